From an optimization exercise on the open Yosys and OpenROAD flow, aimed at small area, a short achievable clock period and few clock cycles; shortcuts taken in it are not production practice. The RTL was checked by simulation tests, not by an equivalence proof against the original design. Runs are listed by start time; runs that overlapped did not see each other's results, and the first one shown may already differ from the original design. The series may have gaps, and a smaller design here may also do less where the tests do not look. Power is estimated from default activity; no workload was simulated.

==> run.sh <==
#!/bin/bash
# synth_recipe.tcl (not shown) runs the flow's synth.tcl, then flattens the netlist and writes it again
# the make line also repeats each setting of config.mk as NAME=value (left out here)
make -C /OpenROAD-flow-scripts/flow DESIGN_CONFIG=/design/flow/config.mk WORK_HOME=/design/flow/orfs CLKGATE_MAP_FILE= SYNTH_SCRIPT=/design/flow/synth_recipe.tcl finish
==> config.mk <==
export PLATFORM = sky130hd
export DESIGN_NAME = riscv_core
export DESIGN_NICKNAME = riscv_core
export VERILOG_FILES = /design/flow/design.v
export SDC_FILE = /design/flow/constraint.sdc
export NUM_CORES = 4
export LEC_CHECK = 0
export CAP_MARGIN = 40
export CORE_MARGIN = 2
export CORE_UTILIZATION = 40
export SLEW_MARGIN = 20
==> design.v <==
`timescale 1ns/1ns
package riscv_pkg;
    localparam int xlen     = 32;                      
    localparam int num_regs = 32;                      
    typedef logic [xlen-1:0]             word_t;       
    typedef logic [$clog2(num_regs)-1:0] reg_addr_t;   
    typedef logic [2:0]                  funct3_t;
    typedef logic [6:0]                  funct7_t;
    typedef logic [xlen/8-1:0]           byte_en_t;    
    typedef enum logic [6:0] {
        op_lui    = 7'b0110111,
        op_auipc  = 7'b0010111,
        op_jal    = 7'b1101111,
        op_jalr   = 7'b1100111,
        op_branch = 7'b1100011,
        op_load   = 7'b0000011,
        op_store  = 7'b0100011,
        op_imm    = 7'b0010011,
        op_reg    = 7'b0110011
    } opcode_t;
    typedef struct packed {
        logic lui;
        logic auipc;
        logic jal;
        logic jalr;
        logic bcc;     
        logic lcc;     
        logic scc;     
        logic mcc;     
        logic rcc;     
    } inst_class_t;
    typedef struct packed {
        inst_class_t cls;       
        reg_addr_t   rd_ptr;    
        reg_addr_t   rs1_ptr;
        reg_addr_t   rs2_ptr;
        funct3_t     funct3;    
        funct7_t     funct7;    
        word_t       simm;      
        word_t       uimm;      
    } dec_t;
    localparam word_t     reset_pc   = 32'h0000_0000;   
    localparam word_t     reset_sp   = 32'h0000_1000;   
    localparam reg_addr_t sp_index   = 5'd2;            
    localparam word_t     inst_bytes = 32'd4;           
endpackage
`timescale 1ns/1ns
module fetch_decode
(
    input  logic              CLK,
    input  logic              hlt,
    input  logic              sweep_active,
    input  logic              flush,
    input  riscv_pkg::word_t  idata,
    output riscv_pkg::dec_t   dec
);
    riscv_pkg::opcode_t     opc;       
    riscv_pkg::word_t       sfill;     
    riscv_pkg::inst_class_t cls_d;
    riscv_pkg::inst_class_t cls_q;
    riscv_pkg::word_t       simm_d;
    riscv_pkg::word_t       uimm_d;
    riscv_pkg::word_t       simm_q;
    riscv_pkg::word_t       uimm_q;
    riscv_pkg::word_t       inst_q;    
    assign opc   = riscv_pkg::opcode_t'(idata[6:0]);
    assign sfill = {riscv_pkg::xlen{idata[31]}};
    always_comb
    begin
        cls_d       = '0;
        cls_d.lui   = (opc == riscv_pkg::op_lui);
        cls_d.auipc = (opc == riscv_pkg::op_auipc);
        cls_d.jal   = (opc == riscv_pkg::op_jal);
        cls_d.jalr  = (opc == riscv_pkg::op_jalr);
        cls_d.bcc   = (opc == riscv_pkg::op_branch);
        cls_d.lcc   = (opc == riscv_pkg::op_load);
        cls_d.scc   = (opc == riscv_pkg::op_store);
        cls_d.mcc   = (opc == riscv_pkg::op_imm);
        cls_d.rcc   = (opc == riscv_pkg::op_reg);
    end
    always_comb
    begin
        case (opc)
            riscv_pkg::op_store:
            begin
                simm_d = {sfill[31:12], idata[31:25], idata[11:7]};           
                uimm_d = {20'b0, idata[31:25], idata[11:7]};
            end
            riscv_pkg::op_branch:
            begin
                simm_d = {sfill[31:13], idata[31], idata[7], idata[30:25], idata[11:8], 1'b0};
                uimm_d = {19'b0, idata[31], idata[7], idata[30:25], idata[11:8], 1'b0};
            end
            riscv_pkg::op_jal:
            begin
                simm_d = {sfill[31:21], idata[31], idata[19:12], idata[20], idata[30:21], 1'b0};
                uimm_d = {11'b0, idata[31], idata[19:12], idata[20], idata[30:21], 1'b0};
            end
            riscv_pkg::op_lui, riscv_pkg::op_auipc:
            begin
                simm_d = {idata[31:12], 12'b0};                               
                uimm_d = {idata[31:12], 12'b0};
            end
            default:
            begin
                simm_d = {sfill[31:12], idata[31:20]};                        
                uimm_d = {20'b0, idata[31:20]};
            end
        endcase
    end
    always_ff @(posedge CLK)
    begin
        if (sweep_active)
        begin
            inst_q <= '0;        
            cls_q  <= '0;
            simm_q <= '0;
            uimm_q <= '0;
        end
        else if (!hlt)
        begin
            inst_q <= idata;
            cls_q  <= cls_d;
            simm_q <= simm_d;
            uimm_q <= uimm_d;
        end
    end
    assign dec.cls     = flush ? '0 : cls_q;    
    assign dec.rd_ptr  = inst_q[11:7];
    assign dec.rs1_ptr = inst_q[19:15];
    assign dec.rs2_ptr = inst_q[24:20];
    assign dec.funct3  = inst_q[14:12];
    assign dec.funct7  = inst_q[31:25];
    assign dec.simm    = simm_q;
    assign dec.uimm    = uimm_q;
endmodule
`timescale 1ns/1ns
module reg_file
(
    input  logic                  CLK,
    input  logic                  hlt,
    input  logic                  sweep_active,
    input  riscv_pkg::reg_addr_t  sweep_ptr,
    input  riscv_pkg::dec_t       dec,
    input  riscv_pkg::word_t      wb_data,
    output riscv_pkg::word_t      rs1_val,
    output riscv_pkg::word_t      rs2_val
);
    riscv_pkg::word_t     regs_a [riscv_pkg::num_regs];   
    riscv_pkg::word_t     regs_b [riscv_pkg::num_regs];   
    riscv_pkg::reg_addr_t waddr;
    riscv_pkg::word_t     wdata;
    logic                 writes_rd;                      
    logic                 we;
    assign writes_rd = dec.cls.lui | dec.cls.auipc | dec.cls.jal | dec.cls.jalr |
                       dec.cls.lcc | dec.cls.mcc | dec.cls.rcc;
    always_comb
    begin
        if (sweep_active)
        begin
            waddr = sweep_ptr;                        
            wdata = (sweep_ptr == riscv_pkg::sp_index) ? riscv_pkg::reset_sp : '0;
            we    = 1'b1;
        end
        else
        begin
            waddr = dec.rd_ptr;
            wdata = wb_data;
            we    = writes_rd && (dec.rd_ptr != '0);  
        end
    end
    always_ff @(posedge CLK)
    begin
        if (we && !hlt)
        begin
            regs_a[waddr] <= wdata;
            regs_b[waddr] <= wdata;
        end
    end
    assign rs1_val = regs_a[dec.rs1_ptr];
    assign rs2_val = regs_b[dec.rs2_ptr];
endmodule
`timescale 1ns/1ns
module alu
(
    input  riscv_pkg::dec_t    dec,
    input  riscv_pkg::word_t   rs1_val,
    input  riscv_pkg::word_t   rs2_val,
    output riscv_pkg::word_t   rm_result,
    output logic               branch_taken
);
    riscv_pkg::word_t op2;        
    riscv_pkg::word_t sra_val;    
    logic [4:0]       shamt;
    logic             lt_s;
    logic             lt_u;
    logic             eq;
    logic             cond;       
    assign op2     = dec.cls.mcc ? dec.simm : rs2_val;
    assign shamt   = dec.cls.mcc ? dec.uimm[4:0] : rs2_val[4:0];
    assign sra_val = $signed(rs1_val) >>> shamt;
    assign lt_s = $signed(rs1_val) < $signed(op2);
    assign lt_u = rs1_val < op2;
    assign eq   = (rs1_val == op2);
    always_comb
    begin
        case (dec.funct3)
            3'd0:    rm_result = (dec.cls.rcc && dec.funct7[5]) ? rs1_val - op2 : rs1_val + op2;
            3'd1:    rm_result = rs1_val << shamt;                                
            3'd2:    rm_result = {{(riscv_pkg::xlen-1){1'b0}}, lt_s};             
            3'd3:    rm_result = {{(riscv_pkg::xlen-1){1'b0}}, lt_u};             
            3'd4:    rm_result = rs1_val ^ op2;
            3'd5:    rm_result = dec.funct7[5] ? sra_val : rs1_val >> shamt;      
            3'd6:    rm_result = rs1_val | op2;
            default: rm_result = rs1_val & op2;
        endcase
    end
    always_comb
    begin
        case (dec.funct3)
            3'd0:    cond = eq;       
            3'd1:    cond = !eq;      
            3'd4:    cond = lt_s;     
            3'd5:    cond = !lt_s;    
            3'd6:    cond = lt_u;     
            3'd7:    cond = !lt_u;    
            default: cond = 1'b0;
        endcase
    end
    assign branch_taken = dec.cls.bcc && cond;
endmodule
`timescale 1ns/1ns
module lsu
(
    input  riscv_pkg::dec_t     dec,
    input  riscv_pkg::word_t    rs1_val,
    input  riscv_pkg::word_t    rs2_val,
    input  riscv_pkg::word_t    datai,
    output riscv_pkg::word_t    daddr,
    output riscv_pkg::word_t    datao,
    output riscv_pkg::word_t    load_data,
    output riscv_pkg::byte_en_t be,
    output logic                rd,
    output logic                wr
);
    logic [1:0]       lane;        
    logic             sext;        
    riscv_pkg::word_t byte_src;    
    riscv_pkg::word_t half_src;    
    assign daddr = rs1_val + dec.simm;    
    assign lane  = daddr[1:0];
    assign rd    = dec.cls.lcc;
    assign wr    = dec.cls.scc;
    always_comb
    begin
        case (dec.funct3[1:0])
            2'd0:
            begin
                be    = 4'b0001 << lane;
                datao = riscv_pkg::word_t'(rs2_val[7:0]) << {lane, 3'b000};
            end
            2'd1:
            begin
                be    = 4'b0011 << {lane[1], 1'b0};
                datao = riscv_pkg::word_t'(rs2_val[15:0]) << {lane[1], 4'b0000};
            end
            default:
            begin
                be    = 4'b1111;    
                datao = rs2_val;
            end
        endcase
    end
    assign sext     = !dec.funct3[2];
    assign byte_src = datai >> {lane, 3'b000};
    assign half_src = datai >> {lane[1], 4'b0000};
    always_comb
    begin
        case (dec.funct3[1:0])
            2'd0:    load_data = {{24{sext & byte_src[7]}}, byte_src[7:0]};
            2'd1:    load_data = {{16{sext & half_src[15]}}, half_src[15:0]};
            default: load_data = datai;
        endcase
    end
endmodule
`timescale 1ns/1ns
module pc_control
(
    input  logic                  CLK,
    input  logic                  rst,
    input  logic                  hlt,
    input  logic                  branch_taken,
    input  riscv_pkg::dec_t       dec,
    input  riscv_pkg::word_t      daddr,
    output riscv_pkg::word_t      pc,
    output riscv_pkg::word_t      next_pc,
    output logic                  flush,
    output logic                  sweep_active,
    output riscv_pkg::reg_addr_t  sweep_ptr
);
    logic             jreq;           
    riscv_pkg::word_t jump_target;
    assign jreq        = dec.cls.jal | dec.cls.jalr | branch_taken;
    assign jump_target = dec.cls.jalr ? {daddr[riscv_pkg::xlen-1:1], 1'b0}   
                                      : pc + dec.simm;
    always_ff @(posedge CLK)
    begin
        if (rst)
        begin
            sweep_active <= 1'b1;
            sweep_ptr    <= riscv_pkg::reg_addr_t'(riscv_pkg::num_regs - 1);
        end
        else if (!hlt && sweep_active)
        begin
            sweep_active <= (sweep_ptr != '0);    
            sweep_ptr    <= sweep_ptr - 1'b1;
        end
    end
    always_ff @(posedge CLK)
    begin
        if (rst || sweep_active)
        begin
            next_pc <= riscv_pkg::reset_pc;
            pc      <= riscv_pkg::reset_pc;
            flush   <= 1'b1;                      
        end
        else if (!hlt)
        begin
            next_pc <= jreq ? jump_target : next_pc + riscv_pkg::inst_bytes;
            pc      <= next_pc;                   
            flush   <= jreq;                      
        end
    end
endmodule
`timescale 1ns/1ns
module riscv_core
(
    input  logic                CLK,
    input  logic                rst,
    input  logic                hlt,      
    input  riscv_pkg::word_t    idata,
    input  riscv_pkg::word_t    datai,
    output riscv_pkg::word_t    iaddr,
    output riscv_pkg::word_t    datao,
    output riscv_pkg::word_t    daddr,
    output riscv_pkg::byte_en_t be,
    output logic                wr,
    output logic                rd,
    output logic                idle
);
    riscv_pkg::dec_t      dec;         
    riscv_pkg::word_t     rs1_val;
    riscv_pkg::word_t     rs2_val;
    riscv_pkg::word_t     rm_result;
    riscv_pkg::word_t     load_data;
    riscv_pkg::word_t     pc;
    riscv_pkg::word_t     next_pc;     
    riscv_pkg::word_t     pc_simm;     
    riscv_pkg::word_t     wb_data;
    riscv_pkg::reg_addr_t sweep_ptr;
    logic                 branch_taken;
    logic                 flush;
    logic                 sweep_active;
    assign pc_simm = pc + dec.simm;
    assign wb_data = dec.cls.auipc                 ? pc_simm   :
                     (dec.cls.jal || dec.cls.jalr) ? next_pc   :
                     dec.cls.lui                   ? dec.simm  :
                     dec.cls.lcc                   ? load_data :
                                                     rm_result;
    assign iaddr = next_pc;
    assign idle  = flush;    
    fetch_decode u_fetch_decode (
        .CLK          (CLK),
        .hlt          (hlt),
        .sweep_active (sweep_active),
        .flush        (flush),
        .idata        (idata),
        .dec          (dec)
    );
    reg_file u_reg_file (
        .CLK          (CLK),
        .hlt          (hlt),
        .sweep_active (sweep_active),
        .sweep_ptr    (sweep_ptr),
        .dec          (dec),
        .wb_data      (wb_data),
        .rs1_val      (rs1_val),
        .rs2_val      (rs2_val)
    );
    alu u_alu (
        .dec          (dec),
        .rs1_val      (rs1_val),
        .rs2_val      (rs2_val),
        .rm_result    (rm_result),
        .branch_taken (branch_taken)
    );
    lsu u_lsu (
        .dec          (dec),
        .rs1_val      (rs1_val),
        .rs2_val      (rs2_val),
        .datai        (datai),
        .daddr        (daddr),
        .datao        (datao),
        .load_data    (load_data),
        .be           (be),
        .rd           (rd),
        .wr           (wr)
    );
    pc_control u_pc_control (
        .CLK          (CLK),
        .rst          (rst),
        .hlt          (hlt),
        .branch_taken (branch_taken),
        .dec          (dec),
        .daddr        (daddr),
        .pc           (pc),
        .next_pc      (next_pc),
        .flush        (flush),
        .sweep_active (sweep_active),
        .sweep_ptr    (sweep_ptr)
    );
endmodule
==> constraint.sdc <==
create_clock -name core_clock -period 10.0 [get_ports {CLK}]
set_input_delay 2.0000 -clock core_clock [delete_from_list [all_inputs] [get_ports {CLK}]]
set_output_delay 2.0000 -clock core_clock [all_outputs]
set_load 0.01 [all_outputs]
==> impl_metrics.env, run 1 <==
export IMPL_synth_top_area_cell="edfxtp_1"
export IMPL_synth_seq_area_share=0.487
export IMPL_hpwl_mm=212
export IMPL_drt_iter0_drc=8276
export IMPL_crit_type="flip-flop to output port"
export IMPL_synth_seq_cells=1165
export IMPL_vias=55603
export IMPL_wl_per_cell_microns=36.6
export IMPL_met2_length_mm=133
export IMPL_fin_skew_ns=0.0645
export IMPL_grt_max_degree=72
export IMPL_ys_warn_count=5
export IMPL_nNetsFinal=6027
export IMPL_holdBufCountCts=0
export IMPL_critPathSlowestCell="nor3_2"
export IMPL_slew_violations=0
export IMPL_netlist_instances=5609
export IMPL_cts_buffers=130
export IMPL_overflow=0
export IMPL_synth_comb_area_leader="multiplexers"
export IMPL_fin_setup_tns_ns=0
export IMPL_slowest_delay_ns=0.68
export IMPL_cp_data_arrival_time_ns=7.49
export IMPL_place_congestion=1.07
export IMPL_cts_root_buf="clkbuf_16"
export IMPL_yosys_area_share_simple=0.0881
export IMPL_slew_headroom=0.302
export IMPL_fillers=15436
export IMPL_clock_fmax_mhz=105
export IMPL_tritoncts="done"
export IMPL_tightest_slew_ns=1.05
export IMPL_top_layer="met5"
export IMPL_clock_sinks=1165
export IMPL_cp_top_family="compound AO/OA/AOI/OAI gates"
export IMPL_drc=0
export IMPL_synthFlopType="edfxtp_1"
export IMPL_finalWirelength_mm=301
export IMPL_dr_pass1_iters=9
export IMPL_worstPathRequired_ns=8.00
export IMPL_multi_input_area_sq_um=33500
export IMPL_synth_edff_count=1024
export IMPL_grt_pass1_wl_mm=414
export IMPL_post_drt_via_cell_ratio=6.76
export IMPL_insertion_delay_ns=0.82
export IMPL_drv_cap=0
export IMPL_die_height_microns=419
export IMPL_grt_total_usage=0.336
export IMPL_synth_common_cells="edfxtp_1 (1024), mux2i_1 (484), nor2_1 (477)"
export IMPL_antenna_found_initial=9
export IMPL_ant_nets=0
export IMPL_period_share=0.949
export IMPL_core_region_area_sq_um=172000
export IMPL_yosysMostFrequentCell="edfxtp_1"
export IMPL_grt_pass1_vias=52725
export IMPL_startpoint_type="flip-flop"
export IMPL_post_cts_buffers=0
export IMPL_dieArea_sq_um=176000
export IMPL_fin_ws_ns=0.512
export IMPL_placementRows=152
export IMPL_ctsResizeCount=0
export IMPL_die_w_microns=419
export IMPL_synth_top_area_frac=0.446
export IMPL_avgSynthCellArea_sq_um=12.3
export IMPL_synth_compound_area_frac=0.139
export IMPL_hold_viol_final=0
export IMPL_path_cells="buf_12, buf_4, mux4_2, a22o_1, nor3_2, inv_1, ha_1, o21ai_0, nor2_1, o21ai_0, a31oi_1, a211oi_1, a21oi_1, nand3_1, a311o_1, o21ai_0, xnor2_1, clkdlybuf4s50_1"
export IMPL_status="finished clean"
export IMPL_synth_xor_area_share=0.0112
export IMPL_synthMuxAreaShare=0.208
export IMPL_regArea_sq_um=33600
export IMPL_setup_viol=0
export IMPL_initial_utilization=0.402
export IMPL_drive_above_1_share=0.187
export IMPL_ys_top_cells_by_area="edfxtp_1 (45%), mux4_2 (13%), mux2i_1 (7.0%)"
export IMPL_numPortBuffers=169
export IMPL_post_synth_instance_area_sq_um=69000
export IMPL_grt_setup_unrepaired="no"
export IMPL_h_tree_depth=4
export IMPL_clockBufferDepth=3
export IMPL_critPathMaxFanout=27
export IMPL_path_common_cell="o21ai_0"
export IMPL_dp_slack_ns=1.49
export IMPL_synth_adder_area_share=0.0304
export IMPL_worst_path_buf_inv=4
export IMPL_ys_types=108
export IMPL_cts_clk_slew_worst_paths_ns=0.06
export IMPL_syn_to_final_growth_pct=15.3
export IMPL_wl_met3_mm=32.0
export IMPL_hold_class="flip-flop to flip-flop"
export IMPL_wl_met1_mm=112
export IMPL_fin_crit_ns=9.49
export IMPL_cp_end_kind="output port"
export IMPL_synthArstFlopShare=0
export IMPL_io_pins=170
[layer usage]
layer  vias up  GRT usage
met2      4063      0.507
met1     27977      0.435
li1      22623          -
met4         4      0.233
met5         -          0
met3       936     0.0689
[registers in the layout, indices dropped and copies added (netlist names), named ones only]
name / cells
u_fetch_decode.uimm_q: 4
u_pc_control.sweep_ptr: 5
u_pc_control.sweep_active: 1
u_fetch_decode.cls_q: 9
u_fetch_decode.inst_q: 19
u_pc_control.flush: 1
u_reg_file.regs_b: 1024
u_pc_control.pc: 32
u_fetch_decode.simm_q: 28
u_pc_control.next_pc: 32
[metrics by stage]
stage / area, sq um / utilization / hold WS [ns] / cells
floorplan: 69000 / - / 0.449 / 5609
global placement: 74100 / 0.432 / 0.471 / 7900
detailed placement: 75100 / 0.438 / 0.475 / 7960
CTS: 79300 / 0.462 / 0.489 / 8199
global route: 79500 / 0.464 / 0.523 / 8212
finish: 79600 / 0.464 / 0.487 / 8221
[worst register-to-register path, cell delays in order (launching register included)]
cell and delay (ns):
dfxtp_4 0.65, buf_12 0.33, buf_12 0.32, mux4_2 0.59
mux4_2 0.52, mux2i_1 0.28, buf_4 0.27, nand2_1 0.18
o21ai_0 0.21, ha_1 0.52, and3_1 0.39, o31ai_1 0.16
a211o_1 0.37, o31a_1 0.48, o21ai_0 0.62, nand2_1 0.13
o31a_1 0.15, xnor2_1 0.59, a21oi_1 0.26, a221oi_4 0.30
buf_4 0.42
[cell families (layout without fill, tap and decap cells)]
logic type	count (synthesis)	in the layout
AO/OA/AOI/OAI	1418	1418
AND/OR/NAND/NOR	1300	1300
multiplexers	928	928
buffers and inverters	545	838
other	0	9
adder cells (fa/ha/maj)	165	165
XOR/XNOR	88	88
flip-flops	1165	1165
[path summary, 6_finish.rpt]
kind	start	end	slack (ns)	depth (start not counted)
max	flip-flop	daddr[31]	0.51	18
max reg2reg	flip-flop	u_reg_file.regs_b[30][14]	1.91	20
min	u_fetch_decode.cls_q[2]	u_fetch_decode.cls_q[2]	0.49	2
min reg2reg	u_fetch_decode.cls_q[2]	u_fetch_decode.cls_q[2]	0.49	2
[cells in the final DEF (no fill, tap or decap), drive strengths merged, types with 50 or more instances in the layout]
cell type	count
edfxtp	1024
mux2i	484
nor2	479
mux4	398
a21oi	372
buf	301
nand2	298
o21ai	258
a22oi	187
clkdlybuf4s50	168
clkbuf	164
ha	161
nand3	155
dfxtp	141
inv	137
nor3	97
a211oi	73
xnor2	61
clkinv	58
a21o	54
a221oi	50
[final cells by class]
cell class | instances | share of cell area
flip-flops and latches | 1165 | 0.422
diodes | 9 | 0.000283
clock inverters | 76 | 0.0108
repair buffers | 470 | 0.0602
well taps | 2310 | 0.0363
multi-input cells | 3899 | 0.421
inverters | 129 | 0.00612
clock buffers | 163 | 0.0428
Testbench counts, summed over its fixed seeds: cycles 25,866.
Power of run 1 is not shown: the default activity estimate is doubtful for this run.
==> inputs of run 2 (changes only) <==
==> design.v (replaced) <==
`timescale 1ns/1ns
package riscv_pkg;
    localparam logic [31:0] reset_sp = 32'h0000_1000;   
    function automatic logic [32:0] add32(input logic [31:0] a, input logic [31:0] b,
                                          input logic cin);
        logic [31:0] g;
        logic [31:0] p;
        logic [31:0] gg;
        logic [31:0] pp;
        g     = a & b;
        p     = a ^ b;
        gg    = g;
        pp    = p;
        gg[0] = g[0] | (p[0] & cin);
        for (int l = 0; l < 5; l++)
            for (int i = 0; i < 32; i++)
                if (((i >> l) & 1) == 1)
                begin
                    gg[i] = gg[i] | (pp[i] & gg[((i >> l) << l) - 1]);
                    pp[i] = pp[i] & pp[((i >> l) << l) - 1];
                end
        add32 = {gg[31], p ^ {gg[30:0], cin}};
    endfunction
endpackage
`timescale 1ns/1ns
module riscv_core
(
    input  logic        CLK,
    input  logic        rst,
    input  logic        hlt,      
    input  logic [31:0] idata,
    input  logic [31:0] datai,
    output logic [31:0] iaddr,
    output logic [31:0] datao,
    output logic [31:0] daddr,
    output logic [3:0]  be,
    output logic        wr,
    output logic        rd,
    output logic        idle
);
    logic [31:2] pc_f;               
    logic [31:1] rvalid;             
    logic        v_e;                
    logic        c_load;
    logic        c_store;
    logic        c_br;
    logic        c_pred;             
    logic        c_jalr;             
    logic        c_neg;              
    logic        c_sra;              
    logic        w_alu;              
    logic        w_load;             
    logic        we_e;               
    logic [4:0]  rd_e;
    logic [2:0]  f3_e;
    logic [31:0] op1;
    logic [31:0] op2;                
    logic [31:0] addr_e;             
    logic [31:2] alt;                
    logic [31:0] rf [1:31];
    logic [32:0] sum;
    logic [31:0] xr;
    logic        eq;
    logic        ltu;
    logic        lts;
    logic        cond;
    logic        mis;                
    logic [31:2] fix;                
    logic [4:0]  shamt;
    logic        sleft;
    logic [31:0] sin;
    logic [31:0] sout;
    logic [31:0] shr;
    logic [31:0] alu;
    logic [31:0] ld;
    logic [31:0] wb;
    logic [7:0]  lbyte;
    logic [15:0] lhalf;
    logic        wen;
    assign sum  = riscv_pkg::add32(op1, op2, c_neg);
    assign xr   = op1 ^ op2;
    assign eq   = &xr;               
    assign ltu  = !sum[32];
    assign lts  = (op1[31] == op2[31]) ? op1[31] : sum[31];
    always_comb
    begin
        case (f3_e[2:1])
            2'b00:   cond = eq;
            2'b10:   cond = lts;
            2'b11:   cond = ltu;
            default: cond = 1'b0;
        endcase
        cond = cond ^ f3_e[0];
    end
    assign mis = v_e & ((c_br & (cond ^ c_pred)) | c_jalr);
    assign fix = c_jalr ? addr_e[31:2] : alt;
    assign shamt = op2[4:0];
    assign sleft = !f3_e[2];
    always_comb
        for (int i = 0; i < 32; i++)
            sin[i] = sleft ? op1[31-i] : op1[i];
    assign shr = $signed({c_sra & op1[31], sin}) >>> shamt;
    always_comb
        for (int i = 0; i < 32; i++)
            sout[i] = sleft ? shr[31-i] : shr[i];
    always_comb
    begin
        case (f3_e)
            3'd0:    alu = sum[31:0];
            3'd1:    alu = sout;
            3'd2:    alu = {31'd0, lts};
            3'd3:    alu = {31'd0, ltu};
            3'd4:    alu = xr;
            3'd5:    alu = sout;
            3'd6:    alu = op1 | op2;
            default: alu = op1 & op2;
        endcase
    end
    assign lbyte = datai[{addr_e[1:0], 3'b000} +: 8];
    assign lhalf = addr_e[1] ? datai[31:16] : datai[15:0];
    always_comb
    begin
        case (f3_e[1:0])
            2'd0:    ld = {{24{!f3_e[2] & lbyte[7]}}, lbyte};
            2'd1:    ld = {{16{!f3_e[2] & lhalf[15]}}, lhalf};
            default: ld = datai;
        endcase
    end
    assign wb = w_load ? ld : w_alu ? alu : {alt, 2'b00};
    always_comb
    begin
        case (f3_e[1:0])
            2'd0:
            begin
                be    = 4'b0001 << addr_e[1:0];
                datao = {4{op2[7:0]}};
            end
            2'd1:
            begin
                be    = addr_e[1] ? 4'b1100 : 4'b0011;
                datao = {2{op2[15:0]}};
            end
            default:
            begin
                be    = 4'b1111;
                datao = op2;
            end
        endcase
    end
    assign daddr = addr_e;
    assign rd    = v_e & c_load;
    assign wr    = v_e & c_store;
    assign idle  = !v_e;
    assign wen   = v_e & we_e;
    assign iaddr = {pc_f, 2'b00};
    logic [4:0]  opc;
    logic [4:0]  rs1;
    logic [4:0]  rs2;
    logic [4:0]  rdi;
    logic [2:0]  f3;
    logic        d_lui;
    logic        d_auipc;
    logic        d_jal;
    logic        d_jalr;
    logic        d_br;
    logic        d_load;
    logic        d_store;
    logic        d_opi;
    logic        d_op;
    logic        d_neg;
    logic        d_x0;               
    logic        d_pred;             
    logic        stall;              
    logic [31:0] immi;
    logic [31:0] imms;
    logic [31:2] off;
    logic [31:2] inc;
    logic [31:2] tsum;
    logic [31:2] nf;
    logic [31:2] d_alt;
    logic [31:0] a1;                 
    logic [31:0] a2;
    logic [31:0] r1;
    logic [31:0] r2;
    assign opc = idata[6:2];
    assign rdi = idata[11:7];
    assign f3  = idata[14:12];
    assign rs1 = idata[19:15];
    assign rs2 = idata[24:20];
    assign d_lui   = (opc == 5'b01101);
    assign d_auipc = (opc == 5'b00101);
    assign d_jal   = (opc == 5'b11011);
    assign d_jalr  = (opc == 5'b11001);
    assign d_br    = (opc == 5'b11000);
    assign d_load  = (opc == 5'b00000);
    assign d_store = (opc == 5'b01000);
    assign d_opi   = (opc == 5'b00100);
    assign d_op    = (opc == 5'b01100);
    assign d_neg = d_br | ((d_op | d_opi) & (f3 == 3'd2 || f3 == 3'd3)) |
                   (d_op & f3 == 3'd0 & idata[30]);
    assign d_x0   = d_jalr & (rs1 == 5'd0);
    assign d_pred = d_jal | d_x0 | (d_br & idata[31]);    
    assign immi = {{21{idata[31]}}, idata[30:20]};
    assign imms = {{21{idata[31]}}, idata[30:25], idata[11:7]};
    always_comb
    begin
        if (d_br)
            off = {{20{idata[31]}}, idata[7], idata[30:25], idata[11:9]};
        else if (d_jal)
            off = {{12{idata[31]}}, idata[19:12], idata[20], idata[30:22]};
        else
            off = idata[31:12] << 10;
    end
    assign inc   = pc_f + 30'd1;
    assign tsum  = 30'(riscv_pkg::add32({pc_f, 2'b00}, {off, 2'b00}, 1'b0) >> 2);
    assign nf    = !d_pred ? inc : d_x0 ? immi[31:2] : tsum;
    assign d_alt = d_lui ? (idata[31:12] << 10) :
                   (d_auipc | (d_br & !idata[31])) ? tsum : inc;
    always_comb
    begin
        a1 = '0;
        a2 = '0;
        for (int i = 1; i < 32; i++)
        begin
            if (rs1 == 5'(i) && rvalid[i])
                a1 = a1 | rf[i];
            if (rs2 == 5'(i) && rvalid[i])
                a2 = a2 | rf[i];
        end
        if (rs1 == 5'd2 && !rvalid[2])
            a1 = riscv_pkg::reset_sp;
        if (rs2 == 5'd2 && !rvalid[2])
            a2 = riscv_pkg::reset_sp;
    end
    assign r1    = (wen && rd_e == rs1) ? wb : a1;
    assign r2    = (wen && rd_e == rs2) ? wb : a2;
    assign stall = (d_load | d_store | d_jalr) & wen & (rd_e == rs1);
    always_ff @(posedge CLK)
    begin
        if (rst)
        begin
            v_e    <= 1'b0;
            pc_f   <= '0;
            rvalid <= '0;
        end
        else if (!hlt)
        begin
            v_e <= !mis & !stall;
            if (mis)
                pc_f <= fix;
            else if (!stall)
                pc_f <= nf;
            if (wen)
                rvalid[rd_e] <= 1'b1;
        end
    end
    always_ff @(posedge CLK)
    begin
        if (!hlt)
        begin
            c_load  <= d_load;
            c_store <= d_store;
            c_br    <= d_br;
            c_pred  <= idata[31];
            c_jalr  <= d_jalr & !d_x0;
            c_neg   <= d_neg;
            c_sra   <= idata[30];
            w_alu   <= d_op | d_opi;
            w_load  <= d_load;
            we_e    <= (d_lui | d_auipc | d_jal | d_jalr | d_load | d_opi | d_op) & (rdi != 5'd0);
            rd_e    <= rdi;
            f3_e    <= f3;
            addr_e  <= 32'(riscv_pkg::add32(a1, d_store ? imms : immi, 1'b0));
            alt     <= d_alt;
            op1     <= r1;
            op2     <= (d_opi ? immi : r2) ^ {32{d_neg}};
        end
    end
    always_ff @(posedge CLK)
    begin
        if (!hlt && wen)
            rf[rd_e] <= wb;
    end
endmodule
--- a/config.mk
+++ b/config.mk
@@ -8,4 +8,5 @@
 export CAP_MARGIN = 40
 export CORE_MARGIN = 2
 export CORE_UTILIZATION = 40
+export SETUP_SLACK_MARGIN = 5.0
 export SLEW_MARGIN = 20
==> run 2 against run 1 <==
  * Routed wire length increased by 5.1%
  * Sequential share of layout area increased by 4.8 points
  * Synthesized cell count decreased by 7.5%
  * Clock-buffer cell count decreased by 25
  * Still clean
  * Register-to-register slack improved by 3.3 ns
==> impl_metrics.env, run 2 <==
export IMPL_status="finished clean"
export IMPL_synth_common_cells="edfxtp_1 (1135), a22oi_1 (363), clkbuf_1 (335)"
export IMPL_clock_sinks=1197
export IMPL_grt_max_degree=65
export IMPL_hold_path_cell_count=2
export IMPL_h_tree_depth=3
export IMPL_tightest_slew_ns=1.05
export IMPL_setup_viol=0
export IMPL_dieArea_sq_um=161000
export IMPL_final_cell_mix="edfxtp_1 (1135), a22oi_1 (360), a22o_1 (289)"
export IMPL_startpoint_type="primary input"
export IMPL_ant_nets=0
export IMPL_power_density_nw_per_um2=158
export IMPL_hold_end="rvalid[30]"
export IMPL_grt_setup_unrepaired="yes"
export IMPL_intPower_uw=8760
export IMPL_yosysMostFrequentCell="edfxtp_1"
export IMPL_p_comb_frac=0.110
export IMPL_post_synth_instance_area_sq_um=63100
export IMPL_reg2reg_depth=14
export IMPL_fin_skew_ns=0.0820
export IMPL_grt_pass1_vias=52456
export IMPL_grt_total_usage=0.378
export IMPL_hold_start="rvalid[30]"
export IMPL_drive_above_1_share=0.181
export IMPL_placementRows=145
export IMPL_dr_pass1_iters=13
export IMPL_synth_top_area_frac=0.540
export IMPL_syn_to_final_growth_pct=18.9
export IMPL_fin_ws_ns=4.29
export IMPL_overflow=0
export IMPL_reg2reg_from="op1[13]"
export IMPL_grt_pass1_wl_mm=428
export IMPL_r2r_slack_ns=5.16
export IMPL_worst_r2r_endpoint="pc_f[23]"
export IMPL_tritoncts="done"
export IMPL_finalWirelength_mm=316
export IMPL_drt_iter0_drc=12851
export IMPL_synth_seq_area_share=0.560
export IMPL_p_switching_uw=3090
export IMPL_switching_share=0.261
export IMPL_die_w_microns=401
export IMPL_cts_clk_slew_worst_paths_ns=0.06
export IMPL_ys_warn_count=1
export IMPL_hold_viol_final=0
export IMPL_placedInstanceArea_sq_um=68700
export IMPL_design_area_sq_um=75000
export IMPL_period_share=0.571
export IMPL_cp_end_kind="flip-flop"
export IMPL_top_register="rf"
export IMPL_synth_edff_count=1135
export IMPL_core_region_area_sq_um=156000
export IMPL_dp_slack_ns=2.07
export IMPL_cp_data_arrival_time_ns=6.23
export IMPL_drv_cap=0
export IMPL_ys_types=100
export IMPL_mostFrequentLayoutCell="edfxtp_1"
export IMPL_ys_top_cells_by_area="edfxtp_1 (54%), a22oi_1 (4.3%), a221oi_1 (4.0%)"
export IMPL_critPathMaxFanout=23
export IMPL_numPortBuffers=165
export IMPL_clockBufferDepth=3
export IMPL_antenna_found_initial=11
export IMPL_ir_drop_mv=0.184
export IMPL_drc=0
export IMPL_insertion_delay_ns=0.81
export IMPL_netlist_instances=5187
export IMPL_die_height_microns=401
export IMPL_seqPwrFrac=0.488
export IMPL_synthArstFlopShare=0
export IMPL_avgSynthCellArea_sq_um=12.2
export IMPL_slew_violations=0
export IMPL_vias=57045
export IMPL_place_congestion=1.01
export IMPL_synth_seq_cells=1197
export IMPL_instances_no_fill=7577
export IMPL_fin_setup_tns_ns=0
export IMPL_slew_headroom=0.303
export IMPL_clock_fmax_mhz=175
export IMPL_synthFlopType="edfxtp_1"
export IMPL_cts_root_buf="clkbuf_16"
export IMPL_clkPwrFrac=0.402
export IMPL_hpwl_mm=195
export IMPL_power_leakage_uw=0.0258
export IMPL_fin_crit_ns=5.71
export IMPL_place_inst=7225
export IMPL_crit_type="primary input to flip-flop"
export IMPL_largest_register_ffs=992
export IMPL_nNetsFinal=5624
export IMPL_io_pins=170
export IMPL_wl_per_cell_microns=41.8
export IMPL_post_route_util=0.480
export IMPL_cts_buffers=119
export IMPL_post_drt_via_cell_ratio=7.53
export IMPL_initial_utilization=0.403
export IMPL_hold_class="flip-flop to flip-flop"
export IMPL_synth_top_area_cell="edfxtp_1"
export IMPL_worstPathRequired_ns=10.52
run 2: layout make-up:
class                           count  area, sq um
Timing Repair inverter              1         7.51
Sequential cell                  1197        35300
Tap cell                         2058         2570
Multi-Input combinational cell   3409        26700
Fill cell                       13765        81400
Clock inverter                     89         1020
Inverter                          135          515
Clock buffer                      138         3070
Antenna cell                        6         15.0
Timing Repair Buffer              544         5760
run 2: layer usage:
layer | global-route usage | vias to the layer above | wire [microns]
met5 | 0 | - | 132
met4 | 0.261 | 16 | 29900
met3 | 0.166 | 1805 | 54300
met2 | 0.538 | 6017 | 128000
met1 | 0.459 | 27642 | 105000
li1 | - | 21565 | -
run 2: power groups by stage:
stage / clock, uW / combinational, uW / sequential [uW]
global route: 4960 / 1370 / 5780
floorplan: 0 / 723 / 5840
global placement: 0 / 1200 / 5880
finish: 4770 / 1300 / 5780
detailed placement: 0 / 1220 / 5880
CTS: 4750 / 1250 / 5770
run 2: critical path, stage by stage:
cell,delay (ns)
buf_12,0.09
buf_12,0.10
buf_16,0.12
nor2_1,0.10
and3_4,0.32
buf_8,0.26
a221oi_1,0.37
nand3_1,0.13
or4_4,0.56
ha_2,0.42
nand4_1,0.10
o31a_1,0.39
o21ai_2,0.20
inv_2,0.08
o21ai_4,0.19
buf_4,0.15
a21oi_4,0.05
a311oi_1,0.39
xnor2_1,0.10
run 2: kinds of logic (layout without fill, tap and decap cells):
group,Yosys count,after routing,share of synthesized area
compound gates,1775,1776,0.211
flops,1197,1197,0.560
simple gates,1158,1159,0.0907
buf+inv,584,907,0.0404
mux,195,195,0.0485
fa+ha+maj,150,150,0.0315
xor+xnor,127,127,0.0179
other cells,1,8,0.0000595
run 2: timing repair:
item / in CTS / in global routing
setup endpoints to repair: 189 / 145
setup buffers: 96 / 9
hold buffers: 0 / 0
pin swaps: 64 / 28
gates resized for setup: 257 / 66
cloned: 5 / 1
run 2: worst max-delay path by stage:
stage / start / end
final: idata[19] / addr_e[29]
after global routing: idata[19] / addr_e[31]
after CTS: idata[19] / addr_e[31]
after detailed placement: idata[17] / addr_e[31]
after global placement: idata[19] / addr_e[31]
after floorplan: idata[19] / addr_e[31]
run 2: metrics by stage:
step / hold WS (ns) / power, uW
floorplan: 0.442 / 6560
global placement: 0.459 / 7080
detailed placement: 0.467 / 7110
CTS: 0.493 / 11800
global route: 0.538 / 12100
finish: 0.497 / 11800
Testbench counts for the RTL of run 2, summed over its fixed seeds: cycles 22,473.
==> inputs of run 3 (changes only) <==
--- a/design.v
+++ b/design.v
@@ -40,24 +40,63 @@
 );
     logic [31:2] pc_f;               
     logic [31:1] rvalid;             
-    logic        v_e;                
-    logic        c_load;
-    logic        c_store;
-    logic        c_br;
-    logic        c_pred;             
-    logic        c_jalr;             
-    logic        c_neg;              
-    logic        c_sra;              
-    logic        w_alu;              
-    logic        w_load;             
-    logic        we_e;               
-    logic [4:0]  rd_e;
-    logic [2:0]  f3_e;
+    logic        v_x;
+    logic        x_load;
+    logic        x_store;
+    logic        x_br;
+    logic        x_pred;             
+    logic        x_jalr;             
+    logic        x_neg;              
+    logic        x_sra;              
+    logic        x_alt;              
+    logic        x_we;               
+    logic [4:0]  x_rd;
+    logic [2:0]  x_f3;               
+    logic [2:0]  x_op;               
     logic [31:0] op1;
     logic [31:0] op2;                
-    logic [31:0] addr_e;             
+    logic [31:0] x_sd;               
     logic [31:2] alt;                
+    logic        v_m;
+    logic        m_load;
+    logic        m_store;
+    logic        m_we;
+    logic [4:0]  m_rd;
+    logic [2:0]  m_f3;
+    logic [31:0] m_val;              
+    logic [31:0] m_sd;               
     logic [31:0] rf [1:31];
+    logic [31:0] ld;
+    logic [31:0] wb;
+    logic [7:0]  lbyte;
+    logic [15:0] lhalf;
+    logic        m_wen;
+    assign lbyte = datai[{m_val[1:0], 3'b000} +: 8];
+    assign lhalf = m_val[1] ? datai[31:16] : datai[15:0];
+    always_comb
+    begin
+        case (m_f3[1:0])
+            2'd0:    ld = {{24{!m_f3[2] & lbyte[7]}}, lbyte};
+            2'd1:    ld = {{16{!m_f3[2] & lhalf[15]}}, lhalf};
+            default: ld = datai;
+        endcase
+    end
+    assign wb    = m_load ? ld : m_val;
+    assign m_wen = v_m & m_we;
+    always_comb
+    begin
+        case (m_f3[1:0])
+            2'd0:    be = 4'b0001 << m_val[1:0];
+            2'd1:    be = m_val[1] ? 4'b1100 : 4'b0011;
+            default: be = 4'b1111;
+        endcase
+    end
+    assign daddr = m_val;
+    assign datao = m_sd;
+    assign rd    = v_m & m_load;
+    assign wr    = v_m & m_store;
+    assign idle  = !v_m;
+    assign iaddr = {pc_f, 2'b00};
     logic [32:0] sum;
     logic [31:0] xr;
     logic        eq;
@@ -72,40 +111,37 @@
     logic [31:0] sout;
     logic [31:0] shr;
     logic [31:0] alu;
-    logic [31:0] ld;
-    logic [31:0] wb;
-    logic [7:0]  lbyte;
-    logic [15:0] lhalf;
-    logic        wen;
-    assign sum  = riscv_pkg::add32(op1, op2, c_neg);
+    logic [31:0] x_res;
+    logic        x_wen;
+    assign sum  = riscv_pkg::add32(op1, op2, x_neg);
     assign xr   = op1 ^ op2;
     assign eq   = &xr;               
     assign ltu  = !sum[32];
     assign lts  = (op1[31] == op2[31]) ? op1[31] : sum[31];
     always_comb
     begin
-        case (f3_e[2:1])
+        case (x_f3[2:1])
             2'b00:   cond = eq;
             2'b10:   cond = lts;
             2'b11:   cond = ltu;
             default: cond = 1'b0;
         endcase
-        cond = cond ^ f3_e[0];
-    end
-    assign mis = v_e & ((c_br & (cond ^ c_pred)) | c_jalr);
-    assign fix = c_jalr ? addr_e[31:2] : alt;
+        cond = cond ^ x_f3[0];
+    end
+    assign mis = v_x & ((x_br & (cond ^ x_pred)) | x_jalr);
+    assign fix = x_jalr ? sum[31:2] : alt;
     assign shamt = op2[4:0];
-    assign sleft = !f3_e[2];
+    assign sleft = !x_op[2];
     always_comb
         for (int i = 0; i < 32; i++)
             sin[i] = sleft ? op1[31-i] : op1[i];
-    assign shr = $signed({c_sra & op1[31], sin}) >>> shamt;
+    assign shr = $signed({x_sra & op1[31], sin}) >>> shamt;
     always_comb
         for (int i = 0; i < 32; i++)
             sout[i] = sleft ? shr[31-i] : shr[i];
     always_comb
     begin
-        case (f3_e)
+        case (x_op)
             3'd0:    alu = sum[31:0];
             3'd1:    alu = sout;
             3'd2:    alu = {31'd0, lts};
@@ -116,43 +152,8 @@
             default: alu = op1 & op2;
         endcase
     end
-    assign lbyte = datai[{addr_e[1:0], 3'b000} +: 8];
-    assign lhalf = addr_e[1] ? datai[31:16] : datai[15:0];
-    always_comb
-    begin
-        case (f3_e[1:0])
-            2'd0:    ld = {{24{!f3_e[2] & lbyte[7]}}, lbyte};
-            2'd1:    ld = {{16{!f3_e[2] & lhalf[15]}}, lhalf};
-            default: ld = datai;
-        endcase
-    end
-    assign wb = w_load ? ld : w_alu ? alu : {alt, 2'b00};
-    always_comb
-    begin
-        case (f3_e[1:0])
-            2'd0:
-            begin
-                be    = 4'b0001 << addr_e[1:0];
-                datao = {4{op2[7:0]}};
-            end
-            2'd1:
-            begin
-                be    = addr_e[1] ? 4'b1100 : 4'b0011;
-                datao = {2{op2[15:0]}};
-            end
-            default:
-            begin
-                be    = 4'b1111;
-                datao = op2;
-            end
-        endcase
-    end
-    assign daddr = addr_e;
-    assign rd    = v_e & c_load;
-    assign wr    = v_e & c_store;
-    assign idle  = !v_e;
-    assign wen   = v_e & we_e;
-    assign iaddr = {pc_f, 2'b00};
+    assign x_res = x_alt ? {alt, 2'b00} : alu;
+    assign x_wen = v_x & x_we;
     logic [4:0]  opc;
     logic [4:0]  rs1;
     logic [4:0]  rs2;
@@ -170,6 +171,8 @@
     logic        d_neg;
     logic        d_x0;               
     logic        d_pred;             
+    logic        use1;
+    logic        use2;
     logic        stall;              
     logic [31:0] immi;
     logic [31:0] imms;
@@ -232,53 +235,68 @@
         if (rs2 == 5'd2 && !rvalid[2])
             a2 = riscv_pkg::reset_sp;
     end
-    assign r1    = (wen && rd_e == rs1) ? wb : a1;
-    assign r2    = (wen && rd_e == rs2) ? wb : a2;
-    assign stall = (d_load | d_store | d_jalr) & wen & (rd_e == rs1);
+    assign r1 = (x_wen && x_rd == rs1) ? x_res : (m_wen && m_rd == rs1) ? wb : a1;
+    assign r2 = (x_wen && x_rd == rs2) ? x_res : (m_wen && m_rd == rs2) ? wb : a2;
+    assign use1  = d_jalr | d_br | d_load | d_store | d_opi | d_op;
+    assign use2  = d_br | d_store | d_op;
+    assign stall = x_wen & x_load & ((use1 & x_rd == rs1) | (use2 & x_rd == rs2));
     always_ff @(posedge CLK)
     begin
         if (rst)
         begin
-            v_e    <= 1'b0;
+            v_x    <= 1'b0;
+            v_m    <= 1'b0;
             pc_f   <= '0;
             rvalid <= '0;
         end
         else if (!hlt)
         begin
-            v_e <= !mis & !stall;
+            v_x <= !mis & !stall;
+            v_m <= v_x;
             if (mis)
                 pc_f <= fix;
             else if (!stall)
                 pc_f <= nf;
-            if (wen)
-                rvalid[rd_e] <= 1'b1;
+            if (m_wen)
+                rvalid[m_rd] <= 1'b1;
         end
     end
     always_ff @(posedge CLK)
     begin
         if (!hlt)
         begin
-            c_load  <= d_load;
-            c_store <= d_store;
-            c_br    <= d_br;
-            c_pred  <= idata[31];
-            c_jalr  <= d_jalr & !d_x0;
-            c_neg   <= d_neg;
-            c_sra   <= idata[30];
-            w_alu   <= d_op | d_opi;
-            w_load  <= d_load;
-            we_e    <= (d_lui | d_auipc | d_jal | d_jalr | d_load | d_opi | d_op) & (rdi != 5'd0);
-            rd_e    <= rdi;
-            f3_e    <= f3;
-            addr_e  <= 32'(riscv_pkg::add32(a1, d_store ? imms : immi, 1'b0));
+            x_load  <= d_load;
+            x_store <= d_store;
+            x_br    <= d_br;
+            x_pred  <= idata[31];
+            x_jalr  <= d_jalr & !d_x0;
+            x_neg   <= d_neg;
+            x_sra   <= idata[30];
+            x_alt   <= d_lui | d_auipc | d_jal | d_jalr;
+            x_we    <= (d_lui | d_auipc | d_jal | d_jalr | d_load | d_opi | d_op) & (rdi != 5'd0);
+            x_rd    <= rdi;
+            x_f3    <= f3;
+            x_op    <= (d_opi | d_op) ? f3 : 3'd0;
             alt     <= d_alt;
             op1     <= r1;
-            op2     <= (d_opi ? immi : r2) ^ {32{d_neg}};
+            op2     <= ((d_opi | d_load | d_jalr) ? immi : d_store ? imms : r2) ^ {32{d_neg}};
+            x_sd    <= r2;
+            m_load  <= x_load;
+            m_store <= x_store;
+            m_we    <= x_we;
+            m_rd    <= x_rd;
+            m_f3    <= x_f3;
+            m_val   <= x_res;
+            case (x_f3[1:0])
+                2'd0:    m_sd <= {4{x_sd[7:0]}};
+                2'd1:    m_sd <= {2{x_sd[15:0]}};
+                default: m_sd <= x_sd;
+            endcase
         end
     end
     always_ff @(posedge CLK)
     begin
-        if (!hlt && wen)
-            rf[rd_e] <= wb;
+        if (!hlt && m_wen)
+            rf[m_rd] <= wb;
     end
 endmodule
==> run 3 against run 2 <==
  * Still clean on timing, DRC and antenna
  * First-iteration DRC count rose by 11%
  * Die area rose by 6.3%
  * Fmax up 11%
  * Synthesized area is 6.4% higher
  * Utilization decreased by 0.38 points
  * Final cell count rose by 9.4%
  * Design area rose by 5.8%
  * Clock-buffer cell count increased by 37
  * Critical endpoint is now op2[16]
  * Largest power group unchanged
==> impl_metrics.env, run 3 <==
export IMPL_overflow=0
export IMPL_hold_end="m_load"
export IMPL_dr_pass1_iters=14
export IMPL_cp_data_arrival_time_ns=5.73
export IMPL_clock_fmax_mhz=195
export IMPL_antenna_found_initial=30
export IMPL_finalWirelength_mm=351
export IMPL_die_w_microns=414
export IMPL_drc=0
export IMPL_largest_register_ffs=992
export IMPL_tritoncts="done"
export IMPL_design_area_sq_um=79400
export IMPL_hold_start="x_load"
export IMPL_placedInstanceArea_sq_um=73100
export IMPL_reg2reg_from="op2[1]"
export IMPL_fin_skew_ns=0.0868
export IMPL_post_drt_via_cell_ratio=7.54
export IMPL_grt_total_usage=0.398
export IMPL_avgSynthCellArea_sq_um=11.7
export IMPL_cp_end_kind="flip-flop"
export IMPL_ant_nets=0
export IMPL_power_leakage_uw=0.0276
export IMPL_worstPathRequired_ns=10.59
export IMPL_crit_type="primary input to flip-flop"
export IMPL_slew_violations=0
export IMPL_period_share=0.514
export IMPL_synth_edff_count=1213
export IMPL_grt_max_degree=157
export IMPL_insertion_delay_ns=0.85
export IMPL_dieArea_sq_um=171000
export IMPL_startpoint_type="primary input"
export IMPL_mostFrequentLayoutCell="edfxtp_1"
export IMPL_initial_utilization=0.402
export IMPL_synth_common_cells="edfxtp_1 (1213), a22oi_1 (591), clkbuf_1 (370)"
export IMPL_synthFlopType="edfxtp_1"
export IMPL_power_density_nw_per_um2=164
export IMPL_critPathMaxFanout=18
export IMPL_slew_headroom=0.281
export IMPL_h_tree_depth=4
export IMPL_clock_sinks=1276
export IMPL_cts_buffers=140
export IMPL_grt_pass1_vias=57594
export IMPL_synthArstFlopShare=0
export IMPL_reg2reg_depth=20
export IMPL_numPortBuffers=165
export IMPL_hpwl_mm=220
export IMPL_grt_setup_unrepaired="yes"
export IMPL_critPathSlowestCell="a31oi_1"
export IMPL_hold_viol_final=0
export IMPL_vias=62549
export IMPL_slowest_delay_ns=0.60
export IMPL_yosysMostFrequentCell="edfxtp_1"
export IMPL_synth_seq_area_share=0.562
export IMPL_hold_class="flip-flop to flip-flop"
export IMPL_path_cells="clkdlybuf4s50_1, buf_12, and3b_4, and2_2, buf_6, a2111oi_0, and3_1, a31oi_1, nor2_1, a2bb2oi_1, a21oi_1, xnor2_1"
export IMPL_place_congestion=1.02
export IMPL_synth_top_area_frac=0.543
export IMPL_syn_to_final_growth_pct=18.4
export IMPL_placementRows=150
export IMPL_wl_per_cell_microns=42.3
export IMPL_holdBufCountCts=0
export IMPL_ir_drop_mv=0.143
export IMPL_top_register="rf"
export IMPL_nNetsFinal=6135
export IMPL_status="finished clean"
export IMPL_die_height_microns=414
export IMPL_ys_warn_count=1
export IMPL_core_region_area_sq_um=167000
export IMPL_setup_viol=0
export IMPL_io_pins=170
export IMPL_worst_r2r_endpoint="op2[16]"
export IMPL_drt_iter0_drc=14222
export IMPL_tightest_slew_ns=1.08
export IMPL_synth_top_area_cell="edfxtp_1"
export IMPL_ys_types=98
export IMPL_cts_root_buf="clkbuf_16"
export IMPL_ys_top_cells_by_area="edfxtp_1 (54%), a22oi_1 (6.6%), nand3_1 (2.6%)"
export IMPL_drive_above_1_share=0.159
export IMPL_netlist_instances=5752
export IMPL_grt_pass1_wl_mm=469
export IMPL_final_cell_mix="edfxtp_1 (1213), a22oi_1 (589), nand3_1 (353)"
export IMPL_drv_cap=0
export IMPL_cts_clk_slew_worst_paths_ns=0.06
export IMPL_fin_setup_tns_ns=0
export IMPL_synth_seq_cells=1276
export IMPL_fin_crit_ns=5.14
export IMPL_hold_path_cell_count=0
export IMPL_r2r_slack_ns=5.03
export IMPL_clockBufferDepth=3
export IMPL_post_synth_instance_area_sq_um=67100
==> run 3: cell count changes in the layout (fill, tap and decap cells not counted), moves of 22 or more <==
cell	previous run	this run
nand4_1	111	70
buf_4	249	271
a21oi_1	248	216
nand3_1	170	353
clkbuf_16	120	142
nor2_1	233	299
a221oi_1	273	111
edfxtp_1	1135	1213
and3_4	44	13
nand2_1	249	302
nor4_1	9	43
and3_1	15	163
a22o_1	289	115
a22oi_1	360	589
==> run 3: repair_timing <==
item,CTS,global route
setup buffers,25,30
pin swaps,15,33
endpoints found under the setup margin,127,87
resized for setup,167,123
==> run 3: critical path: cells and delay by family <==
| kind | cells | cell delay [ns] |
|---|---|---|
| AOI/OAI and AO/OA | 4 | 1.28 |
| xor gates and xnor gates | 1 | 0.14 |
| buffers and inverters | 3 | 1.17 |
| and+or+nand+nor | 4 | 1.10 |
==> run 3: how the worst max path moves through the flow <==
stage,slack (ns),from,end
global route,4.96,idata[20],pc_f[24]
floorplan,3.78,hlt,pc_f[31]
detailed placement,3.05,idata[20],x_sd[1]
finish,4.86,idata[20],op2[16]
CTS,4.86,idata[20],op2[8]
global placement,2.76,idata[21],x_sd[1]
==> run 3: routing by layer <==
layer / vias up / track usage / routed length [microns]
met3: 2221 / 0.180 / 56900
li1: 23510 / - / -
met2: 6765 / 0.571 / 144000
met5: - / 0.0328 / 1030
met4: 33 / 0.312 / 37700
met1: 30020 / 0.456 / 112000
==> run 3: area by class of cell <==
| class | count | area (sq um) |
|---|---|---|
| Timing Repair Buffer | 544 | 5430 |
| Tap cell | 2204 | 2760 |
| Sequential cell | 1276 | 37700 |
| Clock inverter | 77 | 998 |
| Multi-Input combinational cell | 3856 | 28300 |
| Fill cell | 14772 | 87400 |
| Clock buffer | 175 | 3670 |
| Antenna cell | 25 | 62.6 |
| Inverter | 135 | 513 |
==> run 3: logic make-up after synthesis <==
| family | count (synthesis) | synth area share |
|---|---|---|
| DFF | 1276 | 0.562 |
| buffers and inverters | 621 | 0.0369 |
| other | 1 | 0.0000559 |
| adders and majority gates | 115 | 0.0226 |
| xor gates and xnor gates | 129 | 0.0168 |
| and+or+nand+nor | 1641 | 0.124 |
| muxes | 182 | 0.0415 |
| AOI/OAI and AO/OA | 1787 | 0.196 |
==> run 3: report_power, final <==
| group | internal, uW | switching (uW) |
|---|---|---|
| registers | 6040 | 131 |
| clock network | 2940 | 2360 |
| logic | 515 | 1020 |
==> run 3: stage by stage <==
| stage | hold WS [ns] | instances | setup slack [ns] | total power [uW] | utilization |
|---|---|---|---|---|---|
| after floorplan | 0.400 | 5753 | 3.78 | 7040 | - |
| after global placement | 0.412 | 7887 | 2.76 | 7680 | 0.432 |
| after detailed placement | 0.421 | 7950 | 3.05 | 7710 | 0.438 |
| after CTS | 0.451 | 8227 | 4.86 | 12900 | 0.471 |
| after global routing | 0.473 | 8269 | 4.96 | 13300 | 0.476 |
| final | 0.458 | 8292 | 4.86 | 13000 | 0.476 |
Testbench counts for the RTL of run 3, summed over its fixed seeds: cycles 22,579.
==> inputs of run 4 (changes only) <==
--- a/design.v
+++ b/design.v
@@ -39,6 +39,9 @@
     output logic        idle
 );
     logic [31:2] pc_f;               
+    logic        v_d;
+    logic [31:0] ir;
+    logic [31:2] pc_d;
     logic [31:1] rvalid;             
     logic        v_x;
     logic        x_load;
@@ -65,6 +68,9 @@
     logic [2:0]  m_f3;
     logic [31:0] m_val;              
     logic [31:0] m_sd;               
+    logic [3:0]  m_be;
+    logic        m_rdo;              
+    logic        m_wro;              
     logic [31:0] rf [1:31];
     logic [31:0] ld;
     logic [31:0] wb;
@@ -83,18 +89,11 @@
     end
     assign wb    = m_load ? ld : m_val;
     assign m_wen = v_m & m_we;
-    always_comb
-    begin
-        case (m_f3[1:0])
-            2'd0:    be = 4'b0001 << m_val[1:0];
-            2'd1:    be = m_val[1] ? 4'b1100 : 4'b0011;
-            default: be = 4'b1111;
-        endcase
-    end
+    assign be    = m_be;
     assign daddr = m_val;
     assign datao = m_sd;
-    assign rd    = v_m & m_load;
-    assign wr    = v_m & m_store;
+    assign rd    = m_rdo;
+    assign wr    = m_wro;
     assign idle  = !v_m;
     assign iaddr = {pc_f, 2'b00};
     logic [32:0] sum;
@@ -154,6 +153,17 @@
     end
     assign x_res = x_alt ? {alt, 2'b00} : alu;
     assign x_wen = v_x & x_we;
+    logic        f_x0;               
+    logic        f_back;             
+    logic [10:0] f_lo;               
+    logic [31:12] hi_m1;
+    logic [31:2] nf;
+    assign f_x0   = (idata[6:2] == 5'b11001) & (idata[19:15] == 5'd0);
+    assign f_back = (idata[6:2] == 5'b11000) & idata[31];
+    assign f_lo  = {1'b0, pc_f[11:2]} + {1'b0, idata[7], idata[30:25], idata[11:9]};
+    assign hi_m1 = pc_f[31:12] - 20'd1;
+    assign nf    = f_back ? {f_lo[10] ? pc_f[31:12] : hi_m1, f_lo[9:0]} :
+                   f_x0   ? {{21{idata[31]}}, idata[30:22]} : pc_f + 30'd1;
     logic [4:0]  opc;
     logic [4:0]  rs1;
     logic [4:0]  rs2;
@@ -177,19 +187,18 @@
     logic [31:0] immi;
     logic [31:0] imms;
     logic [31:2] off;
-    logic [31:2] inc;
+    logic [31:2] inc;                
     logic [31:2] tsum;
-    logic [31:2] nf;
     logic [31:2] d_alt;
     logic [31:0] a1;                 
     logic [31:0] a2;
     logic [31:0] r1;
     logic [31:0] r2;
-    assign opc = idata[6:2];
-    assign rdi = idata[11:7];
-    assign f3  = idata[14:12];
-    assign rs1 = idata[19:15];
-    assign rs2 = idata[24:20];
+    assign opc = ir[6:2];
+    assign rdi = ir[11:7];
+    assign f3  = ir[14:12];
+    assign rs1 = ir[19:15];
+    assign rs2 = ir[24:20];
     assign d_lui   = (opc == 5'b01101);
     assign d_auipc = (opc == 5'b00101);
     assign d_jal   = (opc == 5'b11011);
@@ -200,25 +209,24 @@
     assign d_opi   = (opc == 5'b00100);
     assign d_op    = (opc == 5'b01100);
     assign d_neg = d_br | ((d_op | d_opi) & (f3 == 3'd2 || f3 == 3'd3)) |
-                   (d_op & f3 == 3'd0 & idata[30]);
+                   (d_op & f3 == 3'd0 & ir[30]);
     assign d_x0   = d_jalr & (rs1 == 5'd0);
-    assign d_pred = d_jal | d_x0 | (d_br & idata[31]);    
-    assign immi = {{21{idata[31]}}, idata[30:20]};
-    assign imms = {{21{idata[31]}}, idata[30:25], idata[11:7]};
+    assign d_pred = d_jal | d_x0 | (d_br & ir[31]);       
+    assign immi = {{21{ir[31]}}, ir[30:20]};
+    assign imms = {{21{ir[31]}}, ir[30:25], ir[11:7]};
     always_comb
     begin
         if (d_br)
-            off = {{20{idata[31]}}, idata[7], idata[30:25], idata[11:9]};
+            off = {{20{ir[31]}}, ir[7], ir[30:25], ir[11:9]};
         else if (d_jal)
-            off = {{12{idata[31]}}, idata[19:12], idata[20], idata[30:22]};
+            off = {{12{ir[31]}}, ir[19:12], ir[20], ir[30:22]};
         else
-            off = idata[31:12] << 10;
+            off = ir[31:12] << 10;
     end
-    assign inc   = pc_f + 30'd1;
-    assign tsum  = 30'(riscv_pkg::add32({pc_f, 2'b00}, {off, 2'b00}, 1'b0) >> 2);
-    assign nf    = !d_pred ? inc : d_x0 ? immi[31:2] : tsum;
-    assign d_alt = d_lui ? (idata[31:12] << 10) :
-                   (d_auipc | (d_br & !idata[31])) ? tsum : inc;
+    assign inc   = pc_d + 30'd1;
+    assign tsum  = 30'(riscv_pkg::add32({pc_d, 2'b00}, {off, 2'b00}, 1'b0) >> 2);
+    assign d_alt = d_lui ? (ir[31:12] << 10) :
+                   (d_auipc | (d_br & !ir[31])) ? tsum : inc;
     always_comb
     begin
         a1 = '0;
@@ -244,34 +252,84 @@
     begin
         if (rst)
         begin
+            v_d    <= 1'b0;
             v_x    <= 1'b0;
             v_m    <= 1'b0;
+            m_rdo  <= 1'b0;
+            m_wro  <= 1'b0;
             pc_f   <= '0;
             rvalid <= '0;
         end
         else if (!hlt)
         begin
-            v_x <= !mis & !stall;
-            v_m <= v_x;
+            v_m   <= v_x;
+            m_rdo <= v_x & x_load;
+            m_wro <= v_x & x_store;
             if (mis)
-                pc_f <= fix;
-            else if (!stall)
+            begin
+                pc_f <= fix;                      
+                v_d  <= 1'b0;
+                v_x  <= 1'b0;
+            end
+            else if (stall)
+                v_x  <= 1'b0;                     
+            else if (v_d & d_jal)
+            begin
+                pc_f <= tsum;                     
+                v_d  <= 1'b0;
+                v_x  <= 1'b1;
+            end
+            else
+            begin
                 pc_f <= nf;
+                v_d  <= 1'b1;
+                v_x  <= v_d;
+            end
             if (m_wen)
                 rvalid[m_rd] <= 1'b1;
         end
     end
     always_ff @(posedge CLK)
     begin
+        if (!hlt && !stall)
+        begin
+            ir   <= idata;
+            pc_d <= pc_f;
+        end
+    end
+    always_ff @(posedge CLK)
+    begin
+        if (!hlt)
+        begin
+            m_load  <= x_load;
+            m_store <= x_store;
+            m_we    <= x_we;
+            m_rd    <= x_rd;
+            m_f3    <= x_f3;
+            m_val   <= x_res;
+            case (x_f3[1:0])
+                2'd0:    m_be <= 4'b0001 << x_res[1:0];
+                2'd1:    m_be <= x_res[1] ? 4'b1100 : 4'b0011;
+                default: m_be <= 4'b1111;
+            endcase
+            case (x_f3[1:0])
+                2'd0:    m_sd <= {4{x_sd[7:0]}};
+                2'd1:    m_sd <= {2{x_sd[15:0]}};
+                default: m_sd <= x_sd;
+            endcase
+        end
+    end
+    always_ff @(posedge CLK)
+    begin
         if (!hlt)
         begin
             x_load  <= d_load;
             x_store <= d_store;
             x_br    <= d_br;
-            x_pred  <= idata[31];
+            x_pred  <= ir[31];
             x_jalr  <= d_jalr & !d_x0;
             x_neg   <= d_neg;
-            x_sra   <= idata[30];
+            x_sra   <= ir[30];
             x_alt   <= d_lui | d_auipc | d_jal | d_jalr;
             x_we    <= (d_lui | d_auipc | d_jal | d_jalr | d_load | d_opi | d_op) & (rdi != 5'd0);
             x_rd    <= rdi;
@@ -281,17 +339,6 @@
             op1     <= r1;
             op2     <= ((d_opi | d_load | d_jalr) ? immi : d_store ? imms : r2) ^ {32{d_neg}};
             x_sd    <= r2;
-            m_load  <= x_load;
-            m_store <= x_store;
-            m_we    <= x_we;
-            m_rd    <= x_rd;
-            m_f3    <= x_f3;
-            m_val   <= x_res;
-            case (x_f3[1:0])
-                2'd0:    m_sd <= {4{x_sd[7:0]}};
-                2'd1:    m_sd <= {2{x_sd[15:0]}};
-                default: m_sd <= x_sd;
-            endcase
         end
     end
     always_ff @(posedge CLK)
==> flow/run.sh (new file) <==
#!/bin/bash
# Standard ORFS layout (standard.sh), with two changes to how it is made:
# the port buffers are buf_4 instead of the smallest buffer, and timing repair aims
# for 6 ns of setup slack at the design's 10 ns clock.
set -euo pipefail
bash standard.sh SETUP_SLACK_MARGIN=6 'BUFFER_PORTS_ARGS=-buffer_cell sky130_fd_sc_hd__buf_4' finish > make_finish.log 2>&1
==> standard.sh (new file) <==
#!/bin/bash
# synth_recipe.tcl (not shown) runs the flow's synth.tcl, then flattens the netlist and writes it again
# the make line also repeats each setting of config.mk as NAME=value (left out here)
make -C /OpenROAD-flow-scripts/flow DESIGN_CONFIG=/design/flow/config.mk WORK_HOME=/design/flow/orfs CLKGATE_MAP_FILE= SYNTH_SCRIPT=/design/flow/synth_recipe.tcl "${@:-finish}"
--- a/config.mk
+++ b/config.mk
@@ -8,5 +8,6 @@
 export CAP_MARGIN = 40
 export CORE_MARGIN = 2
 export CORE_UTILIZATION = 40
-export SETUP_SLACK_MARGIN = 5.0
+export CTS_CLUSTER_DIAMETER = 100
+export CTS_CLUSTER_SIZE = 24
 export SLEW_MARGIN = 20
removed: run.sh
==> run 4 against run 3 <==
  * Still clean on timing, DRC and antenna
  * Sequential power rose by 4.7%
  * Power fell by 12%
  * Critical path depth rose by 4
  * Die area rose by 2.0%
  * Synthesized area rose by 2.0%
  * Largest power group unchanged
  * Highest routed layer unchanged
==> impl_metrics.env, run 4 <==
export IMPL_die_w_microns=418
export IMPL_insertion_delay_ns=0.75
export IMPL_drc=0
export IMPL_synth_adder_area_share=0.0250
export IMPL_reg2reg_from="op2[3]"
export IMPL_r2r_slack_ns=5.86
export IMPL_h_tree_depth=3
export IMPL_tightest_slew_ns=1.09
export IMPL_grt_pass1_wl_mm=451
export IMPL_hpwl_mm=206
export IMPL_place_congestion=1.02
export IMPL_netlist_instances=5706
export IMPL_fin_crit_ns=4.14
export IMPL_ys_types=97
export IMPL_p_comb_frac=0.135
export IMPL_drive_above_1_share=0.187
export IMPL_clockBufferDepth=3
export IMPL_core_region_area_sq_um=170000
export IMPL_setup_viol=0
export IMPL_worstPathRequired_ns=10.48
export IMPL_synth_top_area_cell="edfxtp_1"
export IMPL_synth_seq_area_share=0.579
export IMPL_io_pins=170
export IMPL_power_leakage_uw=0.0269
export IMPL_cp_end_kind="flip-flop"
export IMPL_yosys_area_share_simple=0.0986
export IMPL_reg2reg_depth=16
export IMPL_synth_seq_cells=1342
export IMPL_fin_skew_ns=0.0618
export IMPL_critPathMaxFanout=14
export IMPL_wl_per_cell_microns=41.4
export IMPL_ir_drop_mv=0.128
export IMPL_nNetsFinal=6089
export IMPL_numPortBuffers=165
export IMPL_synthFlopType="edfxtp_1"
export IMPL_placementRows=151
export IMPL_crit_type="flip-flop to flip-flop"
export IMPL_drv_cap=0
export IMPL_vias=60728
export IMPL_grt_setup_unrepaired="yes"
export IMPL_ys_warn_count=1
export IMPL_antenna_found_initial=19
export IMPL_power_density_nw_per_um2=145
export IMPL_intPower_uw=8280
export IMPL_synth_edff_count=1276
export IMPL_cts_root_buf="clkbuf_16"
export IMPL_final_cell_mix="edfxtp_1 (1276), buf_4 (459), a22oi_1 (397)"
export IMPL_syn_to_final_growth_pct=15.4
export IMPL_fin_setup_tns_ns=0
export IMPL_cts_clk_slew_worst_paths_ns=0.10
export IMPL_overflow=0
export IMPL_synth_comb_area_leader="compound AO/OA/AOI/OAI gates"
export IMPL_yosysMostFrequentCell="edfxtp_1"
export IMPL_synth_common_cells="edfxtp_1 (1276), a22oi_1 (397), clkbuf_1 (380)"
export IMPL_initial_utilization=0.403
export IMPL_slew_headroom=0.273
export IMPL_worst_r2r_endpoint="x_sd[7]"
export IMPL_fillers=15220
export IMPL_post_drt_via_cell_ratio=7.45
export IMPL_clkPwrFrac=0.299
export IMPL_hold_class="flip-flop to flip-flop"
export IMPL_grt_pass1_vias=55564
export IMPL_synth_xor_area_share=0.0205
export IMPL_die_height_microns=418
export IMPL_synthMuxAreaShare=0.0329
export IMPL_hold_viol_final=0
export IMPL_ys_top_cells_by_area="edfxtp_1 (56%), a22oi_1 (4.4%), a221oi_1 (3.6%)"
export IMPL_synth_compound_area_frac=0.208
export IMPL_tritoncts="done"
export IMPL_cts_buffers=72
export IMPL_hold_path_cell_count=2
export IMPL_switching_share=0.275
export IMPL_clock_sinks=1342
export IMPL_hold_start="rvalid[14]"
export IMPL_largest_register_ffs=992
export IMPL_hold_end="rvalid[14]"
export IMPL_post_route_util=0.465
export IMPL_synthArstFlopShare=0
export IMPL_dr_pass1_iters=13
export IMPL_finalWirelength_mm=338
export IMPL_mostFrequentLayoutCell="edfxtp_1"
export IMPL_grt_max_degree=173
export IMPL_drt_iter0_drc=13034
export IMPL_top_register="rf"
export IMPL_startpoint_type="flip-flop"
export IMPL_dieArea_sq_um=174000
export IMPL_avgSynthCellArea_sq_um=12.0
export IMPL_grt_total_usage=0.370
export IMPL_slew_violations=0
export IMPL_ant_nets=0
export IMPL_seqPwrFrac=0.566
export IMPL_cp_data_arrival_time_ns=4.62
export IMPL_clock_fmax_mhz=241
export IMPL_synth_top_area_frac=0.560
export IMPL_post_synth_instance_area_sq_um=68400
export IMPL_status="finished clean"
export IMPL_p_switching_uw=3150
export IMPL_period_share=0.414
## run 4: routing by layer
metal  part of all wire  routed length [microns]  track usage
met1               0.33                   111000        0.439
met3               0.16                    52600        0.147
met2               0.42                   141000        0.548
met5             0.0015                      519       0.0114
met4              0.095                    32100        0.257
## run 4: worst max-delay path: stages, from the launching register on
cell,delay (ns)
edfxtp_1,0.43
buf_12,0.17
clkinvlp_4,0.13
buf_6,0.18
ha_4,0.32
nand3b_1,0.21
buf_4,0.20
buf_4,0.12
a21boi_0,0.29
o211ai_1,0.12
nand2_1,0.09
xor2_1,0.11
o21ai_0,0.50
nand3_1,0.39
mux2_2,0.41
nor2_1,0.10
nor2_1,0.09
## run 4: final cells by class
class / count / area [sq um] / share of cell area
Clock inverter: 21 / 330 / 0.00418
Clock buffer: 82 / 1860 / 0.0236
Antenna cell: 9 / 22.5 / 0.000285
Sequential cell: 1342 / 39600 / 0.502
Tap cell: 2218 / 2780 / 0.0351
Multi-Input combinational cell: 3748 / 28100 / 0.355
Inverter: 144 / 572 / 0.00724
Timing Repair Buffer: 584 / 5710 / 0.0724
## run 4: power by group through the flow
stage	Clock (uW)	Sequential, uW	Combinational [uW]
6_report	3420	6460	1540
4_1_cts	3400	6460	1390
5_1_grt	3580	6460	1600
3_3_place_gp	0	6620	1220
3_5_place_dp	0	6610	1270
2_1_floorplan	0	6520	771
## run 4: worst max-delay path by stage
stage | from | to | slack (ns) | depth (start not counted)
floorplan | hlt | pc_f[23] | 3.85 | 7
global placement | op2[3] | op2[26] | 4.60 | 15
detailed placement | op2[3] | op2[16] | 4.62 | 16
CTS | ir[21] | op2[2] | 5.88 | 11
global route | datai[31] | op2[20] | 5.82 | 11
finish | op2[3] | x_sd[7] | 5.86 | 16
## run 4: kinds of logic after synthesis
kind of cell,count (synthesis)
xor gates and xnor gates,160
and+or+nand+nor,1370
buffers and inverters,621
AOI/OAI and AO/OA,1926
adders and majority gates,130
other,1
muxes,156
DFF,1342
## run 4: what timing repair did
| action | CTS | global route |
|---|---|---|
| hold buffers | 0 | 0 |
| resized for setup | 148 | 153 |
| setup buffers | 83 | 78 |
| endpoints found under the setup margin | 164 | 93 |
| pin swaps | 20 | 40 |
| cloned | 12 | 7 |
## run 4: stage by stage
| stage | setup WS [ns] | instance area [sq um] | hold slack (ns) | cells | power, uW |
|---|---|---|---|---|---|
| 2_1_floorplan | 3.85 | 69000 | 0.421 | 5707 | 7290 |
| 3_3_place_gp | 4.60 | 72600 | 0.471 | 7781 | 7840 |
| 3_5_place_dp | 4.62 | 73600 | 0.483 | 7841 | 7880 |
| 4_1_cts | 5.88 | 77300 | 0.511 | 8039 | 11300 |
| 5_1_grt | 5.82 | 79000 | 0.519 | 8140 | 11600 |
| 6_report | 5.86 | 79000 | 0.517 | 8148 | 11400 |
Testbench counts for the RTL of run 4, summed over its fixed seeds: cycles 23,754.
==> inputs of run 5 (changes only) <==
--- a/design.v
+++ b/design.v
@@ -216,12 +216,12 @@
     assign imms = {{21{ir[31]}}, ir[30:25], ir[11:7]};
     always_comb
     begin
-        if (d_br)
-            off = {{20{ir[31]}}, ir[7], ir[30:25], ir[11:9]};
-        else if (d_jal)
-            off = {{12{ir[31]}}, ir[19:12], ir[20], ir[30:22]};
+        if (ir[3])
+            off = {{12{ir[31]}}, ir[19:12], ir[20], ir[30:22]};      
+        else if (ir[6])
+            off = {{20{ir[31]}}, ir[7], ir[30:25], ir[11:9]};        
         else
-            off = ir[31:12] << 10;
+            off = ir[31:12] << 10;                                   
     end
     assign inc   = pc_d + 30'd1;
     assign tsum  = 30'(riscv_pkg::add32({pc_d, 2'b00}, {off, 2'b00}, 1'b0) >> 2);
@@ -285,8 +285,9 @@
                 v_d  <= 1'b1;
                 v_x  <= v_d;
             end
-            if (m_wen)
-                rvalid[m_rd] <= 1'b1;
+            for (int i = 1; i < 32; i++)
+                if (m_wen && m_rd == 5'(i))
+                    rvalid[i] <= 1'b1;
         end
     end
     always_ff @(posedge CLK)
==> flow/run.sh (replaced) <==
#!/bin/bash
# Standard ORFS layout (standard.sh), with two changes to how it is made:
# the port buffers are buf_4 instead of the smallest buffer, and timing repair aims
# for 6.2 ns of setup slack at the design's 10 ns clock.
set -euo pipefail
bash standard.sh SETUP_SLACK_MARGIN=6.2 'BUFFER_PORTS_ARGS=-buffer_cell sky130_fd_sc_hd__buf_4' finish > make_finish.log 2>&1
==> run 5 against run 4 <==
  * Critical endpoint is now op2[27]
  * Critical path depth fell by 5
  * First-iteration DRC count fell by 2.1%
  * Largest power group unchanged
  * Routed wire length fell by 2.0%
  * Highest routed layer unchanged
  * Still clean on timing, DRC and antenna
  * Setup slack improved by 0.10 ns
  * Final cell count fell by 1.9%
  * Hold slack got worse by 0.021 ns
  * Via count fell by 2.5%
  * Global-route usage barely moved
==> impl_metrics.env, run 5 <==
export IMPL_top_register="rf"
export IMPL_die_w_microns=414
export IMPL_avgSynthCellArea_sq_um=12.2
export IMPL_syn_to_final_growth_pct=17.7
export IMPL_netlist_instances=5492
export IMPL_power_leakage_uw=0.0271
export IMPL_hpwl_mm=200
export IMPL_fin_crit_ns=4.04
export IMPL_numPortBuffers=165
export IMPL_worstPathRequired_ns=10.39
export IMPL_clkPwrFrac=0.290
export IMPL_synth_common_cells="edfxtp_1 (1276), clkbuf_1 (372), nor2_1 (351)"
export IMPL_hold_class="flip-flop to flip-flop"
export IMPL_period_share=0.404
export IMPL_regArea_sq_um=39600
export IMPL_cts_clk_slew_worst_paths_ns=0.11
export IMPL_final_cell_mix="edfxtp_1 (1276), buf_4 (507), a22o_1 (317)"
export IMPL_clock_fmax_mhz=247
export IMPL_overflow=0
export IMPL_mostFrequentLayoutCell="edfxtp_1"
export IMPL_nNetsFinal=5939
export IMPL_critPathMaxFanout=22
export IMPL_cp_top_family="simple AND/OR/NAND/NOR gates"
export IMPL_cp_data_arrival_time_ns=4.43
export IMPL_startpoint_type="flip-flop"
export IMPL_grt_pass1_vias=54303
export IMPL_holdBufCountCts=0
export IMPL_antenna_found_initial=16
export IMPL_design_area_sq_um=79100
export IMPL_grt_total_usage=0.370
export IMPL_power_density_nw_per_um2=144
export IMPL_r2r_slack_ns=5.96
export IMPL_crit_type="flip-flop to flip-flop"
export IMPL_insertion_delay_ns=0.75
export IMPL_synth_top_area_frac=0.570
export IMPL_h_tree_depth=3
export IMPL_p_comb_frac=0.143
export IMPL_seqPwrFrac=0.567
export IMPL_synth_edff_count=1276
export IMPL_largest_register_ffs=992
export IMPL_place_inst=7624
export IMPL_power_uw=11400
export IMPL_path_cells="buf_4, and3b_1, and3_2, buf_6, a22o_1, a221oi_1, nand3_1, or4_1, a221oi_4, o31a_1, xnor2_2"
export IMPL_multi_input_area_sq_um=27600
export IMPL_instances_no_fill=7997
export IMPL_critPathSlowestCell="or4_1"
export IMPL_synth_seq_cells=1342
export IMPL_tightest_slew_ns=1.05
export IMPL_clock_sinks=1342
export IMPL_ir_drop_mv=0.129
export IMPL_drv_cap=0
export IMPL_ys_types=92
export IMPL_dieArea_sq_um=171000
export IMPL_place_congestion=1.02
export IMPL_initial_utilization=0.402
export IMPL_status="finished clean"
export IMPL_drc=0
export IMPL_placementRows=150
export IMPL_ys_top_cells_by_area="edfxtp_1 (57%), a221oi_1 (4.2%), a22o_1 (4.1%)"
export IMPL_clockBufferDepth=3
export IMPL_fin_setup_tns_ns=0
export IMPL_p_switching_uw=3120
export IMPL_grt_max_degree=145
export IMPL_intPower_uw=8280
export IMPL_grt_setup_unrepaired="yes"
export IMPL_synth_seq_area_share=0.590
export IMPL_hold_viol_final=0
export IMPL_cts_root_buf="clkbuf_16"
export IMPL_worst_path_buf_inv=2
export IMPL_vias=59214
export IMPL_synth_top_area_cell="edfxtp_1"
export IMPL_yosysMostFrequentCell="edfxtp_1"
export IMPL_wl_per_cell_microns=41.4
export IMPL_die_height_microns=414
export IMPL_ant_nets=0
export IMPL_io_pins=170
export IMPL_cts_buffers=70
export IMPL_drt_iter0_drc=12755
export IMPL_core_region_area_sq_um=167000
export IMPL_dr_pass1_iters=10
export IMPL_synthFlopType="edfxtp_1"
export IMPL_slew_headroom=0.298
export IMPL_tritoncts="done"
export IMPL_slowest_delay_ns=0.83
export IMPL_placedInstanceArea_sq_um=72400
export IMPL_post_synth_instance_area_sq_um=67200
export IMPL_switching_share=0.274
export IMPL_ys_warn_count=1
export IMPL_fin_skew_ns=0.0754
export IMPL_cp_end_kind="flip-flop"
export IMPL_synthArstFlopShare=0
export IMPL_slew_violations=0
export IMPL_post_drt_via_cell_ratio=7.40
export IMPL_grt_pass1_wl_mm=442
export IMPL_drive_above_1_share=0.219
export IMPL_finalWirelength_mm=331
export IMPL_post_route_util=0.474
export IMPL_setup_viol=0
export IMPL_fillers=14719
==> run 5: repair_timing <==
action / CTS / global route
cloned: 10 / 4
gates resized for setup: 276 / 188
pin swaps: 73 / 93
endpoints found under the setup margin: 250 / 259
setup buffers: 152 / 86
==> run 5: final timing paths <==
path / to / cells past startpoint / startpoint
worst max-delay path: op2[27] / 11 / ir[20]
worst min-delay path: m_wro / 2 / x_store
worst max register to register: op2[27] / 11 / ir[20]
worst min register to register: m_wro / 2 / x_store
==> run 5: cells by family (layout without fill, tap and decap cells) <==
family,after synthesis,after routing,share of synthesized area
adder cells (fa/ha/maj),117,117,0.0230
XOR/XNOR,158,158,0.0206
AND/OR/NAND/NOR,1242,1242,0.0891
buffers and inverters,598,887,0.0349
other,1,11,0.0000558
multiplexers,168,168,0.0339
AO/OA/AOI/OAI,1866,1868,0.209
flip-flops,1342,1342,0.590
==> run 5: power groups by stage <==
stage / logic (uW) / clock network [uW] / registers, uW
after floorplan: 785 / 0 / 6520
after global placement: 1220 / 0 / 6610
after detailed placement: 1250 / 0 / 6610
after CTS: 1450 / 3280 / 6460
after global routing: 1690 / 3470 / 6460
final: 1630 / 3310 / 6460
==> run 5: per-stage QoR <==
stage	hold WS, ns	setup slack, ns
after floorplan	0.424	4.15
after global placement	0.455	4.55
after detailed placement	0.468	4.73
after CTS	0.487	6.04
after global routing	0.524	5.92
final	0.497	5.96
==> run 5: layer usage <==
layer / routed length (microns) / GRT usage / up-vias
met5: 472 / 0.00367 / -
met4: 30800 / 0.254 / 24
met3: 53600 / 0.156 / 1798
met2: 138000 / 0.544 / 6157
met1: 107000 / 0.438 / 28609
li1: - / - / 22626
==> run 5: worst reg2reg max path: stages, from the launching register on <==
cell      delay [ns]
edfxtp_1        0.49
buf_4           0.20
and3b_1         0.25
and3_2          0.26
buf_6           0.26
a22o_1          0.31
a221oi_1        0.26
nand3_1         0.10
or4_1           0.83
a221oi_4        0.42
o31a_1          0.23
xnor2_2         0.12
==> run 5: layout make-up <==
class                   count  share of cell area
diodes                      9            0.000285
flip-flops and latches   1342               0.501
clock buffers              82              0.0227
inverters                 135             0.00686
clock inverters            19             0.00367
well taps                2204              0.0349
multi-input cells        3555               0.349
repair buffers            651              0.0812
Testbench counts for the RTL of run 5, summed over its fixed seeds: cycles 23,754.
==> inputs of run 6 (changes only) <==
--- a/design.v
+++ b/design.v
@@ -111,6 +111,7 @@
     logic [31:0] shr;
     logic [31:0] alu;
     logic [31:0] x_res;
+    logic        x_zero;
     logic        x_wen;
     assign sum  = riscv_pkg::add32(op1, op2, x_neg);
     assign xr   = op1 ^ op2;
@@ -152,6 +153,7 @@
         endcase
     end
     assign x_res = x_alt ? {alt, 2'b00} : alu;
+    assign x_zero = &((op1 ^ op2) ~^ {op1[30:0] | op2[30:0], x_neg});
     assign x_wen = v_x & x_we;
     logic        f_x0;               
     logic        f_back;             
@@ -192,6 +194,10 @@
     logic [31:2] d_alt;
     logic [31:0] a1;                 
     logic [31:0] a2;
+    logic        d_eqbr;
+    logic        d_tk;
+    logic        d_fix;              
+    logic [31:2] d_tgt;
     logic [31:0] r1;
     logic [31:0] r2;
     assign opc = ir[6:2];
@@ -248,6 +254,11 @@
     assign use1  = d_jalr | d_br | d_load | d_store | d_opi | d_op;
     assign use2  = d_br | d_store | d_op;
     assign stall = x_wen & x_load & ((use1 & x_rd == rs1) | (use2 & x_rd == rs2));
+    assign d_eqbr = d_br & (f3[2:1] == 2'b00) & (rs2 == 5'd0) & x_wen & (x_rd == rs1) &
+                    (x_op == 3'd0) & !x_alt & !x_load;
+    assign d_tk   = x_zero ^ f3[0];
+    assign d_fix  = v_d & ((d_eqbr & (d_tk ^ ir[31])) | d_jal);
+    assign d_tgt  = (d_jal | d_tk) ? tsum : inc;
     always_ff @(posedge CLK)
     begin
         if (rst)
@@ -273,9 +284,9 @@
             end
             else if (stall)
                 v_x  <= 1'b0;                     
-            else if (v_d & d_jal)
+            else if (d_fix)
             begin
-                pc_f <= tsum;                     
+                pc_f <= d_tgt;                    
                 v_d  <= 1'b0;
                 v_x  <= 1'b1;
             end
@@ -327,7 +338,7 @@
             x_load  <= d_load;
             x_store <= d_store;
             x_br    <= d_br;
-            x_pred  <= ir[31];
+            x_pred  <= d_eqbr ? d_tk : ir[31];
             x_jalr  <= d_jalr & !d_x0;
             x_neg   <= d_neg;
             x_sra   <= ir[30];
==> run 6 against run 5 <==
  * Still clean on timing, DRC and antenna
  * Design area increased by 2.9%
  * Synthesized cell count rose by 3.9%
  * Hold slack better by 0.012 ns
  * Via count is 3.7% higher
  * Sequential share of layout area is 1.4 points lower
  * First-iteration DRC count grew 6.5%
  * Critical path type unchanged
  * Highest routed layer unchanged
==> impl_metrics.env, run 6 <==
export IMPL_hold_viol_final=0
export IMPL_synthFlopType="edfxtp_1"
export IMPL_tightest_slew_ns=1.12
export IMPL_cp_top_family="compound AO/OA/AOI/OAI gates"
export IMPL_instances_no_fill=8231
export IMPL_initial_utilization=0.404
export IMPL_ant_nets=0
export IMPL_finalWirelength_mm=347
export IMPL_fin_skew_ns=0.0492
export IMPL_grt_pass1_wl_mm=462
export IMPL_seqPwrFrac=0.555
export IMPL_clkPwrFrac=0.292
export IMPL_hold_end="rvalid[9]"
export IMPL_ys_types=106
export IMPL_design_area_sq_um=81400
export IMPL_startpoint_type="flip-flop"
export IMPL_ys_warn_count=1
export IMPL_mostFrequentLayoutCell="edfxtp_1"
export IMPL_synth_top_area_frac=0.560
export IMPL_slowest_delay_ns=0.41
export IMPL_grt_setup_unrepaired="yes"
export IMPL_crit_type="flip-flop to flip-flop"
export IMPL_grt_total_usage=0.381
export IMPL_tritoncts="done"
export IMPL_hold_class="flip-flop to flip-flop"
export IMPL_path_common_cell="buf_4"
export IMPL_place_congestion=1.03
export IMPL_largest_register_ffs=992
export IMPL_antenna_found_initial=23
export IMPL_drv_cap=0
export IMPL_post_drt_via_cell_ratio=7.46
export IMPL_synth_top_area_cell="edfxtp_1"
export IMPL_crit_start="op2[0]"
export IMPL_clock_fmax_mhz=241
export IMPL_cts_clk_slew_worst_paths_ns=0.11
export IMPL_holdBufCountCts=0
export IMPL_clockBufferDepth=3
export IMPL_vias=61419
export IMPL_synth_common_cells="edfxtp_1 (1276), a22oi_1 (508), nand2_1 (391)"
export IMPL_hold_start="rvalid[9]"
export IMPL_grt_max_degree=66
export IMPL_cp_end_kind="flip-flop"
export IMPL_fin_setup_tns_ns=0
export IMPL_syn_to_final_growth_pct=18.9
export IMPL_worst_r2r_endpoint="op2[18]"
export IMPL_die_height_microns=418
export IMPL_p_switching_uw=3230
export IMPL_critPathSlowestCell="edfxtp_1"
export IMPL_synthArstFlopShare=0
export IMPL_synth_edff_count=1276
export IMPL_place_inst=7859
export IMPL_placedInstanceArea_sq_um=74100
export IMPL_synth_seq_cells=1342
export IMPL_synth_seq_area_share=0.579
export IMPL_yosysMostFrequentCell="edfxtp_1"
export IMPL_clock_sinks=1342
export IMPL_top_register="rf"
export IMPL_netlist_instances=5705
export IMPL_drc=0
export IMPL_intPower_uw=8430
export IMPL_slew_violations=0
export IMPL_dieArea_sq_um=175000
export IMPL_final_cell_mix="edfxtp_1 (1276), a22oi_1 (500), buf_4 (451)"
export IMPL_hpwl_mm=209
export IMPL_worst_path_buf_inv=7
export IMPL_avgSynthCellArea_sq_um=12.0
export IMPL_slew_headroom=0.252
export IMPL_p_comb_frac=0.153
export IMPL_path_cells="buf_12, fa_2, inv_2, fa_2, nand3b_1, a21boi_4, buf_4, buf_6, buf_4, buf_4, o211ai_1, a31oi_1, xnor2_1, o21ai_1, o32ai_2, buf_4, a22oi_2, a21oi_2, xnor2_1"
export IMPL_period_share=0.416
export IMPL_post_synth_instance_area_sq_um=68500
export IMPL_fillers=14940
export IMPL_hold_path_cell_count=2
export IMPL_power_density_nw_per_um2=143
export IMPL_ys_top_cells_by_area="edfxtp_1 (56%), a22oi_1 (5.6%), a221oi_1 (2.7%)"
export IMPL_reg2reg_depth=19
export IMPL_overflow=0
export IMPL_status="finished clean"
export IMPL_reg2reg_from="op2[0]"
export IMPL_die_w_microns=418
export IMPL_nNetsFinal=6155
export IMPL_setup_viol=0
export IMPL_worstPathRequired_ns=10.49
export IMPL_power_leakage_uw=0.0279
export IMPL_io_pins=170
export IMPL_h_tree_depth=3
export IMPL_cp_data_arrival_time_ns=4.65
export IMPL_drive_above_1_share=0.227
export IMPL_r2r_slack_ns=5.84
export IMPL_wl_per_cell_microns=42.2
export IMPL_cts_root_buf="clkbuf_16"
export IMPL_ir_drop_mv=0.125
export IMPL_grt_pass1_vias=56343
export IMPL_drt_iter0_drc=13585
export IMPL_dr_pass1_iters=14
export IMPL_numPortBuffers=165
export IMPL_switching_share=0.277
export IMPL_cts_buffers=70
export IMPL_core_region_area_sq_um=170000
export IMPL_critPathMaxFanout=3
export IMPL_placementRows=151
export IMPL_fin_crit_ns=4.16
export IMPL_insertion_delay_ns=0.78
[run 6: cell types whose count changed after synthesis, sizes merged, moves of 15 or more]
| cell | change |
|---|---|
| a22oi | +197 |
| nand2 | +113 |
| a221oi | -111 |
| a22o | -108 |
| o221ai | -30 |
| a21oi | -28 |
| mux4 | +25 |
| nor4 | +23 |
| xnor2 | +21 |
| nand4 | -20 |
| and3 | +17 |
| and2 | +15 |
[run 6: worst max-delay path by stage]
stage	end	slack, ns	cells after the start
final	op2[18]	5.84	19
after global routing	pc_f[20]	5.82	18
after CTS	op2[16]	5.84	17
after detailed placement	pc_f[20]	4.66	14
after global placement	pc_f[18]	4.66	14
after floorplan	m_rdo	4.00	5
[run 6: cell type report]
| cell class | count | area, sq um | area share |
|---|---|---|---|
| sequential | 1342 | 39600 | 0.487 |
| clock buffer | 81 | 1860 | 0.0228 |
| tap | 2218 | 2780 | 0.0341 |
| antenna | 15 | 37.5 | 0.000461 |
| inverter | 149 | 576 | 0.00707 |
| clock inverter | 18 | 288 | 0.00353 |
| timing repair buffer | 645 | 6600 | 0.0810 |
| multi-input combinational | 3763 | 29700 | 0.364 |
[run 6: repair_timing]
action / 4_1_cts / 5_1_grt
setup buffers: 154 / 67
cloned: 16 / 5
endpoints found under the setup margin: 302 / 212
pin swaps: 112 / 111
gates resized for setup: 375 / 228
[run 6: stage by stage]
step	total power [uW]	util	setup WS, ns	hold WS [ns]
2_1_floorplan	7380	-	4.00	0.424
3_3_place_gp	7930	0.430	4.66	0.455
3_5_place_dp	7960	0.436	4.66	0.468
4_1_cts	11400	0.468	5.84	0.501
5_1_grt	11900	0.480	5.82	0.528
6_report	11700	0.480	5.84	0.509
[run 6: power by group through the flow]
| stage | Clock (uW) | Sequential (uW) | Combinational (uW) |
|---|---|---|---|
| 6_report | 3400 | 6470 | 1780 |
| 5_1_grt | 3550 | 6470 | 1840 |
| 4_1_cts | 3370 | 6460 | 1570 |
| 3_5_place_dp | 0 | 6600 | 1360 |
| 3_3_place_gp | 0 | 6600 | 1320 |
| 2_1_floorplan | 0 | 6530 | 859 |
[run 6: metal layers]
layer	share of wire	routed length [microns]	up-vias	GRT usage
li1	-	-	23244	-
met1	0.33	115000	29999	0.457
met2	0.41	143000	6259	0.549
met3	0.16	56400	1881	0.161
met4	0.094	32600	36	0.271
met5	0.0018	626	-	0.00389
[run 6: cell families after synthesis]
family                   synth area share
AO/OA/AOI/OAI                       0.196
XOR/XNOR                           0.0231
adder cells (fa/ha/maj)            0.0226
buffers and inverters              0.0355
flip-flops                          0.579
multiplexers                       0.0415
other                           0.0000548
AND/OR/NAND/NOR                     0.102
[run 6: worst register-to-register path, cell delays in order, from the launching register on]
cell,delay (ns)
edfxtp_1,0.41
buf_12,0.13
fa_2,0.19
inv_2,0.04
fa_2,0.38
nand3b_1,0.26
a21boi_4,0.30
buf_4,0.17
buf_6,0.09
buf_4,0.11
buf_4,0.13
o211ai_1,0.17
a31oi_1,0.24
xnor2_1,0.12
o21ai_1,0.18
o32ai_2,0.11
buf_4,0.21
a22oi_2,0.41
a21oi_2,0.11
xnor2_1,0.15
Testbench counts for the RTL of run 6, summed over its fixed seeds: cycles 23,295.
==> inputs of run 7 (changes only) <==
==> flow/run.sh (replaced) <==
#!/bin/bash
# Standard ORFS layout (standard.sh), with two changes to how it is made:
# the port buffers are buf_4 instead of the smallest buffer, and timing repair aims
# for 6 ns of setup slack at the design's 10 ns clock.
set -euo pipefail
bash standard.sh SETUP_SLACK_MARGIN=6 'BUFFER_PORTS_ARGS=-buffer_cell sky130_fd_sc_hd__buf_4' finish > make_finish.log 2>&1
==> run 7 against run 6 <==
  * Design area is 2.8% lower
  * Still clean
  * First-iteration DRC count is 1.7% lower
  * Final cell count is 0.69% lower
  * Hold slack worse by 0.014 ns
  * Critical endpoint is now op2[1]
==> impl_metrics.env, run 7 <==
export IMPL_critPathMaxFanout=25
export IMPL_fin_crit_ns=4.17
export IMPL_tightest_slew_ns=1.12
export IMPL_synth_top_area_frac=0.560
export IMPL_crit_type="flip-flop to flip-flop"
export IMPL_ys_top_cells_by_area="edfxtp_1 (56%), a22oi_1 (5.6%), a221oi_1 (2.7%)"
export IMPL_synthArstFlopShare=0
export IMPL_synth_top_area_cell="edfxtp_1"
export IMPL_h_tree_depth=3
export IMPL_overflow=0
export IMPL_design_area_sq_um=79200
export IMPL_die_height_microns=418
export IMPL_synth_seq_area_share=0.579
export IMPL_cts_root_buf="clkbuf_16"
export IMPL_setup_viol=0
export IMPL_power_leakage_uw=0.0271
export IMPL_reg2reg_from="ir[22]"
export IMPL_dieArea_sq_um=175000
export IMPL_clockBufferDepth=3
export IMPL_cp_data_arrival_time_ns=4.66
export IMPL_core_region_area_sq_um=170000
export IMPL_netlist_instances=5705
export IMPL_hold_viol_final=0
export IMPL_synthFlopType="edfxtp_1"
export IMPL_vias=60450
export IMPL_synth_common_cells="edfxtp_1 (1276), a22oi_1 (508), nand2_1 (391)"
export IMPL_ys_types=106
export IMPL_grt_max_degree=161
export IMPL_slew_violations=0
export IMPL_drc=0
export IMPL_largest_register_ffs=992
export IMPL_clock_fmax_mhz=240
export IMPL_hold_class="flip-flop to flip-flop"
export IMPL_reg2reg_depth=14
export IMPL_fin_setup_tns_ns=0
export IMPL_clock_sinks=1342
export IMPL_period_share=0.417
export IMPL_power_density_nw_per_um2=144
export IMPL_wl_per_cell_microns=41.6
export IMPL_synth_edff_count=1276
export IMPL_placedInstanceArea_sq_um=73900
export IMPL_avgSynthCellArea_sq_um=12.0
export IMPL_slew_headroom=0.254
export IMPL_hold_start="rvalid[22]"
export IMPL_numPortBuffers=165
export IMPL_place_inst=7882
export IMPL_cp_end_kind="flip-flop"
export IMPL_r2r_slack_ns=5.83
export IMPL_ys_warn_count=1
export IMPL_mostFrequentLayoutCell="edfxtp_1"
export IMPL_grt_total_usage=0.374
export IMPL_status="finished clean"
export IMPL_insertion_delay_ns=0.77
export IMPL_finalWirelength_mm=340
export IMPL_drive_above_1_share=0.199
export IMPL_antenna_found_initial=21
export IMPL_fin_skew_ns=0.0464
export IMPL_cts_clk_slew_worst_paths_ns=0.11
export IMPL_grt_pass1_vias=55310
export IMPL_startpoint_type="flip-flop"
export IMPL_worst_r2r_endpoint="op2[1]"
export IMPL_post_drt_via_cell_ratio=7.40
export IMPL_syn_to_final_growth_pct=15.6
export IMPL_holdWs_ns=0.495
export IMPL_synth_seq_cells=1342
export IMPL_grt_setup_unrepaired="yes"
export IMPL_drt_iter0_drc=13357
export IMPL_hold_path_cell_count=2
export IMPL_worstPathRequired_ns=10.50
export IMPL_holdBufCountCts=0
export IMPL_top_register="rf"
export IMPL_drv_cap=0
export IMPL_die_w_microns=418
export IMPL_post_synth_instance_area_sq_um=68500
export IMPL_place_congestion=1.01
export IMPL_dr_pass1_iters=13
export IMPL_tritoncts="done"
export IMPL_nNetsFinal=6103
export IMPL_ant_nets=0
export IMPL_hpwl_mm=210
export IMPL_grt_pass1_wl_mm=454
export IMPL_hold_end="rvalid[22]"
export IMPL_yosysMostFrequentCell="edfxtp_1"
export IMPL_instances_no_fill=8174
export IMPL_final_cell_mix="edfxtp_1 (1276), a22oi_1 (503), buf_4 (481)"
export IMPL_io_pins=170
export IMPL_initial_utilization=0.404
export IMPL_cts_buffers=69
export IMPL_placementRows=151
export IMPL_ir_drop_mv=0.140
## run 7: cell counts after synthesis
Identical to the previous run, type by type.
## run 7: layout make-up
cell class	count	area [sq um]
Fill cell	15143	90500
Sequential cell	1342	39600
Multi-Input combinational cell	3753	28400
Timing Repair Buffer	604	5620
Tap cell	2218	2780
Clock buffer	78	1760
Inverter	149	579
Clock inverter	18	318
Antenna cell	12	30.0
## run 7: metrics by stage
| step | power, uW | setup WS [ns] | util |
|---|---|---|---|
| floorplan | 7370 | 4.00 | - |
| global placement | 7940 | 4.55 | 0.430 |
| detailed placement | 7960 | 4.51 | 0.435 |
| CTS | 11200 | 5.87 | 0.458 |
| global route | 11600 | 5.77 | 0.466 |
| finish | 11400 | 5.83 | 0.467 |
## run 7: worst max-delay path by stage
stage / end / slack, ns / from / cells past startpoint
3_3_place_gp: pc_f[21] / 4.55 / op2[3] / 14
2_1_floorplan: m_rdo / 4.00 / hlt / 5
3_5_place_dp: pc_f[18] / 4.51 / op2[3] / 14
5_1_grt: op2[2] / 5.77 / datai[26] / 9
4_1_cts: op2[4] / 5.87 / ir[22] / 13
6_report: op2[1] / 5.83 / ir[22] / 14
## run 7: metal layers
| metal | global-route usage | up-vias | part of all wire |
|---|---|---|---|
| met2 | 0.545 | 6036 | 0.42 |
| met3 | 0.149 | 1698 | 0.15 |
| li1 | - | 23126 | - |
| met1 | 0.451 | 29564 | 0.33 |
| met5 | 0.0106 | - | 0.0012 |
| met4 | 0.260 | 26 | 0.093 |
## run 7: worst max-delay path, stage by stage (launching register included)
cell and delay [ns]:
edfxtp_1 0.36, buf_6 0.28, nor3b_2 0.44, and2_2 0.23, buf_4 0.36, buf_4 0.53
a22oi_1 0.20, nand3_1 0.14, nor4_1 0.07, buf_4 0.18, o21ai_0 0.19, a2bb2oi_1 0.36
buf_4 0.24, mux2i_1 0.19, nor2_1 0.08
## run 7: power breakdown
part / internal (uW) / leakage [uW] / switching (uW) / total (uW)
clock network: 1360 / 0.00100 / 1960 / 3330
logic: 586 / 0.0138 / 1030 / 1610
registers: 6330 / 0.0123 / 135 / 6470
total: 8280 / 0.0271 / 3120 / 11400
## run 7: logic make-up (layout without fill, tap and decap cells)
logic type,after synthesis,count (layout),synth area share
buffers and inverters,614,849,0.0355
XOR/XNOR,180,180,0.0231
multiplexers,190,190,0.0415
AO/OA/AOI/OAI,1816,1819,0.196
other,1,14,0.0000548
flip-flops,1342,1342,0.579
AND/OR/NAND/NOR,1445,1445,0.102
adder cells (fa/ha/maj),117,117,0.0226
## run 7: timing repair
item	4_1_cts	5_1_grt
endpoints found under the hold margin	0	0
cloned	8	2
setup buffers	88	71
pin swaps	38	51
setup endpoints to repair	146	86
resized for setup	195	133
==> inputs of run 8 (changes only) <==
--- a/design.v
+++ b/design.v
@@ -111,7 +111,6 @@
     logic [31:0] shr;
     logic [31:0] alu;
     logic [31:0] x_res;
-    logic        x_zero;
     logic        x_wen;
     assign sum  = riscv_pkg::add32(op1, op2, x_neg);
     assign xr   = op1 ^ op2;
@@ -153,7 +152,6 @@
         endcase
     end
     assign x_res = x_alt ? {alt, 2'b00} : alu;
-    assign x_zero = &((op1 ^ op2) ~^ {op1[30:0] | op2[30:0], x_neg});
     assign x_wen = v_x & x_we;
     logic        f_x0;               
     logic        f_back;             
@@ -194,10 +192,6 @@
     logic [31:2] d_alt;
     logic [31:0] a1;                 
     logic [31:0] a2;
-    logic        d_eqbr;
-    logic        d_tk;
-    logic        d_fix;              
-    logic [31:2] d_tgt;
     logic [31:0] r1;
     logic [31:0] r2;
     assign opc = ir[6:2];
@@ -254,11 +248,6 @@
     assign use1  = d_jalr | d_br | d_load | d_store | d_opi | d_op;
     assign use2  = d_br | d_store | d_op;
     assign stall = x_wen & x_load & ((use1 & x_rd == rs1) | (use2 & x_rd == rs2));
-    assign d_eqbr = d_br & (f3[2:1] == 2'b00) & (rs2 == 5'd0) & x_wen & (x_rd == rs1) &
-                    (x_op == 3'd0) & !x_alt & !x_load;
-    assign d_tk   = x_zero ^ f3[0];
-    assign d_fix  = v_d & ((d_eqbr & (d_tk ^ ir[31])) | d_jal);
-    assign d_tgt  = (d_jal | d_tk) ? tsum : inc;
     always_ff @(posedge CLK)
     begin
         if (rst)
@@ -284,9 +273,9 @@
             end
             else if (stall)
                 v_x  <= 1'b0;                     
-            else if (d_fix)
+            else if (v_d & d_jal)
             begin
-                pc_f <= d_tgt;                    
+                pc_f <= tsum;                     
                 v_d  <= 1'b0;
                 v_x  <= 1'b1;
             end
@@ -338,7 +327,7 @@
             x_load  <= d_load;
             x_store <= d_store;
             x_br    <= d_br;
-            x_pred  <= d_eqbr ? d_tk : ir[31];
+            x_pred  <= ir[31];
             x_jalr  <= d_jalr & !d_x0;
             x_neg   <= d_neg;
             x_sra   <= ir[30];
==> flow/run.sh (replaced) <==
#!/bin/bash
# Standard ORFS layout (standard.sh), with two changes to how it is made:
# the port buffers are buf_4 instead of the smallest buffer, and timing repair aims
# for 6.2 ns of setup slack at the design's 10 ns clock.
set -euo pipefail
bash standard.sh SETUP_SLACK_MARGIN=6.2 'BUFFER_PORTS_ARGS=-buffer_cell sky130_fd_sc_hd__buf_4' finish > make_finish.log 2>&1
--- a/config.mk
+++ b/config.mk
@@ -5,7 +5,7 @@
 export SDC_FILE = /design/flow/constraint.sdc
 export NUM_CORES = 4
 export LEC_CHECK = 0
-export CAP_MARGIN = 40
+export CAP_MARGIN = 20
 export CORE_MARGIN = 2
 export CORE_UTILIZATION = 40
 export CTS_CLUSTER_DIAMETER = 100
==> run 8 against run 7 <==
  * Synthesized cell count decreased by 3.7%
  * Synthesized area down 1.9%
  * Design area down 0.68%
  * Sequential cell count unchanged
  * Register-to-register slack improved by 0.03 ns
  * Non-clock buffer count rose by 3
  * Clock-buffer cell count rose by 6
  * First-iteration DRC count is 0.19% higher
  * Power hardly changed
  * Sequential power barely moved
  * Still clean
==> impl_metrics.env, run 8 <==
export IMPL_status="finished clean"
export IMPL_hold_class="flip-flop to flip-flop"
export IMPL_synthFlopType="edfxtp_1"
export IMPL_hold_viol_final=0
export IMPL_final_cell_mix="edfxtp_1 (1276), buf_4 (496), a22o_1 (317)"
export IMPL_die_height_microns=414
export IMPL_insertion_delay_ns=0.75
export IMPL_die_w_microns=414
export IMPL_cts_buffers=69
export IMPL_initial_utilization=0.402
export IMPL_fin_crit_ns=4.14
export IMPL_slowest_delay_ns=0.56
export IMPL_tightest_slew_ns=1.22
export IMPL_fin_setup_tns_ns=0
export IMPL_numPortBuffers=165
export IMPL_setup_viol=0
export IMPL_worstPathRequired_ns=10.48
export IMPL_synth_top_area_cell="edfxtp_1"
export IMPL_finalWirelength_mm=332
export IMPL_placementRows=150
export IMPL_fin_skew_ns=0.0390
export IMPL_ys_types=92
export IMPL_ant_nets=0
export IMPL_synthArstFlopShare=0
export IMPL_cp_end_kind="flip-flop"
export IMPL_syn_to_final_growth_pct=17.0
export IMPL_grt_busiest_layer="met2"
export IMPL_wl_per_cell_microns=41.7
export IMPL_grt_setup_unrepaired="yes"
export IMPL_hpwl_mm=192
export IMPL_grt_pass1_vias=53760
export IMPL_path_cells="buf_12, fa_2, inv_2, fa_2, nand3b_1, a21oi_2, buf_4, nor2_4, fa_2, nor2_2, a21oi_2, o221ai_1, a21oi_1, nor3_2, a21oi_2, buf_6, a22oi_2, buf_6, mux2i_2, xnor2_1"
export IMPL_ir_drop_mv=0.132
export IMPL_fin_ws_ns=5.86
export IMPL_antenna_found_initial=13
export IMPL_dp_slack_ns=4.73
export IMPL_synth_common_cells="edfxtp_1 (1276), clkbuf_1 (372), nor2_1 (351)"
export IMPL_clock_fmax_mhz=242
export IMPL_dieArea_sq_um=171000
export IMPL_post_synth_instance_area_sq_um=67200
export IMPL_crit_type="flip-flop to flip-flop"
export IMPL_startpoint_type="flip-flop"
export IMPL_cp_data_arrival_time_ns=4.62
export IMPL_synth_edff_count=1276
export IMPL_place_congestion=1.02
export IMPL_use_met3=0.160
export IMPL_netlist_instances=5492
export IMPL_clock_sinks=1342
export IMPL_cts_root_buf="clkbuf_16"
export IMPL_cts_clk_slew_worst_paths_ns=0.11
export IMPL_switching_share=0.273
export IMPL_mostFrequentLayoutCell="edfxtp_1"
export IMPL_power_density_nw_per_um2=145
export IMPL_holdBufCountCts=0
export IMPL_tritoncts="done"
export IMPL_ys_warn_count=1
export IMPL_overflow=0
export IMPL_drive_above_1_share=0.223
export IMPL_drt_iter0_drc=13382
export IMPL_avgSynthCellArea_sq_um=12.2
export IMPL_intPower_uw=8300
export IMPL_met2_usage=0.544
export IMPL_critPathMaxFanout=4
export IMPL_seqPwrFrac=0.567
export IMPL_drv_cap=0
export IMPL_clkPwrFrac=0.289
export IMPL_drc=0
export IMPL_slew_violations=0
export IMPL_power_leakage_uw=0.0268
export IMPL_grt_pass1_wl_mm=441
export IMPL_largest_register_ffs=992
export IMPL_use_met1=0.440
export IMPL_synth_top_area_frac=0.570
export IMPL_period_share=0.414
export IMPL_yosysMostFrequentCell="edfxtp_1"
export IMPL_slew_headroom=0.184
export IMPL_post_drt_via_cell_ratio=7.40
export IMPL_critPathSlowestCell="fa_2"
export IMPL_io_pins=170
export IMPL_core_region_area_sq_um=167000
export IMPL_clockBufferDepth=3
export IMPL_grt_max_degree=145
export IMPL_ys_top_cells_by_area="edfxtp_1 (57%), a221oi_1 (4.2%), a22o_1 (4.1%)"
export IMPL_dr_pass1_iters=14
export IMPL_vias=58884
export IMPL_nNetsFinal=5900
export IMPL_synth_seq_cells=1342
export IMPL_p_comb_frac=0.144
export IMPL_top_register="rf"
export IMPL_h_tree_depth=3
export IMPL_synth_seq_area_share=0.590
export IMPL_p_switching_uw=3110
export IMPL_grt_total_usage=0.371
-- run 8: what timing repair did --
action                                  in CTS  in global routing
setup buffers                              143                113
pin swaps                                   80                111
endpoints found under the setup margin     349                340
gates cloned                                12                  9
resized for setup                          301                284
hold endpoints to repair                     0                  0
-- run 8: cell families after synthesis --
logic type               count (synthesis)  synth area share
flip-flops                            1342             0.590
other                                    1         0.0000558
multiplexers                           168            0.0339
adder cells (fa/ha/maj)                117            0.0230
AO/OA/AOI/OAI                         1866             0.209
XOR/XNOR                               158            0.0206
AND/OR/NAND/NOR                       1242            0.0891
buffers and inverters                  598            0.0349
-- run 8: metal layers --
metal | share of wire | routed length (microns)
met5 | 0.0020 | 658
met3 | 0.16 | 54800
met4 | 0.092 | 30400
met1 | 0.33 | 108000
met2 | 0.42 | 138000
-- run 8: power by group through the flow --
stage                     Combinational, uW  Clock (uW)  Sequential (uW)
after global routing                   1700        3470             6470
after CTS                              1430        3290             6470
final                                  1640        3300             6470
after global placement                 1220           0             6610
after detailed placement               1230           0             6610
after floorplan                         785           0             6520
-- run 8: worst paths after layout --
| path | start | cells past startpoint | slack, ns | endpoint |
|---|---|---|---|---|
| worst min register to register | rvalid[25] | 2 | 0.50 | rvalid[25] |
| worst max register to register | op2[0] | 20 | 5.86 | op2[8] |
| worst min-delay path | rvalid[25] | 2 | 0.50 | rvalid[25] |
| worst max-delay path | op2[0] | 20 | 5.86 | op2[8] |
-- run 8: area by class of cell --
class	count	area [sq um]
Timing Repair Buffer	607	5510
Clock inverter	16	233
Tap cell	2204	2760
Multi-Input combinational cell	3559	28100
Inverter	135	546
Clock buffer	84	1830
Fill cell	14741	88400
Antenna cell	9	22.5
Timing Repair inverter	2	12.5
Sequential cell	1342	39600
-- run 8: critical path: cells and delay by family, from the launching register on --
| family | cells | cell delay, ns |
|---|---|---|
| AO/OA/AOI/OAI | 6 | 0.96 |
| XOR/XNOR | 1 | 0.08 |
| adder cells (fa/ha/maj) | 3 | 1.12 |
| buffers and inverters | 5 | 0.70 |
| flip-flops | 1 | 0.42 |
| multiplexers | 1 | 0.17 |
| AND/OR/NAND/NOR | 4 | 0.44 |
-- run 8: metrics by stage --
step | hold WS, ns | area [sq um] | power [uW] | std cells | utilization
2_1_floorplan | 0.424 | 67900 | 7300 | 5493 | -
3_3_place_gp | 0.455 | 71500 | 7840 | 7570 | 0.428
3_5_place_dp | 0.468 | 71500 | 7840 | 7572 | 0.428
4_1_cts | 0.488 | 76400 | 11200 | 7827 | 0.457
5_1_grt | 0.524 | 78600 | 11600 | 7949 | 0.471
6_report | 0.497 | 78600 | 11400 | 7958 | 0.471
Testbench counts for the RTL of run 8, summed over its fixed seeds: cycles 23,754.

[port drivers added, routing unchanged]
In the flow no input, the clock included, has a driving cell. The finished layouts below were timed again as built, in two steps. Step 1: set_driving_cell puts a clkbuf_16 on CLK and a buf_2 on each other input, an assumption about the parent block. Step 2 adds t to the input delays and takes it off the output delays; t is the mean of the earliest and latest rising clock arrival at the registers after step 1. Input paths then give back, and output paths get back, about the clock's delay inside the block. a / b / c = ideal ports / drivers / drivers and shift; a / b = the first two.
| run | t (ns) | setup WS [ns] | worst hold slack (ns) | worst setup path at the end | worst data-port slew with drivers (ns) |
|---|---|---|---|---|---|
| run 1 | 0.859 | 0.512 / 0.437 / 1.296 | 0.487 / 0.487 / 0.487 | register to output | 0.05 |
| run 2 | 0.843 | 4.291 / 4.286 / 3.443 | 0.497 / 0.497 / 0.497 | input to register | 0.08 |
| run 3 | 0.901 | 4.861 / 4.822 / 3.921 | 0.458 / 0.458 / 0.458 | input to register | 0.20 |
| run 4 | 0.806 | 5.856 / 5.856 / 5.223 | 0.517 / 0.517 / 0.517 | input to register | 0.09 |
| run 5 | 0.788 | 5.959 / 5.959 / 5.375 | 0.497 / 0.497 / 0.497 | input to register | 0.06 |
| run 6 | 0.834 | 5.843 / 5.843 / 5.161 | 0.509 / 0.509 / 0.509 | input to register | 0.07 |
| run 7 | 0.828 | 5.831 / 5.831 / 5.124 | 0.495 / 0.495 / 0.495 | input to register | 0.07 |
| run 8 | 0.812 | 5.865 / 5.865 / 5.375 | 0.497 / 0.497 / 0.497 | input to register | 0.06 |
After both steps setup and hold are still met in every run listed. The setup slack of run 3, which loses most, moves by -0.039 ns with the drivers and by -0.940 ns with both steps.
